Source: an optimization exercise on an open RTL-to-GDS flow (aim: small area, a short achievable clock period and few clock cycles). Production flows keep margins and buffers that such runs may drop. Only simulation tests tie the RTL to the original design; equivalence was not proved. Runs are listed by start time; runs that overlapped did not see each other's results, and the first one shown may already differ from the original design. Not every run is shown, and edits may drop behaviour that the tests do not exercise.

$ cat design/flow/design.v
module xoodyak_build (
    input  logic         eph1,
    input  logic         reset,
    input  logic         start,
    input  logic [351:0] input_data,
    input  logic [5:0]   opmode,
    output logic [191:0] textout,
    output logic         finished
);
    typedef enum logic [1:0] {ST_IDLE, ST_PREP, ST_ROUND} state_t;
    localparam logic [2:0] OP_IDLE  = 3'd0;
    localparam logic [2:0] OP_INIT  = 3'd1;
    localparam logic [2:0] OP_NONCE = 3'd2;
    localparam logic [2:0] OP_ASSOC = 3'd3;
    localparam logic [2:0] OP_ENC   = 3'd4;
    localparam logic [2:0] OP_DEC   = 3'd5;
    localparam logic [2:0] OP_SQZ   = 3'd6;
    localparam logic [2:0] OP_RAT   = 3'd7;
    state_t         state, state_nxt;
    logic [383:0]   s, s_nxt;
    logic           phase_down, phase_down_nxt;
    logic [3:0]     rnd, rnd_nxt;
    logic [191:0]   textout_nxt;
    logic           finished_nxt;
    logic           capture;
    logic [2:0]     op_q;
    logic           cont_q;
    logic [351:0]   data_q;
    logic [383:0]   s_round;
    logic [191:0]   y;
    logic [191:0]   xy;
    logic [383:0]   absorb_mask;
    logic [7:0]     cu;
    logic [1:0]     unused_opmode;
    assign unused_opmode = opmode[4:3];
    function automatic logic [31:0] rotl(input logic [31:0] v, input int n);
        rotl = (v << n) | (v >> (32 - n));
    endfunction
    function automatic logic [31:0] round_const(input logic [3:0] r);
        logic [31:0] c;
        case (r)
            4'd0:    c = 32'h058;
            4'd1:    c = 32'h038;
            4'd2:    c = 32'h3C0;
            4'd3:    c = 32'h0D0;
            4'd4:    c = 32'h120;
            4'd5:    c = 32'h014;
            4'd6:    c = 32'h060;
            4'd7:    c = 32'h02C;
            4'd8:    c = 32'h380;
            4'd9:    c = 32'h0F0;
            4'd10:   c = 32'h1A0;
            4'd11:   c = 32'h012;
            default: c = 32'h000;
        endcase
        round_const = c;
    endfunction
    function automatic logic [383:0] xoodoo_round(input logic [383:0] s_in,
                                                  input logic [31:0]  rc);
        logic [31:0]  a [3][4];
        logic [31:0]  b [3][4];
        logic [31:0]  p [4];
        logic [31:0]  e [4];
        logic [31:0]  t [4];
        logic [383:0] s_out;
        for (int yy = 0; yy < 3; yy++)
            for (int x = 0; x < 4; x++)
                for (int k = 0; k < 4; k++)
                    a[yy][x][8*k +: 8] = s_in[383 - 8*(16*yy + 4*x + k) -: 8];
        for (int x = 0; x < 4; x++)
            p[x] = a[0][x] ^ a[1][x] ^ a[2][x];
        for (int x = 0; x < 4; x++)
            e[x] = rotl(p[(x + 3) % 4], 5) ^ rotl(p[(x + 3) % 4], 14);
        for (int yy = 0; yy < 3; yy++)
            for (int x = 0; x < 4; x++)
                a[yy][x] = a[yy][x] ^ e[x];
        for (int x = 0; x < 4; x++)
            t[x] = a[1][x];
        for (int x = 0; x < 4; x++) begin
            a[1][x] = t[(x + 3) % 4];
            a[2][x] = rotl(a[2][x], 11);
        end
        a[0][0] = a[0][0] ^ rc;
        for (int yy = 0; yy < 3; yy++)
            for (int x = 0; x < 4; x++)
                b[yy][x] = ~a[(yy + 1) % 3][x] & a[(yy + 2) % 3][x];
        for (int yy = 0; yy < 3; yy++)
            for (int x = 0; x < 4; x++)
                a[yy][x] = a[yy][x] ^ b[yy][x];
        for (int x = 0; x < 4; x++) begin
            a[1][x] = rotl(a[1][x], 1);
            t[x]    = a[2][x];
        end
        for (int x = 0; x < 4; x++)
            a[2][x] = rotl(t[(x + 2) % 4], 8);
        for (int yy = 0; yy < 3; yy++)
            for (int x = 0; x < 4; x++)
                for (int k = 0; k < 4; k++)
                    s_out[383 - 8*(16*yy + 4*x + k) -: 8] = a[yy][x][8*k +: 8];
        xoodoo_round = s_out;
    endfunction
    function automatic logic [383:0] down_mask(input logic [383:0] x,
                                               input int           n,
                                               input logic [7:0]   cd);
        logic [383:0] m;
        m = '0;
        for (int k = 0; k < 48; k++)
            if (k < n)
                m[383 - 8*k -: 8] = x[383 - 8*k -: 8];
        m[383 - 8*n -: 8] = m[383 - 8*n -: 8] ^ 8'h01;
        m[7:0] = m[7:0] ^ cd;
        down_mask = m;
    endfunction
    assign s_round = xoodoo_round(s, round_const(rnd));
    assign y       = s_round[383:192];
    assign xy      = data_q[351:160] ^ y;
    assign absorb_mask = (op_q == OP_NONCE)
                       ? down_mask({data_q[351:224], 256'b0}, 16, 8'h03)
                       : down_mask({data_q, 32'b0}, 44, cont_q ? 8'h00 : 8'h03);
    always_comb begin
        cu = 8'h00;
        case (op_q)
            OP_ENC, OP_DEC: cu = cont_q ? 8'h00 : 8'h80;
            OP_SQZ:         cu = cont_q ? 8'h00 : 8'h40;
            OP_RAT:         cu = 8'h10;
            default:        cu = 8'h00;
        endcase
    end
    always_comb begin
        state_nxt      = state;
        s_nxt          = s;
        phase_down_nxt = phase_down;
        rnd_nxt        = rnd;
        textout_nxt    = textout;
        finished_nxt   = 1'b0;
        capture        = 1'b0;
        case (state)
            ST_IDLE: begin
                if (start && (opmode[2:0] != OP_IDLE)) begin
                    capture   = 1'b1;
                    state_nxt = ST_PREP;
                end
            end
            ST_PREP: begin
                if (op_q == OP_INIT) begin
                    s_nxt          = down_mask({data_q[351:224], 256'b0}, 17, 8'h02);
                    phase_down_nxt = 1'b1;
                    finished_nxt   = 1'b1;
                    state_nxt      = ST_IDLE;
                end else if (((op_q == OP_NONCE) || (op_q == OP_ASSOC)) && !phase_down) begin
                    s_nxt          = s ^ absorb_mask;
                    phase_down_nxt = 1'b1;
                    finished_nxt   = 1'b1;
                    state_nxt      = ST_IDLE;
                end else begin
                    s_nxt     = {s[383:8], s[7:0] ^ cu};
                    rnd_nxt   = 4'd0;
                    state_nxt = ST_ROUND;
                end
            end
            ST_ROUND: begin
                if (rnd != 4'd11) begin
                    s_nxt   = s_round;
                    rnd_nxt = rnd + 4'd1;
                end else begin
                    case (op_q)
                        OP_NONCE, OP_ASSOC: s_nxt = s_round ^ absorb_mask;
                        OP_ENC: begin
                            textout_nxt = xy;
                            s_nxt = s_round ^ down_mask({data_q[351:160], 192'b0}, 24, 8'h00);
                        end
                        OP_DEC: begin
                            textout_nxt = xy;
                            s_nxt = s_round ^ down_mask({xy, 192'b0}, 24, 8'h00);
                        end
                        OP_SQZ: begin
                            textout_nxt = y;
                            s_nxt = s_round ^ down_mask('0, 0, 8'h00);
                        end
                        OP_RAT: s_nxt = s_round ^ down_mask({y[191:64], 256'b0}, 16, 8'h00);
                        default: s_nxt = s_round;
                    endcase
                    rnd_nxt        = 4'd0;
                    phase_down_nxt = 1'b1;
                    finished_nxt   = 1'b1;
                    state_nxt      = ST_IDLE;
                end
            end
            default: state_nxt = ST_IDLE;
        endcase
    end
    always_ff @(posedge eph1 or negedge reset) begin
        if (!reset)
            state <= ST_IDLE;
        else
            state <= state_nxt;
    end
    always_ff @(posedge eph1 or negedge reset) begin
        if (!reset) begin
            s          <= '0;
            phase_down <= 1'b0;
            rnd        <= 4'd0;
            textout    <= '0;
            finished   <= 1'b0;
            op_q       <= OP_IDLE;
            cont_q     <= 1'b0;
            data_q     <= '0;
        end else begin
            s          <= s_nxt;
            phase_down <= phase_down_nxt;
            rnd        <= rnd_nxt;
            textout    <= textout_nxt;
            finished   <= finished_nxt;
            if (capture) begin
                op_q   <= opmode[2:0];
                cont_q <= opmode[5];
                data_q <= input_data;
            end
        end
    end
endmodule
$ cat design/flow/run.sh
#!/bin/bash
# synth_recipe.tcl (not shown) runs the flow's synth.tcl, then flattens the netlist and writes it again
# the make line also repeats each setting of config.mk as NAME=value (left out here)
make -C /OpenROAD-flow-scripts/flow DESIGN_CONFIG=/design/flow/config.mk WORK_HOME=/design/flow/orfs CLKGATE_MAP_FILE= SYNTH_SCRIPT=/design/flow/synth_recipe.tcl finish
$ cat design/flow/config.mk
export PLATFORM = sky130hd
export DESIGN_NAME = xoodyak_build
export DESIGN_NICKNAME = xoodyak_build
export VERILOG_FILES = /design/flow/design.v
export SDC_FILE = /design/flow/constraint.sdc
export NUM_CORES = 4
export LEC_CHECK = 0
export CAP_MARGIN = 20
export CORE_MARGIN = 2
export CORE_UTILIZATION = 40
export SLEW_MARGIN = 20
$ cat design/flow/constraint.sdc
create_clock -name core_clock -period 5.0 [get_ports {eph1}]
set_input_delay 1.0000 -clock core_clock [delete_from_list [all_inputs] [get_ports {eph1}]]
set_output_delay 1.0000 -clock core_clock [all_outputs]
set_load 0.01 [all_outputs]
==> results of run 1 <==
## state kept, by name, summed over array words and instances, names as in the netlist
name,count
s,384
phase_down,1
rnd,4
cont_q,1
data_q,352
finished,1
textout,192
op_q,3
state,2
## stage by stage
stage	instance area, um2	utilization, %	setup slack (ps)	hold slack [ps]	instances
final	84240	47.32	1160	236.2	10150
after global routing	84230	47.31	1242	243.0	10150
after CTS	84230	47.31	1445	198.2	10150
after detailed placement	80270	45.09	1478	470.6	9940
after global placement	80250	45.07	1498	463.3	9940
after floorplan	71580	-	2359	482.0	7350
## cell usage in the layout (no fill, tap or decap), types with 14 or more instances in the layout
master and count:
xnor3_1 401, o211ai_1 52, a21oi_1 590, a31oi_1 85, mux2_2 359, nor3_1 23
clkinvlp_4 14, xnor3_2 37, bufinv_16 15, clkdlybuf4s50_1 550, dfrtp_1 940, xor3_1 69
o211a_1 133, xnor2_1 478, o22ai_1 144, xor2_1 536, nand3b_1 66, a21o_1 16
a211oi_1 67, and3_1 18, a31o_2 30, a222oi_1 80, nand2b_1 63, a22oi_1 25
clkbuf_8 15, o21a_1 66, nor2_1 393, clkinv_2 15, o21ai_0 681, a22o_1 49
nor2b_1 99, clkbuf_16 115, buf_12 39, inv_1 48, nand3_1 20, nand2_1 1064
buf_4 150, o21ai_1 18, a221o_1 15
## routing by layer
metal	part of all wire [%]	routed length, um	vias to the layer above	track usage [%]
met2	44	146900	3643	54.23
met5	0.0042	14	-	0
li1	-	-	26710	-
met1	40	133100	31370	47.83
met4	6.1	20280	2	17.79
met3	10	34890	691	8.639
## cells by family (layout without fill, tap and decap cells)
family	count (synthesis)	in the layout	share of synthesized area (%)
AND/OR/NAND/NOR	1815	1815	10.83
flip-flops	940	940	32.86
other	0	6	0
adder cells (fa/ha/maj)	11	11	0.1923
XOR/XNOR	1532	1532	28.79
multiplexers	371	371	5.931
buffers and inverters	554	994	2.910
AO/OA/AOI/OAI	2127	2127	18.49
## worst register-to-register path: cells and delay by family, from the launching register on
kind            cells  cell delay, ps
compound gates      1             290
flops               1             780
xor+xnor            4            2480
simple gates        2             170
## final timing paths
kind                                    from            to  slack [ps]  cells after the start
worst max register to register        s[329]         s[70]        1160                      7
min in group core_clock         textout[180]  textout[180]         480                      2
max in group asynchronous              reset   textout[78]        3360                      2
worst max-delay path                  s[329]         s[70]        1160                      7
worst min register to register  textout[180]  textout[180]         480                      2
worst min-delay path                   reset    textout[1]         240                      1
## final cells by class
class                      instances  area, um2  area share (%)
multi-input combinational       5856      46190           54.83
clock buffer                     143       3133           3.719
sequential                       940      23520           27.92
timing repair buffer             740       7427           8.816
tap                             2355       2947           3.498
clock inverter                    62      825.8          0.9803
inverter                          49      183.9          0.2183
antenna                            6      15.01         0.01782
==> impl_metrics.toml, run 1 <==
[floorplanning]
start_util_pct = 40.21
die-height_um = 427.0
dieArea_um2 = 182400
fp-row-count = 155
ios = 554
core_um2 = 178000
die-width_um = 427.0

[synth]
yosys_most_used_dff = "dfrtp_1"
syn_inst = 7350
synth.net_count = 7722
syn_avg_cell_area_um2 = 9.739
netlist.top_cell.by_area = "dfrtp_1"
synth_common_cells = "nand2_1, dfrtp_1, o21ai_0"
ys_seq_area_share_pct = 32.86
netlist_area_um2 = 71580
synthTopCellsByArea = "dfrtp_1, xnor3_1, xor2_1"
async_flop_share_pct = 100.0
yosys_warnings = 6
synth-edff-count = 0
synth_cell_types = 75
synth.most_common_cell = "nand2_1"
ys_seq_elements = 940
yosys.area.top_type_share_pct = 32.86

[place]
finalWeightedCongestion = 1.036
post-dp-hpwl_um = 254200
io_buffers = 551

[critical_path]
critPathCaptureType = "flop"
worstPathArrival_ps = 4510
path_cells = "xnor3_1 > xnor3_1 > nor2b_1 > xnor2_1 > xor2_1 > a211oi_1 > nor2_1"
cp_top_family = "XOR/XNOR gates"
worstSetupPathType = "flop to flop"
worst_ep_required_time_ps = 5670
crit_path_max_fanout = 6
critical_path_buf_inv_count = 0
cpMostUsedCell = "xnor3_1"
startpoint_type = "flop"
critPathMaxStageDelay_ps = 950
crit_slowest_cell = "xnor2_1"

[route]
firstDrtPassIters = 9
antenna_left = 0
vias_per_cell = 6.150
initialDrtViolationCount = 9070
vias = 62420
drc = 0
routed_wl_um = 335200
wire_per_inst_um = 33.02

[sta]
grt_setup_unrepaired = "false"
final.setup.tns_ps = 0
fin_skew_ps = 78.28
fin_crit_sh_pct = 76.80
slew_headroom_pct = 15.10
hold_viol = 0
max_freq_mhz = 260.4
setup_viol = 0
period_needed_ps = 3840
finalMaxSlewViolations = 0
worst_slew_pin_slew_ps = 1269

[grt]
grt_pass1_vias = 57860
grt_start_max_net_pins = 159
antenna_found_initial = 11
track_usage_pct = 35.82
grt_overflow_total = 0
grt_pass1_wl_um = 458100

[clock_network]
cts_tree = "built"
cts_sinks = 940
clk_latency_ps = 820
hold_buffers = 0
cts-htree-levels = 3
root_buffer = "clkbuf_16"
clk_pin_slew_ps = 60
cts_resized = 0
cts_made_buffers = 113
cts.path.max_buffers = 3
postCtsSetupBuffers = 0

[job]
drv_cap = 0

[worst_hold_path]
hp-class = "input port to async pin"

[cells_and_area]
fillers = 16560
area_delta_synth_final_pct = 17.69
nNetsFinal = 8072
drive_gt1_share_pct = 11.00

[outcome]
status = "finished clean"
Testbench counts, summed over its fixed seeds: cycles 46,026.
Power of run 1 is not shown: default switching activity piles up to over one toggle a cycle in this logic, so the estimate is an artifact.
==> run 2: changes to the inputs <==
==> design/flow/design.v (replaced) <==
module xoodyak_build (
    input  logic         eph1,
    input  logic         reset,
    input  logic         start,
    input  logic [351:0] input_data,
    input  logic [5:0]   opmode,
    output logic [191:0] textout,
    output logic         finished
);
    localparam int K = 2;           
    localparam int L = 12 / K;      
    localparam logic [2:0] OP_IDLE  = 3'd0;
    localparam logic [2:0] OP_INIT  = 3'd1;
    localparam logic [2:0] OP_NONCE = 3'd2;
    localparam logic [2:0] OP_ASSOC = 3'd3;
    localparam logic [2:0] OP_ENC   = 3'd4;
    localparam logic [2:0] OP_DEC   = 3'd5;
    localparam logic [2:0] OP_SQZ   = 3'd6;
    localparam logic [2:0] OP_RAT   = 3'd7;
    logic [383:0]   s, s_nxt;
    logic [351:0]   data_q;
    logic [2:0]     op_q;
    logic           cont_q;
    logic           busy;
    logic [3:0]     rnd;
    logic           phase_down;
    logic [2:0]     op_in;
    logic           cont_in;
    logic           acc, go_up, direct, last;
    logic [7:0]     cu;
    logic [383:0]   lc;
    logic [383:0]   rout;
    logic [191:0]   y;
    logic [383:0]   dn_keep, dn_x, in_x;
    logic           in_keep;
    logic [1:0]     unused_opmode;
    assign unused_opmode = opmode[4:3];
    assign op_in   = opmode[2:0];
    assign cont_in = opmode[5];
    function automatic logic [31:0] rotl(input logic [31:0] v, input int n);
        rotl = (v << n) | (v >> (32 - n));
    endfunction
    function automatic logic [31:0] round_const(input logic [3:0] r);
        logic [31:0] c;
        case (r)
            4'd0:    c = 32'h058;
            4'd1:    c = 32'h038;
            4'd2:    c = 32'h3C0;
            4'd3:    c = 32'h0D0;
            4'd4:    c = 32'h120;
            4'd5:    c = 32'h014;
            4'd6:    c = 32'h060;
            4'd7:    c = 32'h02C;
            4'd8:    c = 32'h380;
            4'd9:    c = 32'h0F0;
            4'd10:   c = 32'h1A0;
            4'd11:   c = 32'h012;
            default: c = 32'h000;
        endcase
        round_const = c;
    endfunction
    function automatic logic [383:0] xoodoo_lin(input logic [383:0] s_in,
                                                input logic [31:0]  rc);
        logic [31:0]  a [3][4];
        logic [31:0]  p [4];
        logic [31:0]  e [4];
        logic [31:0]  t [4];
        logic [383:0] s_out;
        for (int yy = 0; yy < 3; yy++)
            for (int x = 0; x < 4; x++)
                for (int k = 0; k < 4; k++)
                    a[yy][x][8*k +: 8] = s_in[383 - 8*(16*yy + 4*x + k) -: 8];
        for (int x = 0; x < 4; x++)
            p[x] = a[0][x] ^ a[1][x] ^ a[2][x];
        for (int x = 0; x < 4; x++)
            e[x] = rotl(p[(x + 3) % 4], 5) ^ rotl(p[(x + 3) % 4], 14);
        for (int yy = 0; yy < 3; yy++)
            for (int x = 0; x < 4; x++)
                a[yy][x] = a[yy][x] ^ e[x];
        for (int x = 0; x < 4; x++)
            t[x] = a[1][x];
        for (int x = 0; x < 4; x++) begin
            a[1][x] = t[(x + 3) % 4];
            a[2][x] = rotl(a[2][x], 11);
        end
        a[0][0] = a[0][0] ^ rc;
        for (int yy = 0; yy < 3; yy++)
            for (int x = 0; x < 4; x++)
                for (int k = 0; k < 4; k++)
                    s_out[383 - 8*(16*yy + 4*x + k) -: 8] = a[yy][x][8*k +: 8];
        xoodoo_lin = s_out;
    endfunction
    function automatic logic [383:0] xoodoo_nl(input logic [383:0] s_in);
        logic [31:0]  a [3][4];
        logic [31:0]  b [3][4];
        logic [31:0]  t [4];
        logic [383:0] s_out;
        for (int yy = 0; yy < 3; yy++)
            for (int x = 0; x < 4; x++)
                for (int k = 0; k < 4; k++)
                    a[yy][x][8*k +: 8] = s_in[383 - 8*(16*yy + 4*x + k) -: 8];
        for (int yy = 0; yy < 3; yy++)
            for (int x = 0; x < 4; x++)
                b[yy][x] = ~a[(yy + 1) % 3][x] & a[(yy + 2) % 3][x];
        for (int yy = 0; yy < 3; yy++)
            for (int x = 0; x < 4; x++)
                a[yy][x] = a[yy][x] ^ b[yy][x];
        for (int x = 0; x < 4; x++) begin
            a[1][x] = rotl(a[1][x], 1);
            t[x]    = a[2][x];
        end
        for (int x = 0; x < 4; x++)
            a[2][x] = rotl(t[(x + 2) % 4], 8);
        for (int yy = 0; yy < 3; yy++)
            for (int x = 0; x < 4; x++)
                for (int k = 0; k < 4; k++)
                    s_out[383 - 8*(16*yy + 4*x + k) -: 8] = a[yy][x][8*k +: 8];
        xoodoo_nl = s_out;
    endfunction
    function automatic logic [383:0] byte_range(input int lo, input int hi);
        logic [383:0] m;
        m = '0;
        for (int k = 0; k < 48; k++)
            if (k >= lo && k < hi)
                m[383 - 8*k -: 8] = 8'hFF;
        byte_range = m;
    endfunction
    function automatic logic [383:0] pad_at(input int n);
        logic [383:0] m;
        m = '0;
        m[383 - 8*n - 7] = 1'b1;
        pad_at = m;
    endfunction
    assign acc    = !busy && start && (op_in != OP_IDLE);
    assign go_up  = acc && (op_in[2] || (op_in[1] && phase_down));
    assign direct = acc && !go_up;
    assign last   = busy && (rnd == 4'(L - 1));
    always_comb begin
        cu = 8'h00;
        if (!busy) begin
            case (op_in)
                OP_ENC, OP_DEC: cu = cont_in ? 8'h00 : 8'h80;
                OP_SQZ:         cu = cont_in ? 8'h00 : 8'h40;
                OP_RAT:         cu = 8'h10;
                default:        cu = 8'h00;
            endcase
        end
    end
    assign lc = xoodoo_lin({376'b0, cu}, 32'h0);
    always_comb begin
        logic [383:0] t;
        logic [383:0] pre;
        t = s;
        for (int j = 0; j < K; j++) begin
            pre = xoodoo_lin(t, round_const(4'(K * rnd + j)));
            if (j == 0)
                pre = pre ^ lc;
            t = xoodoo_nl(pre);
        end
        rout = t;
    end
    assign y = rout[383:192];
    always_comb begin
        logic [383:0] dext;
        dext    = {data_q, 32'b0};
        dn_keep = '1;
        dn_x    = '0;
        if (last) begin
            case (op_q)
                OP_NONCE: begin
                    dn_x = (dext & byte_range(0, 16)) ^ pad_at(16);
                    dn_x[1:0] = dn_x[1:0] ^ 2'b11;
                end
                OP_ASSOC: begin
                    dn_x = (dext & byte_range(0, 44)) ^ pad_at(44);
                    dn_x[1:0] = dn_x[1:0] ^ (cont_q ? 2'b00 : 2'b11);
                end
                OP_ENC: dn_x = (dext & byte_range(0, 24)) ^ pad_at(24);
                OP_DEC: begin
                    dn_keep = ~byte_range(0, 24);
                    dn_x    = (dext & byte_range(0, 24)) ^ pad_at(24);
                end
                OP_SQZ: dn_x = pad_at(0);
                default: begin   
                    dn_keep = ~byte_range(0, 16);
                    dn_x    = pad_at(16);
                end
            endcase
        end
    end
    always_comb begin
        logic [383:0] dext;
        dext    = {input_data, 32'b0};
        in_keep = 1'b1;
        in_x    = '0;
        if (direct) begin
            case (op_in)
                OP_INIT: begin
                    in_keep = 1'b0;
                    in_x = (dext & byte_range(0, 16)) ^ pad_at(17);
                    in_x[1:0] = 2'b10;
                end
                OP_NONCE: begin
                    in_x = (dext & byte_range(0, 16)) ^ pad_at(16);
                    in_x[1:0] = 2'b11;
                end
                default: begin   
                    in_x = (dext & byte_range(0, 44)) ^ pad_at(44);
                    in_x[1:0] = cont_in ? 2'b00 : 2'b11;
                end
            endcase
        end
    end
    always_comb begin
        if (busy || go_up)
            s_nxt = (rout & dn_keep) ^ dn_x;
        else
            s_nxt = (s & {384{in_keep}}) ^ in_x;
    end
    always_ff @(posedge eph1 or negedge reset) begin
        if (!reset) begin
            s          <= '0;
            busy       <= 1'b0;
            rnd        <= 4'd0;
            phase_down <= 1'b0;
            finished   <= 1'b0;
            textout    <= '0;
        end else begin
            s        <= s_nxt;
            finished <= direct || last;
            if (acc)
                phase_down <= 1'b1;
            if (go_up) begin
                busy <= 1'b1;
                rnd  <= 4'd1;
            end else if (last) begin
                busy <= 1'b0;
                rnd  <= 4'd0;
            end else if (busy) begin
                rnd  <= rnd + 4'd1;
            end
            if (last && op_q[2] && (op_q != OP_RAT))
                textout <= y ^ (data_q[351:160] & {192{!op_q[1]}});
        end
    end
    always_ff @(posedge eph1) begin
        if (!busy) begin
            op_q   <= op_in;
            cont_q <= cont_in;
            data_q <= input_data;
        end
    end
endmodule
==> impl_metrics.toml, run 2 <==
[route]
vias = 83670
vias_per_cell = 6.235
antenna_left = 0
drc = 0
initialDrtViolationCount = 14710
wire_per_inst_um = 44.97
routed_wl_um = 603500
firstDrtPassIters = 13

[clock_network]
cts-htree-levels = 3
clk_latency_ps = 840
cts.path.max_buffers = 3
clk_pin_slew_ps = 60
cts_made_buffers = 115
cts_sinks = 939
cts_tree = "built"
root_buffer = "clkbuf_16"

[synth]
synth_common_cells = "nand2_1, xnor2_1, xnor3_1"
synth.net_count = 8167
synth_comb_area_leader = "XOR/XNOR gates"
ys_seq_area_share_pct = 30.26
netlist_area_um2 = 83540
synth_xor_area_share_pct = 43.82
async_flop_share_pct = 62.09
synthTopCellsByArea = "dfrtp_1, xnor3_1, edfxtp_1"
synth.most_common_cell = "nand2_1"
yosys_warnings = 19
synthSimpleGateAreaFrac_pct = 15.16
synth.area.mux_share_pct = 1.086
synth_cell_types = 82
ys_seq_elements = 939
yosys.area.top_type_share_pct = 17.46
netlist.top_cell.by_area = "dfrtp_1"
yosys_most_used_dff = "dfrtp_1"
synth-edff-count = 356
synth-compound-area-share_pct = 8.037
syn_avg_cell_area_um2 = 10.71
synthAdderAreaFrac_pct = 0.05991
syn_inst = 7802

[critical_path]
critical_path_buf_inv_count = 6
crit_path_max_fanout = 5
crit_start = "s[258]"
critPathCaptureType = "flop"
worstSetupPathType = "flop to flop"
cp_top_family = "XOR/XNOR gates"
cpMostUsedCell = "buf_4"
crit_slowest_cell = "dfrtp_1"
critPathMaxStageDelay_ps = 650
worst_ep_required_time_ps = 5690
r2r-start = "s[258]"
startpoint_type = "flop"
path_cells = "xor3_2 > buf_12 > xnor3_1 > buf_4 > nand2_1 > xor2_1 > buf_4 > xnor3_1 > xnor3_2 > buf_12 > xnor2_1 > buf_4 > buf_4 > o21a_1 > or4_1 > o211ai_1"
worstPathArrival_ps = 5860

[grt]
track_usage_pct = 55.84
grt_pass1_wl_um = 761100
grt_start_max_net_pins = 110
grt_pass1_vias = 77340
grt_overflow_total = 0
antenna_found_initial = 92

[sta]
slew_headroom_pct = 24.69
setup_viol = 24
final.setup.tns_ps = -1156
period_needed_ps = 5168
worst_slew_pin_slew_ps = 1130
max_freq_mhz = 193.5
grt_setup_unrepaired = "false"
fin_crit_sh_pct = 103.4
fin_skew_ps = 44.86
setup_slack_ps = -168.4
finalMaxSlewViolations = 0
hold_viol = 0

[cells_and_area]
drive_gt1_share_pct = 28.02
area_delta_synth_final_pct = 42.01
final_cells = 13420
reg.largest.list = "s x384, data_q x352, textout x192"
finish.instance_area_um2 = 118600
layout_commonest_cell = "buf_4"
nNetsFinal = 10840
final_cell_mix = "buf_4, nand2_1, xnor2_1, xnor3_1, xor2_1"
largest_register_ffs = 384
top_register = "s"

[floorplanning]
fp-row-count = 167
ios = 554
core_um2 = 207300
die-width_um = 461.0
dieArea_um2 = 212500
start_util_pct = 40.30
die-height_um = 461.0

[outcome]
so.violations = "negative setup slack"
status = "failed layout checks"

[place]
io_buffers = 551
placed_area_um2 = 114300
post-dp-hpwl_um = 505000
finalWeightedCongestion = 1.137
dp.cells = 13140

[worst_hold_path]
hp-class = "input port to async pin"

[job]
drv_cap = 0
==> run 2: area by class of cell <==
| class | instances | area, um2 |
|---|---|---|
| Clock inverter | 54 | 686.9 |
| Timing Repair Buffer | 2885 | 28070 |
| Clock buffer | 166 | 3413 |
| Inverter | 9 | 50.05 |
| Multi-Input combinational cell | 6520 | 57500 |
| Sequential cell | 939 | 25280 |
| Tap cell | 2788 | 3488 |
| Fill cell | 17100 | 88640 |
| Antenna cell | 58 | 145.1 |
==> run 2: timing repair <==
| action | in CTS | in global routing |
|---|---|---|
| hold buffers | 0 | 0 |
| endpoints found under the setup margin | 5 | 14 |
| setup buffers | 0 | 0 |
| resized for setup | 4 | 17 |
| gates cloned | 0 | 0 |
| pin swaps | 0 | 0 |
==> run 2: cell families (layout without fill, tap and decap cells) <==
logic type	Yosys count	after routing
XOR/XNOR	2625	2625
other	0	58
multiplexers	81	81
AND/OR/NAND/NOR	2801	2801
AO/OA/AOI/OAI	1009	1009
flip-flops	939	939
buffers and inverters	343	3114
adder cells (fa/ha/maj)	4	4
==> run 2: layer usage <==
metal | global-route usage [%] | vias up | routed length [um]
met2 | 73.80 | 7866 | 228200
met5 | 0 | - | 481
li1 | - | 32270 | -
met4 | 49.72 | 26 | 69550
met3 | 26.47 | 2092 | 93280
met1 | 66.74 | 41420 | 211900
==> run 2: per-stage QoR <==
step / hold WS (ps) / setup slack [ps] / utilization (%)
after floorplan: 435.0 / 291.3 / -
after global placement: 453.8 / -544.9 / 55.13
after detailed placement: 464.2 / -569.1 / 55.13
after CTS: 208.2 / 23.14 / 57.12
after global routing: 244.6 / 1.055 / 57.19
final: 216.2 / -168.4 / 57.23
==> run 2: worst paths after layout <==
check	slack, ps	depth (start not counted)	to
worst max-delay path	-170	16	s[280]
worst min-delay path	220	1	s[280]
worst max register to register	-170	16	s[280]
worst min register to register	480	2	textout[121]
max in group asynchronous	3420	3	s[242]
min in group core_clock	480	2	textout[121]
==> run 2: worst reg2reg max path, stage by stage, from the launching register on <==
cell	delay, ps
dfrtp_1	650
xor3_2	470
buf_12	210
xnor3_1	440
buf_4	180
nand2_1	70
xor2_1	150
buf_4	210
xnor3_1	530
xnor3_2	530
buf_12	190
xnor2_1	200
buf_4	160
buf_4	140
o21a_1	190
or4_1	510
o211ai_1	200
Testbench counts for the RTL of run 2, summed over its fixed seeds: cycles 19,794.
Power of run 2 is left out for the same reason.
==> run 3: changes to the inputs <==
--- a/design/flow/design.v
+++ b/design/flow/design.v
@@ -7,7 +7,7 @@
     output logic [191:0] textout,
     output logic         finished
 );
-    localparam int K = 2;           
+    localparam int K = 1;           
     localparam int L = 12 / K;      
     localparam logic [2:0] OP_IDLE  = 3'd0;
     localparam logic [2:0] OP_INIT  = 3'd1;
@@ -30,9 +30,6 @@
     logic [7:0]     cu;
     logic [383:0]   lc;
     logic [383:0]   rout;
-    logic [191:0]   y;
-    logic [383:0]   dn_keep, dn_x, in_x;
-    logic           in_keep;
     logic [1:0]     unused_opmode;
     assign unused_opmode = opmode[4:3];
     assign op_in   = opmode[2:0];
@@ -147,75 +144,109 @@
         end
     end
     assign lc = xoodoo_lin({376'b0, cu}, 32'h0);
+    function automatic int bidx(input int yy, input int x, input int z);
+        bidx = 376 - 32 * (4 * yy + x) - 8 * (z / 8) + (z % 8);
+    endfunction
+    logic [383:0] st  [K+1];
+    logic [383:0] pre [K];
+    logic [9:0]   rcv [K];
+    assign st[0] = s;
+    for (genvar j = 0; j < K; j++) begin : g_rnd
+        logic [127:0] p01, p, e;
+        logic [383:0] th, b, c;
+        logic [31:0]  rc_full;
+        assign rc_full = round_const(4'(K * rnd + j));
+        assign rcv[j]  = rc_full[9:0];
+        for (genvar x = 0; x < 4; x++) begin : g_x
+            for (genvar z = 0; z < 32; z++) begin : g_z
+                xo2 u_p0 (.a(st[j][bidx(0, x, z)]), .b(st[j][bidx(1, x, z)]), .y(p01[32 * x + z]));
+                xo2 u_p1 (.a(p01[32 * x + z]),      .b(st[j][bidx(2, x, z)]), .y(p[32 * x + z]));
+                xo2 u_e  (.a(p[32 * ((x + 3) % 4) + (z + 27) % 32]),
+                          .b(p[32 * ((x + 3) % 4) + (z + 18) % 32]), .y(e[32 * x + z]));
+                for (genvar yy = 0; yy < 3; yy++) begin : g_y
+                    xo2 u_t (.a(st[j][bidx(yy, x, z)]), .b(e[32 * x + z]), .y(th[bidx(yy, x, z)]));
+                end
+                if (x == 0 && z < 10) begin : g_iota
+                    assign b[bidx(0, x, z)] = th[bidx(0, x, z)] ^ rcv[j][z];
+                end else begin : g_noiota
+                    assign b[bidx(0, x, z)] = th[bidx(0, x, z)];
+                end
+                assign b[bidx(1, x, z)] = th[bidx(1, (x + 3) % 4, z)];
+                assign b[bidx(2, x, z)] = th[bidx(2, x, (z + 21) % 32)];
+            end
+        end
+        if (j == 0) begin : g_inj
+            assign pre[j] = b ^ lc;
+        end else begin : g_noinj
+            assign pre[j] = b;
+        end
+        for (genvar x = 0; x < 4; x++) begin : g_cx
+            for (genvar z = 0; z < 32; z++) begin : g_cz
+                for (genvar yy = 0; yy < 3; yy++) begin : g_cy
+                    chi1 u_c (.a(pre[j][bidx(yy, x, z)]),
+                              .b(pre[j][bidx((yy + 1) % 3, x, z)]),
+                              .c(pre[j][bidx((yy + 2) % 3, x, z)]),
+                              .y(c[bidx(yy, x, z)]));
+                end
+                assign st[j+1][bidx(0, x, z)] = c[bidx(0, x, z)];
+                assign st[j+1][bidx(1, x, z)] = c[bidx(1, x, (z + 31) % 32)];
+                assign st[j+1][bidx(2, x, z)] = c[bidx(2, (x + 2) % 4, (z + 24) % 32)];
+            end
+        end
+    end
+    assign rout = st[K];
+    logic          roundsel, hold;
+    logic          is_n, is_a, is_e, is_d, is_sq, is_r;
+    logic          g_lo, g_mid, g_hi;      
+    logic          h_lo, h_mid;            
+    logic          in_lo, in_hi;           
+    logic [383:0]  dext, iext, gm, x, w, padx, padw, selx;
+    assign is_n  = (op_q == OP_NONCE);
+    assign is_a  = (op_q == OP_ASSOC);
+    assign is_e  = (op_q == OP_ENC);
+    assign is_d  = (op_q == OP_DEC);
+    assign is_sq = (op_q == OP_SQZ);
+    assign is_r  = (op_q == OP_RAT);
+    assign roundsel = busy || go_up;
+    assign hold     = !busy && !acc;
+    assign g_lo  = last && (is_n || is_a || is_e || is_d);
+    assign g_mid = last && (is_a || is_e || is_d);
+    assign g_hi  = last && is_a;
+    assign h_lo  = last && (is_d || is_r);
+    assign h_mid = last && is_d;
+    assign in_lo = direct;
+    assign in_hi = direct && (op_in == OP_ASSOC);
+    assign dext = {data_q, 32'b0};
+    assign iext = {input_data, 32'b0};
     always_comb begin
-        logic [383:0] t;
-        logic [383:0] pre;
-        t = s;
-        for (int j = 0; j < K; j++) begin
-            pre = xoodoo_lin(t, round_const(4'(K * rnd + j)));
-            if (j == 0)
-                pre = pre ^ lc;
-            t = xoodoo_nl(pre);
-        end
-        rout = t;
-    end
-    assign y = rout[383:192];
-    always_comb begin
-        logic [383:0] dext;
-        dext    = {data_q, 32'b0};
-        dn_keep = '1;
-        dn_x    = '0;
+        gm   = ({384{g_lo}} & byte_range(0, 16)) | ({384{g_mid}} & byte_range(16, 24))
+             | ({384{g_hi}} & byte_range(24, 44));
+        selx = ~(({384{h_lo}} & byte_range(0, 16)) | ({384{h_mid}} & byte_range(16, 24)))
+             & {384{roundsel}};
+        padx = '0;
         if (last) begin
             case (op_q)
-                OP_NONCE: begin
-                    dn_x = (dext & byte_range(0, 16)) ^ pad_at(16);
-                    dn_x[1:0] = dn_x[1:0] ^ 2'b11;
-                end
-                OP_ASSOC: begin
-                    dn_x = (dext & byte_range(0, 44)) ^ pad_at(44);
-                    dn_x[1:0] = dn_x[1:0] ^ (cont_q ? 2'b00 : 2'b11);
-                end
-                OP_ENC: dn_x = (dext & byte_range(0, 24)) ^ pad_at(24);
-                OP_DEC: begin
-                    dn_keep = ~byte_range(0, 24);
-                    dn_x    = (dext & byte_range(0, 24)) ^ pad_at(24);
-                end
-                OP_SQZ: dn_x = pad_at(0);
-                default: begin   
-                    dn_keep = ~byte_range(0, 16);
-                    dn_x    = pad_at(16);
-                end
+                OP_NONCE: begin padx = pad_at(16); padx[1:0] = 2'b11; end
+                OP_ASSOC: begin padx = pad_at(44); padx[1:0] = cont_q ? 2'b00 : 2'b11; end
+                OP_ENC, OP_DEC: padx = pad_at(24);
+                OP_SQZ:   padx = pad_at(0);
+                default:  padx = pad_at(16);
             endcase
         end
-    end
-    always_comb begin
-        logic [383:0] dext;
-        dext    = {input_data, 32'b0};
-        in_keep = 1'b1;
-        in_x    = '0;
+        padw = '0;
         if (direct) begin
             case (op_in)
-                OP_INIT: begin
-                    in_keep = 1'b0;
-                    in_x = (dext & byte_range(0, 16)) ^ pad_at(17);
-                    in_x[1:0] = 2'b10;
-                end
-                OP_NONCE: begin
-                    in_x = (dext & byte_range(0, 16)) ^ pad_at(16);
-                    in_x[1:0] = 2'b11;
-                end
-                default: begin   
-                    in_x = (dext & byte_range(0, 44)) ^ pad_at(44);
-                    in_x[1:0] = cont_in ? 2'b00 : 2'b11;
-                end
+                OP_INIT:  begin padw = pad_at(17); padw[1:0] = 2'b10; end
+                OP_NONCE: begin padw = pad_at(16); padw[1:0] = 2'b11; end
+                default:  begin padw = pad_at(44); padw[1:0] = cont_in ? 2'b00 : 2'b11; end
             endcase
         end
-    end
-    always_comb begin
-        if (busy || go_up)
-            s_nxt = (rout & dn_keep) ^ dn_x;
-        else
-            s_nxt = (s & {384{in_keep}}) ^ in_x;
+        x = rout ^ (dext & gm);
+        w = ({384{hold}} & s)
+          | (iext & (({384{in_lo}} & byte_range(0, 16)) | ({384{in_hi}} & byte_range(16, 44))))
+          | ({384{h_mid}} & byte_range(0, 24) & dext)
+          | padw;
+        s_nxt = (selx & (x ^ padx)) | (~selx & w);
     end
     always_ff @(posedge eph1 or negedge reset) begin
         if (!reset) begin
@@ -239,8 +270,8 @@
             end else if (busy) begin
                 rnd  <= rnd + 4'd1;
             end
-            if (last && op_q[2] && (op_q != OP_RAT))
-                textout <= y ^ (data_q[351:160] & {192{!op_q[1]}});
+            if (last && (is_e || is_d || is_sq))
+                textout <= x[383:192];
         end
     end
     always_ff @(posedge eph1) begin
@@ -251,3 +282,34 @@
         end
     end
 endmodule
+module xo2 (
+    input  logic a,
+    input  logic b,
+    output logic y
+);
+    assign y = a ^ b;
+endmodule
+module chi1 (
+    input  logic a,
+    input  logic b,
+    input  logic c,
+    output logic y
+);
+    logic t;
+    orn  u_n (.b(b), .c(c), .y(t));
+    xn2  u_x (.a(a), .b(t), .y(y));
+endmodule
+module orn (
+    input  logic b,
+    input  logic c,
+    output logic y
+);
+    assign y = b | ~c;
+endmodule
+module xn2 (
+    input  logic a,
+    input  logic b,
+    output logic y
+);
+    assign y = ~(a ^ b);
+endmodule
--- a/design/flow/config.mk
+++ b/design/flow/config.mk
@@ -9,3 +9,5 @@
 export CORE_MARGIN = 2
 export CORE_UTILIZATION = 40
 export SLEW_MARGIN = 20
+export SYNTH_HIERARCHICAL = 1
+export SYNTH_MINIMUM_KEEP_SIZE = 0
==> impl_metrics.toml, run 3 <==
[synth]
synth_common_cells = "xor2_1, dfrtp_1, o21ai_0"
netlist.top_cell.by_area = "dfrtp_1"
yosys.area.top_type_share_pct = 25.90
ys_seq_area_share_pct = 44.88
syn_inst = 5435
synthTopCellsByArea = "dfrtp_1, edfxtp_1, xor2_1"
synth_cell_types = 59
netlist_area_um2 = 56320
async_flop_share_pct = 62.09
synth-edff-count = 356
synth.net_count = 5804
yosys_warnings = 21
synth.most_common_cell = "xor2_1"
yosys_most_used_dff = "dfrtp_1"
ys_seq_elements = 939
syn_avg_cell_area_um2 = 10.36

[cells_and_area]
area_delta_synth_final_pct = 20.08
reg.largest.list = "s x384, data_q x352, textout x192"
finish.instance_area_um2 = 67630
layout_commonest_cell = "xor2_1"
multi_input_comb_area_um2 = 29340
final_cell_mix = "xor2_1, dfrtp_1, clkdlybuf4s50_1, o21ai_0, nand2_1"
drive_gt1_share_pct = 5.031
nNetsFinal = 6238
top_register = "s"
fillers = 13060
final-seq-area_um2 = 25280
largest_register_ffs = 384

[sta]
fin_skew_ps = 92.50
slew_headroom_pct = 15.71
fin_crit_sh_pct = 85.13
finalMaxSlewViolations = 0
max_freq_mhz = 234.9
period_needed_ps = 4257
setup_slack_ps = 743.3
hold_viol = 0
grt_setup_unrepaired = "false"
worst_slew_pin_slew_ps = 1264
setup_viol = 0

[job]
drv_cap = 0

[floorplanning]
start_util_pct = 40.32
dieArea_um2 = 143800
core_um2 = 139700
fp-row-count = 137
ios = 554
die-width_um = 379.2
die-height_um = 379.2

[route]
vias_per_cell = 5.925
firstDrtPassIters = 7
wire_per_inst_um = 32.88
drc = 0
routed_wl_um = 258100
antenna_left = 0
initialDrtViolationCount = 6103
vias = 46500

[clock_network]
hold_buffers = 0
root_buffer = "clkbuf_16"
cts-htree-levels = 3
cts.path.max_buffers = 3
cts_made_buffers = 107
clk_pin_slew_ps = 60
postCtsSetupBuffers = 0
cts_sinks = 939
clk_latency_ps = 810
cts_tree = "built"
cts_resized = 0

[critical_path]
critPathCaptureType = "flop"
worstSetupPathType = "flop to flop"
worstPathArrival_ps = 4910
critPathMaxStageDelay_ps = 870
crit_slowest_cell = "xor2_1"
cpMostUsedCell = "xor2_1"
crit_path_max_fanout = 3
path_cells = "xor2_1 > xor2_1 > xor2_1 > xor2_1 > nand2b_1 > xnor2_1 > xor2_1 > a22oi_1"
worst_ep_required_time_ps = 5660
startpoint_type = "flop"

[place]
finalWeightedCongestion = 1.039
io_buffers = 551
post-place-ws_ps = 969.2
post-dp-hpwl_um = 195800
placed_area_um2 = 64010

[grt]
antenna_found_initial = 10
grt_overflow_total = 0
grt_pass1_wl_um = 348900
grt_pass1_vias = 43770
track_usage_pct = 35.05
grt_start_max_net_pins = 155

[worst_hold_path]
hp-class = "input port to async pin"

[outcome]
status = "finished clean"
==> run 3: changes by cell type in the layout (fill, tap and decap cells not counted), moves of 237 or more <==
cell,previous run,this run
nand2b_1,138,392
a21oi_1,247,10
xor2_1,609,1140
nand2_1,1496,421
buf_12,402,36
xnor2_1,968,400
nor2b_1,277,3
o21ai_0,194,446
nor2_1,438,5
buf_4,1932,72
xnor3_1,627,0
==> run 3: modules after synthesis (local to each module, per instance), excerpt <==
module / flops+latches / area [um2] / times used / cells inside
orn: 0 / 6.256 / 384 / 1
xn2: 0 / 8.758 / 384 / 1
xo2: 0 / 8.758 / 768 / 1
xoodyak_build: 939 / 43830 / 1 / 3899
==> run 3: critical path, delay by kind of cell (launching register included) <==
kind,cells,cell delay (ps)
and+or+nand+nor,1,150
AOI/OAI and AO/OA,1,80
xor gates and xnor gates,6,3400
DFF,1,490
==> run 3: routing by layer <==
metal / global-route usage (%) / vias to the layer above / routed length [um]
li1: - / 19900 / -
met2: 50.91 / 2738 / 110500
met4: 19.20 / 8 / 15590
met5: 0 / - / 57
met1: 48.41 / 23440 / 106700
met3: 7.580 / 415 / 25240
==> run 3: kinds of logic (layout without fill, tap and decap cells) <==
kind of cell | after synthesis | after routing | share of synthesized area (%)
AO/OA/AOI/OAI | 1217 | 1217 | 14.99
adder cells (fa/ha/maj) | 8 | 8 | 0.1777
multiplexers | 65 | 65 | 1.155
other | 0 | 10 | 0
flip-flops | 939 | 939 | 44.88
XOR/XNOR | 1541 | 1541 | 23.96
buffers and inverters | 403 | 931 | 3.281
AND/OR/NAND/NOR | 1262 | 1262 | 11.55
==> run 3: layout make-up <==
class	count	share of cell area, %
Antenna cell	10	0.03700
Timing Repair Buffer	659	10.03
Clock buffer	161	4.570
Tap cell	1876	3.471
Clock inverter	42	0.7456
Inverter	69	0.3885
Sequential cell	939	37.38
Multi-Input combinational cell	4093	43.38
==> run 3: final timing paths <==
path                             startpoint           end  slack (ps)  depth (start not counted)
worst max register to register       s[219]         s[72]         740                          8
worst max-delay path                 s[219]         s[72]         740                          8
max in group asynchronous             reset        s[173]        3540                          2
worst min-delay path                  reset  textout[106]         240                          1
worst min register to register  data_q[308]        s[340]         450                          1
min in group core_clock         data_q[308]        s[340]         450                          1
==> run 3: per-stage QoR <==
step                TNS (ps)  std cells  util [%]  hold slack (ps)
floorplan           -1046520       5435         -            480.2
global placement           0       7636     45.82            462.6
detailed placement         0       7636     45.82            469.3
CTS                        0       7839     48.39            219.6
global route               0       7845     48.40            263.1
finish                     0       7849     48.41            237.1
Testbench counts for the RTL of run 3, summed over its fixed seeds: cycles 39,108.
Power of run 3 is left out for the same reason.
==> run 4: changes to the inputs <==
==> design/flow/design.v (replaced) <==
module xoodyak_build (
    input  logic         eph1,
    input  logic         reset,
    input  logic         start,
    input  logic [351:0] input_data,
    input  logic [5:0]   opmode,
    output logic [191:0] textout,
    output logic         finished
);
    localparam logic [2:0] OP_IDLE  = 3'd0;
    localparam logic [2:0] OP_INIT  = 3'd1;
    localparam logic [2:0] OP_NONCE = 3'd2;
    localparam logic [2:0] OP_ASSOC = 3'd3;
    localparam logic [2:0] OP_ENC   = 3'd4;
    localparam logic [2:0] OP_DEC   = 3'd5;
    localparam logic [2:0] OP_SQZ   = 3'd6;
    localparam logic [2:0] OP_RAT   = 3'd7;
    logic [383:0]   s, s_nxt;
    logic [351:0]   data_q;
    logic [2:0]     op_q;
    logic           cont_q;
    logic           busy;
    logic [3:0]     rnd;
    logic           phase_down;
    logic [191:0]   textout_nxt;
    logic [2:0]     op_in;
    logic           cont_in;
    logic           acc, go_up, direct, last;
    logic [7:0]     cu;
    logic [1:0]     unused_opmode;
    assign unused_opmode = opmode[4:3];
    assign op_in   = opmode[2:0];
    assign cont_in = opmode[5];
    function automatic logic [31:0] rotl(input logic [31:0] v, input int n);
        rotl = (v << n) | (v >> (32 - n));
    endfunction
    function automatic logic [31:0] round_const(input logic [3:0] r);
        logic [31:0] c;
        case (r)
            4'd0:    c = 32'h058;
            4'd1:    c = 32'h038;
            4'd2:    c = 32'h3C0;
            4'd3:    c = 32'h0D0;
            4'd4:    c = 32'h120;
            4'd5:    c = 32'h014;
            4'd6:    c = 32'h060;
            4'd7:    c = 32'h02C;
            4'd8:    c = 32'h380;
            4'd9:    c = 32'h0F0;
            4'd10:   c = 32'h1A0;
            4'd11:   c = 32'h012;
            default: c = 32'h000;
        endcase
        round_const = c;
    endfunction
    function automatic logic [383:0] xoodoo_lin(input logic [383:0] s_in);
        logic [31:0]  a [3][4];
        logic [31:0]  p [4];
        logic [31:0]  e [4];
        logic [31:0]  t [4];
        logic [383:0] s_out;
        for (int yy = 0; yy < 3; yy++)
            for (int x = 0; x < 4; x++)
                for (int k = 0; k < 4; k++)
                    a[yy][x][8*k +: 8] = s_in[383 - 8*(16*yy + 4*x + k) -: 8];
        for (int x = 0; x < 4; x++)
            p[x] = a[0][x] ^ a[1][x] ^ a[2][x];
        for (int x = 0; x < 4; x++)
            e[x] = rotl(p[(x + 3) % 4], 5) ^ rotl(p[(x + 3) % 4], 14);
        for (int yy = 0; yy < 3; yy++)
            for (int x = 0; x < 4; x++)
                a[yy][x] = a[yy][x] ^ e[x];
        for (int x = 0; x < 4; x++)
            t[x] = a[1][x];
        for (int x = 0; x < 4; x++) begin
            a[1][x] = t[(x + 3) % 4];
            a[2][x] = rotl(a[2][x], 11);
        end
        for (int yy = 0; yy < 3; yy++)
            for (int x = 0; x < 4; x++)
                for (int k = 0; k < 4; k++)
                    s_out[383 - 8*(16*yy + 4*x + k) -: 8] = a[yy][x][8*k +: 8];
        xoodoo_lin = s_out;
    endfunction
    function automatic int bidx(input int yy, input int x, input int z);
        bidx = 376 - 32 * (4 * yy + x) - 8 * (z / 8) + (z % 8);
    endfunction
    function automatic int fidx(input int yy, input int x, input int z);
        if (yy == 0)      fidx = bidx(0, x, z);
        else if (yy == 1) fidx = bidx(1, x, (z + 1) % 32);
        else              fidx = bidx(2, (x + 2) % 4, (z + 8) % 32);
    endfunction
    function automatic int byte_of(input int idx);
        byte_of = (383 - idx) / 8;
    endfunction
    function automatic int bit_of(input int idx);
        bit_of = idx % 8;
    endfunction
    function automatic logic is_padx(input int idx);
        int kb;
        kb = byte_of(idx);
        is_padx = (bit_of(idx) == 0 && (kb == 0 || kb == 16 || kb == 24 || kb == 44))
               || (kb == 47 && bit_of(idx) < 2);
    endfunction
    function automatic logic is_padw(input int idx);
        int kb;
        kb = byte_of(idx);
        is_padw = (bit_of(idx) == 0 && (kb == 16 || kb == 17 || kb == 44))
               || (kb == 47 && bit_of(idx) < 2);
    endfunction
    assign acc    = !busy && start && (op_in != OP_IDLE);
    assign go_up  = acc && (op_in[2] || (op_in[1] && phase_down));
    assign direct = acc && !go_up;
    assign last   = busy && (rnd == 4'd11);
    always_comb begin
        cu = 8'h00;
        if (!busy) begin
            case (op_in)
                OP_ENC, OP_DEC: cu = cont_in ? 8'h00 : 8'h80;
                OP_SQZ:         cu = cont_in ? 8'h00 : 8'h40;
                OP_RAT:         cu = 8'h10;
                default:        cu = 8'h00;
            endcase
        end
    end
    logic           is_n, is_a, is_e, is_d, is_sq, is_r;
    logic           g_lo, g_mid, g_hi;      
    logic           sx_lo, sx_mid, sx_hi;   
    logic           hold;                   
    logic           in_lo, in_hi;           
    logic           dq_sel;                 
    logic           tx_en, tx_hold;
    logic [383:0]   padx, padw;
    logic [383:0]   lc;
    logic [9:0]     rcv;
    logic [383:0]   dext, iext;
    assign is_n  = (op_q == OP_NONCE);
    assign is_a  = (op_q == OP_ASSOC);
    assign is_e  = (op_q == OP_ENC);
    assign is_d  = (op_q == OP_DEC);
    assign is_sq = (op_q == OP_SQZ);
    assign is_r  = (op_q == OP_RAT);
    assign g_lo   = last && (is_n || is_a || is_e || is_d);
    assign g_mid  = last && (is_a || is_e || is_d);
    assign g_hi   = last && is_a;
    assign sx_lo  = (busy || go_up) && !(last && (is_d || is_r));
    assign sx_mid = (busy || go_up) && !(last && is_d);
    assign sx_hi  = busy || go_up;
    assign hold   = !busy && !acc;
    assign in_lo  = direct;
    assign in_hi  = direct && (op_in == OP_ASSOC);
    assign dq_sel = last && is_d;
    assign tx_en   = last && (is_e || is_d || is_sq);
    assign tx_hold = !tx_en;
    assign dext = {data_q, 32'b0};
    assign iext = {input_data, 32'b0};
    always_comb begin
        padx = '0;
        if (last) begin
            case (op_q)
                OP_NONCE: begin padx[383 - 8*16 - 7] = 1'b1; padx[1:0] = 2'b11; end
                OP_ASSOC: begin padx[383 - 8*44 - 7] = 1'b1; padx[1:0] = cont_q ? 2'b00 : 2'b11; end
                OP_ENC, OP_DEC: padx[383 - 8*24 - 7] = 1'b1;
                OP_SQZ:   padx[383 - 7] = 1'b1;
                default:  padx[383 - 8*16 - 7] = 1'b1;
            endcase
        end
        padw = '0;
        if (direct) begin
            case (op_in)
                OP_INIT:  begin padw[383 - 8*17 - 7] = 1'b1; padw[1:0] = 2'b10; end
                OP_NONCE: begin padw[383 - 8*16 - 7] = 1'b1; padw[1:0] = 2'b11; end
                default:  begin padw[383 - 8*44 - 7] = 1'b1; padw[1:0] = cont_in ? 2'b00 : 2'b11; end
            endcase
        end
    end
    assign lc = xoodoo_lin({376'b0, cu});
    always_comb begin
        logic [31:0] rc_full;
        rc_full = round_const(rnd);
        rcv = rc_full[9:0];
    end
    logic [127:0] p01, p, e;
    logic [383:0] th, b, pre, c, x;
    for (genvar xx = 0; xx < 4; xx++) begin : g_x
        for (genvar z = 0; z < 32; z++) begin : g_z
            xo2 u_p0 (.a(s[bidx(0, xx, z)]), .b(s[bidx(1, xx, z)]), .y(p01[32 * xx + z]));
            xo2 u_p1 (.a(p01[32 * xx + z]),  .b(s[bidx(2, xx, z)]), .y(p[32 * xx + z]));
            xo2 u_e  (.a(p[32 * ((xx + 3) % 4) + (z + 27) % 32]),
                      .b(p[32 * ((xx + 3) % 4) + (z + 18) % 32]), .y(e[32 * xx + z]));
            for (genvar yy = 0; yy < 3; yy++) begin : g_y
                xo2 u_t (.a(s[bidx(yy, xx, z)]), .b(e[32 * xx + z]), .y(th[bidx(yy, xx, z)]));
            end
            if (xx == 0 && z < 10) begin : g_iota
                assign b[bidx(0, xx, z)] = th[bidx(0, xx, z)] ^ rcv[z];
            end else begin : g_noiota
                assign b[bidx(0, xx, z)] = th[bidx(0, xx, z)];
            end
            assign b[bidx(1, xx, z)] = th[bidx(1, (xx + 3) % 4, z)];
            assign b[bidx(2, xx, z)] = th[bidx(2, xx, (z + 21) % 32)];
        end
    end
    assign pre = b ^ lc;
    for (genvar xx = 0; xx < 4; xx++) begin : g_cx
        for (genvar z = 0; z < 32; z++) begin : g_cz
            for (genvar yy = 0; yy < 3; yy++) begin : g_cy
                localparam int F  = fidx(yy, xx, z);
                localparam int KB = byte_of(F);
                if (is_padx(F)) begin : g_pad
                    logic dd;
                    if (KB < 44) begin : g_pd
                        assign dd = (dext[F] & (KB < 16 ? g_lo : (KB < 24 ? g_mid : g_hi))) ^ padx[F];
                    end else begin : g_pn
                        assign dd = padx[F];
                    end
                    chi1d u_c (.a(pre[bidx(yy, xx, z)]),
                               .b(pre[bidx((yy + 1) % 3, xx, z)]),
                               .c(pre[bidx((yy + 2) % 3, xx, z)]),
                               .d(dd),
                               .y(c[bidx(yy, xx, z)]));
                end else if (KB < 44) begin : g_dat
                    chi1x u_c (.a(pre[bidx(yy, xx, z)]),
                               .b(pre[bidx((yy + 1) % 3, xx, z)]),
                               .c(pre[bidx((yy + 2) % 3, xx, z)]),
                               .p(dext[F]),
                               .q(KB < 16 ? g_lo : (KB < 24 ? g_mid : g_hi)),
                               .y(c[bidx(yy, xx, z)]));
                end else begin : g_nod
                    chi1 u_c (.a(pre[bidx(yy, xx, z)]),
                              .b(pre[bidx((yy + 1) % 3, xx, z)]),
                              .c(pre[bidx((yy + 2) % 3, xx, z)]),
                              .y(c[bidx(yy, xx, z)]));
                end
            end
            assign x[bidx(0, xx, z)] = c[bidx(0, xx, z)];
            assign x[bidx(1, xx, z)] = c[bidx(1, xx, (z + 31) % 32)];
            assign x[bidx(2, xx, z)] = c[bidx(2, (xx + 2) % 4, (z + 24) % 32)];
        end
    end
    for (genvar i = 0; i < 384; i++) begin : g_s
        localparam int KB = byte_of(i);
        if (is_padw(i)) begin : g_pw
            assign s_nxt[i] = (x[i] & (KB < 16 ? sx_lo : (KB < 24 ? sx_mid : sx_hi)))
                            | (s[i] & hold)
                            | (KB < 44 && iext[i] & (KB < 16 ? in_lo : in_hi))
                            | (KB < 24 && dext[i] & dq_sel)
                            | padw[i];
        end else if (KB < 24) begin : g_lo
            sb4 u_s (.x(x[i]), .sx(KB < 16 ? sx_lo : sx_mid), .s(s[i]), .h(hold),
                     .di(iext[i]), .ai(KB < 16 ? in_lo : in_hi),
                     .dq(dext[i]), .aq(dq_sel), .y(s_nxt[i]));
        end else if (KB < 44) begin : g_hi
            sb3 u_s (.x(x[i]), .sx(sx_hi), .s(s[i]), .h(hold),
                     .di(iext[i]), .ai(in_hi), .y(s_nxt[i]));
        end else begin : g_top
            ao22 u_s (.a(x[i]), .b(sx_hi), .c(s[i]), .d(hold), .y(s_nxt[i]));
        end
    end
    for (genvar i = 0; i < 192; i++) begin : g_t
        if (i == 184) begin : g_t0
            assign textout_nxt[i] = tx_en ? (x[192 + i] ^ is_sq) : textout[i];
        end else begin : g_tn
            ao22 u_t (.a(x[192 + i]), .b(tx_en), .c(textout[i]), .d(tx_hold), .y(textout_nxt[i]));
        end
    end
    always_ff @(posedge eph1 or negedge reset) begin
        if (!reset) begin
            s          <= '0;
            busy       <= 1'b0;
            rnd        <= 4'd0;
            phase_down <= 1'b0;
            finished   <= 1'b0;
            textout    <= '0;
        end else begin
            s        <= s_nxt;
            textout  <= textout_nxt;
            finished <= direct || last;
            if (acc)
                phase_down <= 1'b1;
            if (go_up) begin
                busy <= 1'b1;
                rnd  <= 4'd1;
            end else if (last) begin
                busy <= 1'b0;
                rnd  <= 4'd0;
            end else if (busy) begin
                rnd  <= rnd + 4'd1;
            end
        end
    end
    always_ff @(posedge eph1) begin
        if (!busy) begin
            op_q   <= op_in;
            cont_q <= cont_in;
            data_q <= input_data;
        end
    end
endmodule
module xo2 (
    input  logic a,
    input  logic b,
    output logic y
);
    assign y = a ^ b;
endmodule
module xn2 (
    input  logic a,
    input  logic b,
    output logic y
);
    assign y = ~(a ^ b);
endmodule
module orn (
    input  logic b,
    input  logic c,
    output logic y
);
    assign y = b | ~c;
endmodule
module xand (
    input  logic a,
    input  logic p,
    input  logic q,
    output logic y
);
    assign y = a ^ (p & q);
endmodule
module chi1 (
    input  logic a,
    input  logic b,
    input  logic c,
    output logic y
);
    logic t;
    orn u_n (.b(b), .c(c), .y(t));
    xn2 u_x (.a(a), .b(t), .y(y));
endmodule
module chi1d (
    input  logic a,
    input  logic b,
    input  logic c,
    input  logic d,
    output logic y
);
    logic t, u;
    xo2 u_a (.a(a), .b(d), .y(u));
    orn u_n (.b(b), .c(c), .y(t));
    xn2 u_x (.a(u), .b(t), .y(y));
endmodule
module chi1x (
    input  logic a,
    input  logic b,
    input  logic c,
    input  logic p,
    input  logic q,
    output logic y
);
    logic t, u;
    xand u_a (.a(a), .p(p), .q(q), .y(u));
    orn  u_n (.b(b), .c(c), .y(t));
    xn2  u_x (.a(u), .b(t), .y(y));
endmodule
module ao22 (
    input  logic a,
    input  logic b,
    input  logic c,
    input  logic d,
    output logic y
);
    assign y = (a & b) | (c & d);
endmodule
module sb3 (
    input  logic x,
    input  logic sx,
    input  logic s,
    input  logic h,
    input  logic di,
    input  logic ai,
    output logic y
);
    assign y = (x & sx) | (s & h) | (di & ai);
endmodule
module sb4 (
    input  logic x,
    input  logic sx,
    input  logic s,
    input  logic h,
    input  logic di,
    input  logic ai,
    input  logic dq,
    input  logic aq,
    output logic y
);
    assign y = (x & sx) | (s & h) | (di & ai) | (dq & aq);
endmodule
--- a/design/flow/config.mk
+++ b/design/flow/config.mk
@@ -7,7 +7,7 @@
 export LEC_CHECK = 0
 export CAP_MARGIN = 20
 export CORE_MARGIN = 2
-export CORE_UTILIZATION = 40
+export CORE_UTILIZATION = 60
 export SLEW_MARGIN = 20
 export SYNTH_HIERARCHICAL = 1
 export SYNTH_MINIMUM_KEEP_SIZE = 0
==> impl_metrics.toml, run 4 <==
[sta]
grt_setup_unrepaired = "false"
slew_headroom_pct = 10.92
max_freq_mhz = 259.6
fin_skew_ps = 25.38
worst_slew_pin_slew_ps = 1328
final.setup.tns_ps = 0
fin_crit_sh_pct = 77.04
hold_viol = 0
setup_slack_ps = 1148
finalMaxSlewViolations = 0
period_needed_ps = 3852
setup_viol = 0

[clock_network]
cts_resized = 0
cts.path.max_buffers = 3
clk_pin_slew_ps = 60
cts_made_buffers = 101
root_buffer = "clkbuf_16"
clk_latency_ps = 690
cts_sinks = 939
cts-htree-levels = 3
postCtsSetupBuffers = 0
cts_tree = "built"
hold_buffers = 0

[synth]
yosys_warnings = 11
synth.most_common_cell = "xor2_1"
ys_seq_area_share_pct = 49.62
netlist.top_cell.by_area = "dfrtp_1"
synth.net_count = 4816
async_flop_share_pct = 62.09
synth-edff-count = 356
yosys.area.top_type_share_pct = 28.64
synth-compound-area-share_pct = 13.03
synthSimpleGateAreaFrac_pct = 9.330
synthTopCellsByArea = "dfrtp_1, edfxtp_1, xor2_1"
syn_avg_cell_area_um2 = 11.46
yosys_most_used_dff = "dfrtp_1"
synth_cell_types = 47
syn_inst = 4447
synth_xor_area_share_pct = 26.46
synthAdderAreaFrac_pct = 0.1965
synth_comb_area_leader = "XOR/XNOR gates"
synth_common_cells = "xor2_1, xnor2_1, dfrtp_1"
ys_seq_elements = 939
synth.area.mux_share_pct = 0.01965
netlist_area_um2 = 50940

[grt]
grt_pass1_vias = 39620
grt_start_max_net_pins = 169
grt_overflow_total = 0
track_usage_pct = 46.66
antenna_found_initial = 40
grt_pass1_wl_um = 287800

[cells_and_area]
drive_gt1_share_pct = 5.320
area_delta_synth_final_pct = 23.03
final_cell_mix = "xor2_1, xnor2_1, dfrtp_1, nand2_1, clkdlybuf4s50_1"
top_register = "s"
layout_commonest_cell = "xor2_1"
nNetsFinal = 5545
finish.instance_area_um2 = 62680
largest_register_ffs = 384
reg.largest.list = "s x384, data_q x352, textout x192"

[place]
finalWeightedCongestion = 1.023
post-place-ws_ps = 1190
post-dp-hpwl_um = 150200
placed_area_um2 = 58860
io_buffers = 551

[critical_path]
worstSetupPathType = "flop to flop"
critPathCaptureType = "flop"
path_cells = "xor2_1 > xor2_1 > xor2_1 > xor2_1 > xnor2_1 > xnor2_1 > xnor2_1 > a222oi_1 > inv_1"
crit_slowest_cell = "xor2_1"
cpMostUsedCell = "xor2_1"
worstPathArrival_ps = 4410
worst_ep_required_time_ps = 5560
critPathMaxStageDelay_ps = 830
critical_path_buf_inv_count = 1
crit_path_max_fanout = 3
startpoint_type = "flop"
cp_top_family = "XOR/XNOR gates"

[floorplanning]
start_util_pct = 60.78
die-width_um = 295.4
die-height_um = 295.4
fp-row-count = 106
ios = 554
core_um2 = 83820
dieArea_um2 = 87250

[route]
wire_per_inst_um = 32.03
routed_wl_um = 206300
initialDrtViolationCount = 7404
vias_per_cell = 6.463
vias = 41610
antenna_left = 0
firstDrtPassIters = 10
drc = 0

[worst_hold_path]
hp-class = "input port to async pin"

[outcome]
status = "finished clean"

[job]
drv_cap = 0
[run 4: changes by cell type after synthesis, sizes merged, moves of 125 or more]
cell,delta
a221o,-125
a221oi,-127
a222oi,+159
a22oi,+224
and2,-126
buf,-172
clkbuf,-153
nand2,+131
nand3,-289
o21ai,-539
xnor2,+355
xor2,-357
[run 4: logic make-up after synthesis]
| family | Yosys count |
|---|---|
| compound gates | 800 |
| xor+xnor | 1539 |
| fa+ha+maj | 8 |
| buf+inv | 178 |
| flops | 939 |
| mux | 1 |
| simple gates | 982 |
[run 4: modules after synthesis (local to each module, per instance), a selection]
module | cell area, um2 | cells
xoodyak_build | 26340 | 1097
sb4 | 18.77 | 3
sb3 | 13.76 | 2
xand | 12.51 | 2
ao22 | 8.758 | 1
xn2 | 8.758 | 1
xo2 | 8.758 | 1
orn | 6.256 | 1
[run 4: stage by stage]
step / hold slack [ps] / cells / util, %
3_5_place_dp: 480.4 / 6206 / 70.22
2_1_floorplan: 471.8 / 4447 / -
6_report: 333.9 / 6439 / 74.77
4_1_cts: 355.3 / 6396 / 74.62
5_1_grt: 362.7 / 6427 / 74.74
3_3_place_gp: 479.3 / 6206 / 70.22
[run 4: cell type report]
class | count | area, um2
tap | 1134 | 1419
clock buffer | 134 | 2949
inverter | 169 | 649.4
multi-input combinational | 3330 | 25070
timing repair buffer | 635 | 6471
clock inverter | 56 | 733.2
sequential | 939 | 25280
antenna | 42 | 105.1
fill | 5918 | 21140
[run 4: per-layer routing]
metal  share of wire [%]  global-route usage, %  vias up
met5               0.027                      0        -
met4                 7.6                  30.43        8
met3                  14                  13.18      601
met2                  43                  67.87     3351
met1                  35                  61.23    20470
li1                    -                      -    17190
[run 4: worst paths after layout]
path                       cells after the start  slack (ps)        start      endpoint
max                                            9        1150       s[182]         s[87]
min                                            1         330        reset   textout[53]
max reg2reg                                    9        1150       s[182]         s[87]
min reg2reg                                    2         490  data_q[305]        s[337]
max in group asynchronous                      2        3560        reset  textout[125]
min in group core_clock                        2         490  data_q[305]        s[337]
Testbench counts for the RTL of run 4, summed over its fixed seeds: cycles 39,108.
Power of run 4 is left out for the same reason.
==> run 5: changes to the inputs <==
--- a/design/flow/config.mk
+++ b/design/flow/config.mk
@@ -8,6 +8,7 @@
 export CAP_MARGIN = 20
 export CORE_MARGIN = 2
 export CORE_UTILIZATION = 60
+export SETUP_SLACK_MARGIN = 1.5
 export SLEW_MARGIN = 20
 export SYNTH_HIERARCHICAL = 1
 export SYNTH_MINIMUM_KEEP_SIZE = 0
==> impl_metrics.toml, run 5 <==
[cells_and_area]
fillers = 5939
largest_register_ffs = 384
top_register = "s"
area_delta_synth_final_pct = 22.68
final-seq-area_um2 = 25280
final_util_pct = 74.56
final_cell_mix = "xor2_1, xnor2_1, dfrtp_1, nand2_1, clkdlybuf4s50_1"
reg.largest.list = "s x384, data_q x352, textout x192"
layout_commonest_cell = "xor2_1"
nNetsFinal = 5528
drive_gt1_share_pct = 5.300
finish.instance_area_um2 = 62500
multi_input_comb_area_um2 = 25330

[route]
firstDrtPassIters = 11
antenna_left = 0
drc = 0
routed_wl_um = 206000
initialDrtViolationCount = 7006
vias = 41600
wire_per_inst_um = 32.09
vias_per_cell = 6.481

[floorplanning]
die-height_um = 295.4
core_um2 = 83820
start_util_pct = 60.78
ios = 554
die-width_um = 295.4
fp-row-count = 106
dieArea_um2 = 87250

[synth]
synth_common_cells = "xor2_1, xnor2_1, dfrtp_1"
synth_cell_types = 47
synth.most_common_cell = "xor2_1"
syn_inst = 4447
synth-edff-count = 356
async_flop_share_pct = 62.09
synth_xor_area_share_pct = 26.46
syn_avg_cell_area_um2 = 11.46
ys_seq_area_share_pct = 49.62
yosys.area.top_type_share_pct = 28.64
synth.net_count = 4816
synthSimpleGateAreaFrac_pct = 9.330
synth.area.mux_share_pct = 0.01965
yosys_warnings = 11
synth-compound-area-share_pct = 13.03
netlist_area_um2 = 50940
synth_comb_area_leader = "XOR/XNOR gates"
yosys_most_used_dff = "dfrtp_1"
ys_seq_elements = 939
netlist.top_cell.by_area = "dfrtp_1"
synthTopCellsByArea = "dfrtp_1, edfxtp_1, xor2_1"
synthAdderAreaFrac_pct = 0.1965

[grt]
grt_pass1_vias = 39980
grt_overflow_total = 0
grt_start_max_net_pins = 152
track_usage_pct = 46.57
antenna_found_initial = 45
grt_pass1_wl_um = 287700

[clock_network]
cts.path.max_buffers = 3
cts_sinks = 939
cts_made_buffers = 100
clk_latency_ps = 690
cts_tree = "built"
root_buffer = "clkbuf_16"
clk_pin_slew_ps = 60
hold_buffers = 0
postCtsSetupBuffers = 0
cts-htree-levels = 3

[critical_path]
cpMostUsedCell = "xor2_1"
critPathMaxStageDelay_ps = 770
r2r-start = "s[227]"
worst_ep_required_time_ps = 5620
rr_worst_depth = 7
crit_slowest_cell = "xnor2_1"
worstSetupPathType = "flop to flop"
r2r_slack_ps = 1260
path_cells = "xor2_1 > xor2_1 > xor2_2 > xor2_1 > nand2b_1 > xnor2_1 > a22o_1"
r2r_end = "s[9]"
critPathCaptureType = "flop"
worstPathArrival_ps = 4360
crit_path_max_fanout = 3
startpoint_type = "flop"

[sta]
slew_headroom_pct = 17.42
max_freq_mhz = 267.2
grt_setup_unrepaired = "true"
finalMaxSlewViolations = 0
period_needed_ps = 3742
final.setup.tns_ps = 0
fin_skew_ps = 24.43
setup_slack_ps = 1258
worst_slew_pin_slew_ps = 1235
setup_viol = 0
hold_viol = 0
fin_crit_sh_pct = 74.84

[outcome]
status = "finished clean"

[place]
placed_area_um2 = 58870
finalWeightedCongestion = 1.018
post-dp-hpwl_um = 149300
post-place-ws_ps = 1036
io_buffers = 551

[worst_hold_path]
hp-class = "input port to async pin"

[job]
drv_cap = 0
==> run 5: routing by layer <==
| layer | wire length [um] | global-route usage (%) | share of wire [%] | vias to the layer above |
|---|---|---|---|---|
| met5 | 96 | 0 | 0.047 | - |
| met4 | 16090 | 29.74 | 7.8 | 14 |
| met3 | 29240 | 13.82 | 14 | 643 |
| met2 | 88190 | 68.08 | 43 | 3291 |
| met1 | 72380 | 60.65 | 35 | 20530 |
| li1 | - | - | - | 17120 |
==> run 5: area by class of cell <==
| cell class | count | share of cell area, % |
|---|---|---|
| Clock inverter | 39 | 0.6587 |
| Tap cell | 1134 | 2.270 |
| Timing Repair Buffer | 619 | 10.29 |
| Inverter | 169 | 1.039 |
| Antenna cell | 40 | 0.1602 |
| Clock buffer | 149 | 4.607 |
| Sequential cell | 939 | 40.45 |
| Multi-Input combinational cell | 3330 | 40.53 |
==> run 5: critical path: cells and delay by family, from the launching register on <==
family	cells	cell delay, ps
XOR/XNOR	5	2690
flip-flops	1	510
AO/OA/AOI/OAI	1	260
AND/OR/NAND/NOR	1	200
==> run 5: logic make-up (layout without fill, tap and decap cells) <==
kind of cell | count (synthesis) | count (layout)
AOI/OAI and AO/OA | 800 | 800
DFF | 939 | 939
buffers and inverters | 178 | 976
other | 0 | 40
xor gates and xnor gates | 1539 | 1539
and+or+nand+nor | 982 | 982
muxes | 1 | 1
adders and majority gates | 8 | 8
==> run 5: timing repair <==
| item | CTS | global route |
|---|---|---|
| resized for setup | 11 | 21 |
| endpoints found under the setup margin | 16 | 31 |
| cloned | 0 | 0 |
==> run 5: through the flow <==
| step | std cells | hold slack (ps) |
|---|---|---|
| floorplan | 4447 | 471.8 |
| global placement | 6191 | 479.3 |
| detailed placement | 6191 | 480.8 |
| CTS | 6379 | 375.4 |
| global route | 6408 | 393.7 |
| finish | 6419 | 354.1 |
==> run 5: worst max path at each step <==
| stage | from | endpoint | cells past startpoint |
|---|---|---|---|
| finish | s[227] | s[9] | 7 |
| global route | s[142] | s[253] | 10 |
| CTS | s[289] | s[240] | 8 |
| detailed placement | opmode[1] | s[44] | 8 |
| global placement | opmode[2] | s[44] | 8 |
| floorplan | busy | s[256] | 6 |
==> run 5: modules after synthesis (local to each module, per instance), a selection <==
module	cells	times used	area, um2
ao22	1	220	8.758
orn	1	384	6.256
sb3	2	160	13.76
sb4	3	190	18.77
xand	2	349	12.51
xn2	1	384	8.758
xo2	1	774	8.758
xoodyak_build	1097	1	26340
Power of run 5 is left out for the same reason.
==> run 6: changes to the inputs <==
--- a/design/flow/design.v
+++ b/design/flow/design.v
@@ -25,7 +25,10 @@
     logic [191:0]   textout_nxt;
     logic [2:0]     op_in;
     logic           cont_in;
-    logic           acc, go_up, direct, last;
+    logic           idle, acc, go_up, direct, up_start, pre_last;
+    logic           s_ok;                   
+    logic           pend;                   
+    logic           last;                   
     logic [7:0]     cu;
     logic [1:0]     unused_opmode;
     assign unused_opmode = opmode[4:3];
@@ -53,11 +56,10 @@
         endcase
         round_const = c;
     endfunction
-    function automatic logic [383:0] xoodoo_lin(input logic [383:0] s_in);
+    function automatic logic [383:0] xoodoo_theta(input logic [383:0] s_in);
         logic [31:0]  a [3][4];
         logic [31:0]  p [4];
         logic [31:0]  e [4];
-        logic [31:0]  t [4];
         logic [383:0] s_out;
         for (int yy = 0; yy < 3; yy++)
             for (int x = 0; x < 4; x++)
@@ -70,17 +72,16 @@
         for (int yy = 0; yy < 3; yy++)
             for (int x = 0; x < 4; x++)
                 a[yy][x] = a[yy][x] ^ e[x];
-        for (int x = 0; x < 4; x++)
-            t[x] = a[1][x];
-        for (int x = 0; x < 4; x++) begin
-            a[1][x] = t[(x + 3) % 4];
-            a[2][x] = rotl(a[2][x], 11);
-        end
         for (int yy = 0; yy < 3; yy++)
             for (int x = 0; x < 4; x++)
                 for (int k = 0; k < 4; k++)
                     s_out[383 - 8*(16*yy + 4*x + k) -: 8] = a[yy][x][8*k +: 8];
-        xoodoo_lin = s_out;
+        xoodoo_theta = s_out;
+    endfunction
+    function automatic logic is_inj(input int yy, input int x, input int z);
+        is_inj = (yy == 2 && x == 3 && (z == 28 || z == 30 || z == 31))
+              || (x == 0 && (z == 1 || z == 3 || z == 4 || z == 10 || z == 12 || z == 13))
+              || (yy == 0 && x == 0 && z < 10);
     endfunction
     function automatic int bidx(input int yy, input int x, input int z);
         bidx = 376 - 32 * (4 * yy + x) - 8 * (z / 8) + (z % 8);
@@ -108,30 +109,34 @@
         is_padw = (bit_of(idx) == 0 && (kb == 16 || kb == 17 || kb == 44))
                || (kb == 47 && bit_of(idx) < 2);
     endfunction
-    assign acc    = !busy && start && (op_in != OP_IDLE);
-    assign go_up  = acc && (op_in[2] || (op_in[1] && phase_down));
-    assign direct = acc && !go_up;
-    assign last   = busy && (rnd == 4'd11);
-    always_comb begin
-        cu = 8'h00;
-        if (!busy) begin
-            case (op_in)
-                OP_ENC, OP_DEC: cu = cont_in ? 8'h00 : 8'h80;
-                OP_SQZ:         cu = cont_in ? 8'h00 : 8'h40;
-                OP_RAT:         cu = 8'h10;
-                default:        cu = 8'h00;
-            endcase
-        end
-    end
+    assign idle     = !busy && !pend;
+    assign acc      = idle && start && (op_in != OP_IDLE);
+    assign go_up    = acc && (op_in[2] || (op_in[1] && phase_down));
+    assign direct   = acc && !go_up;
+    assign up_start = (go_up && s_ok) || pend;
+    assign pre_last = busy && (rnd == 4'd10);
+    function automatic logic [7:0] colour(input logic [2:0] op, input logic cont);
+        case (op)
+            OP_ENC, OP_DEC: colour = cont ? 8'h00 : 8'h80;
+            OP_SQZ:         colour = cont ? 8'h00 : 8'h40;
+            OP_RAT:         colour = 8'h10;
+            default:        colour = 8'h00;
+        endcase
+    endfunction
+    logic       busy_c;
+    logic [7:0] cu_pend;
+    assign cu = cu_pend | (busy_c ? 8'h00 : colour(op_in, cont_in));
     logic           is_n, is_a, is_e, is_d, is_sq, is_r;
     logic           g_lo, g_mid, g_hi;      
-    logic           sx_lo, sx_mid, sx_hi;   
+    logic           sb_lo, sb_mid;          
+    logic           sxn_lo, sxn_mid, sxn_hi;  
     logic           hold;                   
     logic           in_lo, in_hi;           
     logic           dq_sel;                 
     logic           tx_en, tx_hold;
+    logic           busy_nxt;
     logic [383:0]   padx, padw;
-    logic [383:0]   lc;
+    logic [383:0]   inj;
     logic [9:0]     rcv;
     logic [383:0]   dext, iext;
     assign is_n  = (op_q == OP_NONCE);
@@ -140,18 +145,14 @@
     assign is_d  = (op_q == OP_DEC);
     assign is_sq = (op_q == OP_SQZ);
     assign is_r  = (op_q == OP_RAT);
-    assign g_lo   = last && (is_n || is_a || is_e || is_d);
-    assign g_mid  = last && (is_a || is_e || is_d);
-    assign g_hi   = last && is_a;
-    assign sx_lo  = (busy || go_up) && !(last && (is_d || is_r));
-    assign sx_mid = (busy || go_up) && !(last && is_d);
-    assign sx_hi  = busy || go_up;
-    assign hold   = !busy && !acc;
-    assign in_lo  = direct;
-    assign in_hi  = direct && (op_in == OP_ASSOC);
-    assign dq_sel = last && is_d;
-    assign tx_en   = last && (is_e || is_d || is_sq);
-    assign tx_hold = !tx_en;
+    assign busy_nxt = up_start || (busy && !last);
+    assign sxn_lo   = !(sb_lo || up_start);
+    assign sxn_mid  = !(sb_mid || up_start);
+    assign sxn_hi   = !(busy || up_start);
+    assign hold     = idle && !acc;
+    assign in_lo    = direct;
+    assign in_hi    = direct && (op_in == OP_ASSOC);
+    assign tx_hold  = !tx_en;
     assign dext = {data_q, 32'b0};
     assign iext = {input_data, 32'b0};
     always_comb begin
@@ -174,33 +175,47 @@
             endcase
         end
     end
-    assign lc = xoodoo_lin({376'b0, cu});
     always_comb begin
-        logic [31:0] rc_full;
-        rc_full = round_const(rnd);
-        rcv = rc_full[9:0];
+        inj = xoodoo_theta({376'b0, cu});
+        for (int z = 0; z < 10; z++)
+            inj[bidx(0, 0, z)] = inj[bidx(0, 0, z)] ^ rcv[z];
+    end
+    logic [3:0]  rnd_nxt;
+    logic [31:0] rc_nxt;
+    always_comb begin
+        if (up_start)   rnd_nxt = 4'd1;
+        else if (last)  rnd_nxt = 4'd0;
+        else if (busy)  rnd_nxt = rnd + 4'd1;
+        else            rnd_nxt = rnd;
+        rc_nxt = round_const(rnd_nxt);
     end
-    logic [127:0] p01, p, e;
-    logic [383:0] th, b, pre, c, x;
+    logic [127:0] p01, q, r;
+    logic [383:0] th, b, pre, c, xb;    
+    logic         xb_t0;                
     for (genvar xx = 0; xx < 4; xx++) begin : g_x
         for (genvar z = 0; z < 32; z++) begin : g_z
             xo2 u_p0 (.a(s[bidx(0, xx, z)]), .b(s[bidx(1, xx, z)]), .y(p01[32 * xx + z]));
-            xo2 u_p1 (.a(p01[32 * xx + z]),  .b(s[bidx(2, xx, z)]), .y(p[32 * xx + z]));
-            xo2 u_e  (.a(p[32 * ((xx + 3) % 4) + (z + 27) % 32]),
-                      .b(p[32 * ((xx + 3) % 4) + (z + 18) % 32]), .y(e[32 * xx + z]));
+            xo2 u_r  (.a(p01[32 * ((xx + 3) % 4) + (z + 27) % 32]),
+                      .b(p01[32 * ((xx + 3) % 4) + (z + 18) % 32]), .y(r[32 * xx + z]));
+            xo2 u_q  (.a(s[bidx(2, (xx + 3) % 4, (z + 27) % 32)]),
+                      .b(s[bidx(2, (xx + 3) % 4, (z + 18) % 32)]), .y(q[32 * xx + z]));
             for (genvar yy = 0; yy < 3; yy++) begin : g_y
-                xo2 u_t (.a(s[bidx(yy, xx, z)]), .b(e[32 * xx + z]), .y(th[bidx(yy, xx, z)]));
-            end
-            if (xx == 0 && z < 10) begin : g_iota
-                assign b[bidx(0, xx, z)] = th[bidx(0, xx, z)] ^ rcv[z];
-            end else begin : g_noiota
-                assign b[bidx(0, xx, z)] = th[bidx(0, xx, z)];
+                logic aq;
+                if (is_inj(yy, xx, z)) begin : g_i
+                    logic si;
+                    xo2 u_i (.a(s[bidx(yy, xx, z)]), .b(inj[bidx(yy, xx, z)]), .y(si));
+                    xo2 u_q (.a(si), .b(q[32 * xx + z]), .y(aq));
+                end else begin : g_n
+                    xo2 u_q (.a(s[bidx(yy, xx, z)]), .b(q[32 * xx + z]), .y(aq));
+                end
+                xo2 u_t (.a(aq), .b(r[32 * xx + z]), .y(th[bidx(yy, xx, z)]));
             end
+            assign b[bidx(0, xx, z)] = th[bidx(0, xx, z)];
             assign b[bidx(1, xx, z)] = th[bidx(1, (xx + 3) % 4, z)];
             assign b[bidx(2, xx, z)] = th[bidx(2, xx, (z + 21) % 32)];
         end
     end
-    assign pre = b ^ lc;
+    assign pre = b;
     for (genvar xx = 0; xx < 4; xx++) begin : g_cx
         for (genvar z = 0; z < 32; z++) begin : g_cz
             for (genvar yy = 0; yy < 3; yy++) begin : g_cy
@@ -218,6 +233,14 @@
                                .c(pre[bidx((yy + 2) % 3, xx, z)]),
                                .d(dd),
                                .y(c[bidx(yy, xx, z)]));
+                    if (F == 376) begin : g_t0
+                        chi1x u_ct (.a(pre[bidx(yy, xx, z)]),
+                                    .b(pre[bidx((yy + 1) % 3, xx, z)]),
+                                    .c(pre[bidx((yy + 2) % 3, xx, z)]),
+                                    .p(dext[F]),
+                                    .q(g_lo),
+                                    .y(xb_t0));
+                    end
                 end else if (KB < 44) begin : g_dat
                     chi1x u_c (.a(pre[bidx(yy, xx, z)]),
                                .b(pre[bidx((yy + 1) % 3, xx, z)]),
@@ -232,64 +255,84 @@
                               .y(c[bidx(yy, xx, z)]));
                 end
             end
-            assign x[bidx(0, xx, z)] = c[bidx(0, xx, z)];
-            assign x[bidx(1, xx, z)] = c[bidx(1, xx, (z + 31) % 32)];
-            assign x[bidx(2, xx, z)] = c[bidx(2, (xx + 2) % 4, (z + 24) % 32)];
+            assign xb[bidx(0, xx, z)] = c[bidx(0, xx, z)];
+            assign xb[bidx(1, xx, z)] = c[bidx(1, xx, (z + 31) % 32)];
+            assign xb[bidx(2, xx, z)] = c[bidx(2, (xx + 2) % 4, (z + 24) % 32)];
         end
     end
     for (genvar i = 0; i < 384; i++) begin : g_s
         localparam int KB = byte_of(i);
         if (is_padw(i)) begin : g_pw
-            assign s_nxt[i] = (x[i] & (KB < 16 ? sx_lo : (KB < 24 ? sx_mid : sx_hi)))
-                            | (s[i] & hold)
-                            | (KB < 44 && iext[i] & (KB < 16 ? in_lo : in_hi))
-                            | (KB < 24 && dext[i] & dq_sel)
-                            | padw[i];
+            logic wn;
+            assign wn = !((s[i] & hold)
+                        | (KB < 44 && iext[i] & (KB < 16 ? in_lo : in_hi))
+                        | (KB < 24 && dext[i] & dq_sel)
+                        | padw[i]);
+            oai21 u_s (.a(xb[i]), .b(KB < 16 ? sxn_lo : (KB < 24 ? sxn_mid : sxn_hi)), .c(wn),
+                       .y(s_nxt[i]));
         end else if (KB < 24) begin : g_lo
-            sb4 u_s (.x(x[i]), .sx(KB < 16 ? sx_lo : sx_mid), .s(s[i]), .h(hold),
+            sn4 u_s (.xb(xb[i]), .sxn(KB < 16 ? sxn_lo : sxn_mid), .s(s[i]), .h(hold),
                      .di(iext[i]), .ai(KB < 16 ? in_lo : in_hi),
                      .dq(dext[i]), .aq(dq_sel), .y(s_nxt[i]));
         end else if (KB < 44) begin : g_hi
-            sb3 u_s (.x(x[i]), .sx(sx_hi), .s(s[i]), .h(hold),
+            sn3 u_s (.xb(xb[i]), .sxn(sxn_hi), .s(s[i]), .h(hold),
                      .di(iext[i]), .ai(in_hi), .y(s_nxt[i]));
         end else begin : g_top
-            ao22 u_s (.a(x[i]), .b(sx_hi), .c(s[i]), .d(hold), .y(s_nxt[i]));
+            sn2 u_s (.xb(xb[i]), .sxn(sxn_hi), .s(s[i]), .h(hold), .y(s_nxt[i]));
         end
     end
     for (genvar i = 0; i < 192; i++) begin : g_t
-        if (i == 184) begin : g_t0
-            assign textout_nxt[i] = tx_en ? (x[192 + i] ^ is_sq) : textout[i];
-        end else begin : g_tn
-            ao22 u_t (.a(x[192 + i]), .b(tx_en), .c(textout[i]), .d(tx_hold), .y(textout_nxt[i]));
-        end
+        sn2 u_t (.xb(i == 184 ? xb_t0 : xb[192 + i]), .sxn(tx_hold), .s(textout[i]),
+                 .h(tx_hold), .y(textout_nxt[i]));
+    end
+    always_ff @(posedge eph1) begin
+        s <= s_nxt;
     end
     always_ff @(posedge eph1 or negedge reset) begin
         if (!reset) begin
-            s          <= '0;
+            s_ok       <= 1'b0;
+            pend       <= 1'b0;
+            cu_pend    <= 8'h00;
+            busy_c     <= 1'b0;
             busy       <= 1'b0;
             rnd        <= 4'd0;
+            rcv        <= 10'h058;
             phase_down <= 1'b0;
             finished   <= 1'b0;
             textout    <= '0;
+            last       <= 1'b0;
+            g_lo       <= 1'b0;
+            g_mid      <= 1'b0;
+            g_hi       <= 1'b0;
+            dq_sel     <= 1'b0;
+            tx_en      <= 1'b0;
+            sb_lo      <= 1'b0;
+            sb_mid     <= 1'b0;
         end else begin
-            s        <= s_nxt;
             textout  <= textout_nxt;
             finished <= direct || last;
-            if (acc)
+            last     <= pre_last;
+            g_lo     <= pre_last && (is_n || is_a || is_e || is_d);
+            g_mid    <= pre_last && (is_a || is_e || is_d);
+            g_hi     <= pre_last && is_a;
+            dq_sel   <= pre_last && is_d;
+            tx_en    <= pre_last && (is_e || is_d || is_sq);
+            sb_lo    <= busy_nxt && !(pre_last && (is_d || is_r));
+            sb_mid   <= busy_nxt && !(pre_last && is_d);
+            if (acc) begin
                 phase_down <= 1'b1;
-            if (go_up) begin
-                busy <= 1'b1;
-                rnd  <= 4'd1;
-            end else if (last) begin
-                busy <= 1'b0;
-                rnd  <= 4'd0;
-            end else if (busy) begin
-                rnd  <= rnd + 4'd1;
+                s_ok       <= 1'b1;
             end
+            pend    <= go_up && !s_ok;
+            cu_pend <= (go_up && !s_ok) ? colour(op_in, cont_in) : 8'h00;
+            busy_c  <= busy_nxt || (go_up && !s_ok);
+            busy <= busy_nxt;
+            rnd  <= rnd_nxt;
+            rcv  <= rc_nxt[9:0];
         end
     end
     always_ff @(posedge eph1) begin
-        if (!busy) begin
+        if (idle) begin
             op_q   <= op_in;
             cont_q <= cont_in;
             data_q <= input_data;
@@ -303,13 +346,6 @@
 );
     assign y = a ^ b;
 endmodule
-module xn2 (
-    input  logic a,
-    input  logic b,
-    output logic y
-);
-    assign y = ~(a ^ b);
-endmodule
 module orn (
     input  logic b,
     input  logic c,
@@ -333,7 +369,7 @@
 );
     logic t;
     orn u_n (.b(b), .c(c), .y(t));
-    xn2 u_x (.a(a), .b(t), .y(y));
+    xo2 u_x (.a(a), .b(t), .y(y));
 endmodule
 module chi1d (
     input  logic a,
@@ -345,7 +381,7 @@
     logic t, u;
     xo2 u_a (.a(a), .b(d), .y(u));
     orn u_n (.b(b), .c(c), .y(t));
-    xn2 u_x (.a(u), .b(t), .y(y));
+    xo2 u_x (.a(u), .b(t), .y(y));
 endmodule
 module chi1x (
     input  logic a,
@@ -358,31 +394,70 @@
     logic t, u;
     xand u_a (.a(a), .p(p), .q(q), .y(u));
     orn  u_n (.b(b), .c(c), .y(t));
-    xn2  u_x (.a(u), .b(t), .y(y));
+    xo2  u_x (.a(u), .b(t), .y(y));
 endmodule
-module ao22 (
+module oai21 (
+    input  logic a,
+    input  logic b,
+    input  logic c,
+    output logic y
+);
+    assign y = ~((a | b) & c);
+endmodule
+module nd2 (
+    input  logic a,
+    input  logic b,
+    output logic y
+);
+    assign y = ~(a & b);
+endmodule
+module aoi22 (
     input  logic a,
     input  logic b,
     input  logic c,
     input  logic d,
     output logic y
 );
-    assign y = (a & b) | (c & d);
+    assign y = ~((a & b) | (c & d));
 endmodule
-module sb3 (
-    input  logic x,
-    input  logic sx,
+module aoi222 (
+    input  logic a,
+    input  logic b,
+    input  logic c,
+    input  logic d,
+    input  logic e,
+    input  logic f,
+    output logic y
+);
+    assign y = ~((a & b) | (c & d) | (e & f));
+endmodule
+module sn2 (
+    input  logic xb,
+    input  logic sxn,
+    input  logic s,
+    input  logic h,
+    output logic y
+);
+    logic w;
+    nd2   u_w (.a(s), .b(h), .y(w));
+    oai21 u_y (.a(xb), .b(sxn), .c(w), .y(y));
+endmodule
+module sn3 (
+    input  logic xb,
+    input  logic sxn,
     input  logic s,
     input  logic h,
     input  logic di,
     input  logic ai,
     output logic y
 );
-    assign y = (x & sx) | (s & h) | (di & ai);
-endmodule
-module sb4 (
-    input  logic x,
-    input  logic sx,
+    logic w;
+    aoi22 u_w (.a(s), .b(h), .c(di), .d(ai), .y(w));
+    oai21 u_y (.a(xb), .b(sxn), .c(w), .y(y));
+endmodule
+module sn4 (
+    input  logic xb,
+    input  logic sxn,
     input  logic s,
     input  logic h,
     input  logic di,
@@ -391,5 +466,7 @@
     input  logic aq,
     output logic y
 );
-    assign y = (x & sx) | (s & h) | (di & ai) | (dq & aq);
+    logic w;
+    aoi222 u_w (.a(s), .b(h), .c(di), .d(ai), .e(dq), .f(aq), .y(w));
+    oai21  u_y (.a(xb), .b(sxn), .c(w), .y(y));
 endmodule
==> design/flow/flow/run.sh (new file) <==
#!/bin/bash
# Layout flow: the standard ORFS flow (standard.sh, unchanged synthesis
# and steps), with plain buf_1 cells as the input/output port buffers
# instead of the delay-cell buffers buffer_ports picks by default.
# ORFS writes each step's full log under orfs/logs/; make's own output goes
# to make_finish.log in the work folder.
set -euo pipefail
export BUFFER_PORTS_ARGS="-buffer_cell sky130_fd_sc_hd__buf_1"
bash standard.sh finish > make_finish.log 2>&1
==> design/flow/standard.sh (new file) <==
#!/bin/bash
# synth_recipe.tcl (not shown) runs the flow's synth.tcl, then flattens the netlist and writes it again
# the make line also repeats each setting of config.mk as NAME=value (left out here)
make -C /OpenROAD-flow-scripts/flow DESIGN_CONFIG=/design/flow/config.mk WORK_HOME=/design/flow/orfs CLKGATE_MAP_FILE= SYNTH_SCRIPT=/design/flow/synth_recipe.tcl "${@:-finish}"
--- a/design/flow/config.mk
+++ b/design/flow/config.mk
@@ -8,7 +8,9 @@
 export CAP_MARGIN = 20
 export CORE_MARGIN = 2
 export CORE_UTILIZATION = 60
-export SETUP_SLACK_MARGIN = 1.5
+export CTS_CLUSTER_DIAMETER = 100
+export CTS_CLUSTER_SIZE = 20
+export SETUP_SLACK_MARGIN = 2.0
 export SLEW_MARGIN = 20
 export SYNTH_HIERARCHICAL = 1
 export SYNTH_MINIMUM_KEEP_SIZE = 0
removed: design/flow/run.sh
==> impl_metrics.toml, run 6 <==
[critical_path]
r2r-start = "s[241]"
cp-endpoint = "s[310]"
worstPathArrival_ps = 3800
startpoint_type = "flop"
critPathCaptureType = "flop"
r2r_end = "s[310]"
r2r_slack_ps = 1740
rr_worst_depth = 6
crit_cells = 6
cpMostUsedCell = "xor2_1"
worstSetupPathType = "flop to flop"
path_cells = "xor2_1 > xor2_1 > xor2_1 > nand2b_1 > xor2_1 > o21ai_1"
crit_slowest_cell = "xor2_1"
critical_path_buf_inv_count = 0
worst_ep_required_time_ps = 5540
crit_start = "s[241]"
critPathMaxStageDelay_ps = 850
cp_top_family = "XOR/XNOR gates"
crit_path_max_fanout = 3

[synth]
netlist_area_um2 = 52990
yosys_warnings = 19
synth_common_cells = "xor2_1, nand2_1, o21ai_1"
synth.net_count = 5285
synth_cell_types = 50
synthTopCellsByArea = "xor2_1, edfxtp_1, dfxtp_1"
netlist.top_cell.by_area = "xor2_1"
ys_seq_area_share_pct = 45.12
yosys_most_used_dff = "dfxtp_1"
ys_seq_elements = 961
syn_inst = 4913
synth.most_common_cell = "xor2_1"
synth-edff-count = 356
async_flop_share_pct = 23.00
yosys.area.top_type_share_pct = 26.08
syn_avg_cell_area_um2 = 10.79

[floorplanning]
dieArea_um2 = 90720
start_util_pct = 60.80
die-height_um = 301.2
ios = 554
die-width_um = 301.2
fp-row-count = 108
core_um2 = 87160

[sta]
finalMaxSlewViolations = 0
period_needed_ps = 3259
max_freq_mhz = 306.8
setup_slack_ps = 1741
final.setup.tns_ps = 0
hold_viol = 0
grt_setup_unrepaired = "true"
setup_viol = 0
slew_headroom_pct = 19.06
worst_slew_pin_slew_ps = 1214
whs_ps = 411.2
fin_crit_sh_pct = 65.18
fin_skew_ps = 40.87

[grt]
grt_pass1_vias = 40060
grt_start_max_net_pins = 197
antenna_found_initial = 22
grt_pass1_wl_um = 304200
track_usage_pct = 47.98
grt_overflow_total = 0

[clock_network]
cts_sinks = 961
cts_made_buffers = 55
cts.path.max_buffers = 3
root_buffer = "clkbuf_16"
clk_pin_slew_ps = 90
cts-htree-levels = 2
clk_latency_ps = 690
cts_tree = "built"

[place]
io_buffers = 551
finalWeightedCongestion = 1.081
post-dp-hpwl_um = 172600
placed_area_um2 = 57370
post-place-ws_ps = 1128

[route]
initialDrtViolationCount = 8172
antenna_left = 0
firstDrtPassIters = 11
drc = 0
vias = 43670
vias_per_cell = 6.409
wire_per_inst_um = 32.88
routed_wl_um = 224000

[cells_and_area]
reg.largest.list = "s x384, data_q x352, textout x192"
largest_register_ffs = 384
final_cell_mix = "xor2_1, nand2_1, o21ai_1, buf_1, nand2b_1"
finish.instance_area_um2 = 59690
area_delta_synth_final_pct = 12.64
drive_gt1_share_pct = 7.005
layout_commonest_cell = "xor2_1"
top_register = "s"
nNetsFinal = 5965

[outcome]
status = "finished clean"

[job]
drv_cap = 0

[worst_hold_path]
hp-class = "input port to async pin"
## run 6: how the worst min path moves through the flow
stage	cells past startpoint	start	endpoint
final	1	reset	textout[42]
after CTS	1	reset	textout[42]
after floorplan	1	phase_down	phase_down
after global placement	2	textout[11]	textout[11]
after global routing	1	reset	textout[42]
after detailed placement	2	textout[173]	textout[173]
## run 6: kinds of logic (layout without fill, tap and decap cells)
group           after synthesis  in the layout  share of synthesized area, %
mux                           3              3                       0.05903
simple gates               1023           1023                         9.203
buf+inv                      20            746                        0.1535
other cells                   1             20                      0.007076
fa+ha+maj                    11             11                        0.2597
compound gates              965            965                         13.31
xor+xnor                   1929           1929                         31.88
flops                       961            961                         45.12
## run 6: metal layers
metal / part of all wire (%) / up-vias / GRT usage (%)
met5: 0.030 / - / 0
met4: 8.1 / 10 / 31.97
met3: 14 / 675 / 14.18
met2: 42 / 3415 / 69.52
met1: 36 / 21240 / 62.17
li1: - / 18320 / -
## run 6: modules after synthesis, one instance, submodules excluded, a selection
| module | area [um2] | copies in the design | cells | flops+latches |
|---|---|---|---|---|
| aoi22 | 12.51 | 160 | 1 | 0 |
| aoi222 | 10.01 | 190 | 1 | 0 |
| nd2 | 3.754 | 221 | 1 | 0 |
| oai21 | 5.005 | 576 | 1 | 0 |
| orn | 6.256 | 385 | 1 | 0 |
| xand | 12.51 | 350 | 2 | 0 |
| xo2 | 8.758 | 1571 | 1 | 0 |
| xoodyak_build | 24830 | 1 | 1110 | 961 |
## run 6: layout make-up
cell class / count / area [um2]
diodes: 19 / 47.55
clock buffers: 98 / 1580
clock inverters: 5 / 51.30
fillers: 6867 / 27470
inverters: 16 / 66.31
multi-input cells: 3932 / 29580
flip-flops and latches: 961 / 23930
well taps: 1155 / 1445
repair buffers: 627 / 2989
## run 6: stage by stage
step | cells | util (%)
detailed placement | 6682 | 65.83
CTS | 6785 | 67.96
finish | 6813 | 68.48
global placement | 6682 | 65.82
global route | 6798 | 68.44
floorplan | 4913 | -
## run 6: repair_timing
action | CTS | global route
setup buffers | 0 | 9
pin swaps | 1 | 2
hold buffers | 0 | 0
setup endpoints to repair | 88 | 439
resized for setup | 32 | 46
Testbench counts for the RTL of run 6, summed over its fixed seeds: cycles 39,108.
Power of run 6 is left out for the same reason.
==> run 7: changes to the inputs <==
--- a/design/flow/config.mk
+++ b/design/flow/config.mk
@@ -10,7 +10,7 @@
 export CORE_UTILIZATION = 60
 export CTS_CLUSTER_DIAMETER = 100
 export CTS_CLUSTER_SIZE = 20
-export SETUP_SLACK_MARGIN = 2.0
+export SETUP_SLACK_MARGIN = 2.5
 export SLEW_MARGIN = 20
 export SYNTH_HIERARCHICAL = 1
 export SYNTH_MINIMUM_KEEP_SIZE = 0
==> impl_metrics.toml, run 7 <==
[sta]
grt_setup_unrepaired = "true"
slew_headroom_pct = 21.53
period_needed_ps = 2679
fin_skew_ps = 38.39
fin_crit_sh_pct = 53.57
max_freq_mhz = 373.3
finalMaxSlewViolations = 0
hold_viol = 0
setup_viol = 0
worst_slew_pin_slew_ps = 1177

[route]
wire_per_inst_um = 33.53
antenna_left = 0
drc = 0
firstDrtPassIters = 14
initialDrtViolationCount = 8395
vias = 44080
routed_wl_um = 230500
vias_per_cell = 6.414

[critical_path]
crit_path_max_fanout = 3
worstPathArrival_ps = 3210
worst_ep_required_time_ps = 5530
startpoint_type = "flop"
worstSetupPathType = "flop to flop"
critPathCaptureType = "flop"

[cells_and_area]
layout_commonest_cell = "xor2_1"
largest_register_ffs = 384
finish.instance_area_um2 = 65370
final_util_pct = 75.00
final_cells = 6873
top_register = "s"
final_cell_mix = "xor2_1, nand2_1, o21ai_1, buf_1, nand2b_1"
area_delta_synth_final_pct = 23.36
drive_gt1_share_pct = 16.99
reg.largest.list = "s x384, data_q x352, textout x192"
nNetsFinal = 6025

[synth]
ys_seq_area_share_pct = 45.12
yosys.area.top_type_share_pct = 26.08
yosys_warnings = 19
syn_inst = 4913
synth_common_cells = "xor2_1, nand2_1, o21ai_1"
synth_cell_types = 50
synth.most_common_cell = "xor2_1"
async_flop_share_pct = 23.00
synthTopCellsByArea = "xor2_1, edfxtp_1, dfxtp_1"
netlist_area_um2 = 52990
synth-edff-count = 356
ys_seq_elements = 961
yosys_most_used_dff = "dfxtp_1"
netlist.top_cell.by_area = "xor2_1"
syn_avg_cell_area_um2 = 10.79
synth.net_count = 5285

[clock_network]
clk_latency_ps = 690
root_buffer = "clkbuf_16"
hold_buffers = 0
cts-htree-levels = 2
cts_made_buffers = 55
clk_pin_slew_ps = 90
cts.path.max_buffers = 3
cts_sinks = 961
cts_tree = "built"

[floorplanning]
die-height_um = 301.2
ios = 554
start_util_pct = 60.80
core_um2 = 87160
dieArea_um2 = 90720
die-width_um = 301.2
fp-row-count = 108

[grt]
use_met3_pct = 15.08
top_usage_layer = "met2"
grt_overflow_total = 0
grt_start_max_net_pins = 197
track_usage_pct = 49.05
grt_pass1_vias = 40990
antenna_found_initial = 16
grt.met1_usage_pct = 63.38
grtUsageMet2_pct = 69.89
grt_pass1_wl_um = 309400

[place]
placed_area_um2 = 57370
post-dp-hpwl_um = 172600
dp.cells = 6682
finalWeightedCongestion = 1.081
io_buffers = 551

[job]
drv_cap = 0

[worst_hold_path]
hp-class = "input port to async pin"

[outcome]
status = "finished clean"
run 7: cell counts after synthesis:
Identical to the previous run, type by type.
run 7: kinds of logic (layout without fill, tap and decap cells):
group	Yosys count	in the layout	share of synthesized area, %
muxes	3	3	0.05903
AOI/OAI and AO/OA	965	965	13.31
other	1	20	0.007076
DFF	961	961	45.12
adders and majority gates	11	11	0.2597
and+or+nand+nor	1023	1024	9.203
buffers and inverters	20	805	0.1535
xor gates and xnor gates	1929	1929	31.88
run 7: final cells by class:
type	instances	area [um2]
multi-input cells	3933	34320
flip-flops and latches	961	24060
fillers	6057	21790
repair buffers	686	3805
clock buffers	98	1580
well taps	1155	1445
inverters	16	66.31
clock inverters	5	51.30
diodes	19	47.55
run 7: modules after synthesis, one instance, submodules excluded, excerpt:
module,times used,flip-flops and latches
xo2,1571,0
oai21,576,0
xand,350,0
xoodyak_build,1,961
nd2,221,0
aoi22,160,0
aoi222,190,0
orn,385,0
run 7: worst paths after layout:
| check | startpoint | to | cells after the start | slack [ps] |
|---|---|---|---|---|
| max | s[345] | textout[87] | 6 | 2320 |
| min | reset | textout[26] | 1 | 420 |
| max reg2reg | s[345] | textout[87] | 6 | 2320 |
| min reg2reg | textout[173] | textout[173] | 2 | 490 |
| max in group asynchronous | reset | textout[106] | 2 | 3570 |
| min in group core_clock | textout[173] | textout[173] | 2 | 490 |
run 7: worst max-delay path: stages, from the launching register on:
cell and delay (ps):
dfxtp_1 580, xor2_4 380, xor2_2 430, xor2_1 500
nand2b_1 190, xor2_1 330, o21ai_1 100
run 7: repair_timing:
action / CTS / global route
hold endpoints to repair: 0 / 0
pin swaps: 32 / 38
gates cloned: 1 / 1
gates resized for setup: 498 / 259
endpoints found under the setup margin: 815 / 572
setup buffers: 33 / 34
run 7: metrics by stage:
stage	setup WS [ps]	hold slack [ps]	TNS (ps)
after global placement	1149	468.5	0
final	2321	415.2	0
after floorplan	-11940	478.4	-4859010
after global routing	2319	486.4	0
after detailed placement	1128	476.1	0
after CTS	2371	443.7	0
run 7: layer usage:
metal / vias up / part of all wire [%]
met2: 3689 / 42
met4: 6 / 9.3
met5: - / 0.017
met3: 805 / 15
met1: 21460 / 34
li1: 18120 / -
Power of run 7 is left out for the same reason.
==> run 8: changes to the inputs <==
--- a/design/flow/design.v
+++ b/design/flow/design.v
@@ -34,9 +34,6 @@
     assign unused_opmode = opmode[4:3];
     assign op_in   = opmode[2:0];
     assign cont_in = opmode[5];
-    function automatic logic [31:0] rotl(input logic [31:0] v, input int n);
-        rotl = (v << n) | (v >> (32 - n));
-    endfunction
     function automatic logic [31:0] round_const(input logic [3:0] r);
         logic [31:0] c;
         case (r)
@@ -56,32 +53,16 @@
         endcase
         round_const = c;
     endfunction
-    function automatic logic [383:0] xoodoo_theta(input logic [383:0] s_in);
-        logic [31:0]  a [3][4];
-        logic [31:0]  p [4];
-        logic [31:0]  e [4];
-        logic [383:0] s_out;
-        for (int yy = 0; yy < 3; yy++)
-            for (int x = 0; x < 4; x++)
-                for (int k = 0; k < 4; k++)
-                    a[yy][x][8*k +: 8] = s_in[383 - 8*(16*yy + 4*x + k) -: 8];
-        for (int x = 0; x < 4; x++)
-            p[x] = a[0][x] ^ a[1][x] ^ a[2][x];
-        for (int x = 0; x < 4; x++)
-            e[x] = rotl(p[(x + 3) % 4], 5) ^ rotl(p[(x + 3) % 4], 14);
-        for (int yy = 0; yy < 3; yy++)
-            for (int x = 0; x < 4; x++)
-                a[yy][x] = a[yy][x] ^ e[x];
-        for (int yy = 0; yy < 3; yy++)
-            for (int x = 0; x < 4; x++)
-                for (int k = 0; k < 4; k++)
-                    s_out[383 - 8*(16*yy + 4*x + k) -: 8] = a[yy][x][8*k +: 8];
-        xoodoo_theta = s_out;
-    endfunction
-    function automatic logic is_inj(input int yy, input int x, input int z);
-        is_inj = (yy == 2 && x == 3 && (z == 28 || z == 30 || z == 31))
-              || (x == 0 && (z == 1 || z == 3 || z == 4 || z == 10 || z == 12 || z == 13))
-              || (yy == 0 && x == 0 && z < 10);
+    function automatic logic is_rc(input int yy, input int x, input int z);
+        is_rc = (yy == 0 && x == 0 && z < 10);
+    endfunction
+    function automatic int colour_bit(input int x, input int z);
+        colour_bit = -1;
+        if (x == 0) begin
+            if (z == 1 || z == 10) colour_bit = 4;
+            if (z == 3 || z == 12) colour_bit = 6;
+            if (z == 4 || z == 13) colour_bit = 7;
+        end
     endfunction
     function automatic int bidx(input int yy, input int x, input int z);
         bidx = 376 - 32 * (4 * yy + x) - 8 * (z / 8) + (z % 8);
@@ -136,7 +117,7 @@
     logic           tx_en, tx_hold;
     logic           busy_nxt;
     logic [383:0]   padx, padw;
-    logic [383:0]   inj;
+    logic [383:0]   inj;                    
     logic [9:0]     rcv;
     logic [383:0]   dext, iext;
     assign is_n  = (op_q == OP_NONCE);
@@ -176,7 +157,7 @@
         end
     end
     always_comb begin
-        inj = xoodoo_theta({376'b0, cu});
+        inj = '0;
         for (int z = 0; z < 10; z++)
             inj[bidx(0, 0, z)] = inj[bidx(0, 0, z)] ^ rcv[z];
     end
@@ -195,20 +176,33 @@
     for (genvar xx = 0; xx < 4; xx++) begin : g_x
         for (genvar z = 0; z < 32; z++) begin : g_z
             xo2 u_p0 (.a(s[bidx(0, xx, z)]), .b(s[bidx(1, xx, z)]), .y(p01[32 * xx + z]));
-            xo2 u_r  (.a(p01[32 * ((xx + 3) % 4) + (z + 27) % 32]),
-                      .b(p01[32 * ((xx + 3) % 4) + (z + 18) % 32]), .y(r[32 * xx + z]));
+            if (colour_bit(xx, z) >= 0) begin : g_rc
+                logic r0;
+                xo2 u_r  (.a(p01[32 * ((xx + 3) % 4) + (z + 27) % 32]),
+                          .b(p01[32 * ((xx + 3) % 4) + (z + 18) % 32]), .y(r0));
+                xo2 u_rc (.a(r0), .b(cu[colour_bit(xx, z)]), .y(r[32 * xx + z]));
+            end else begin : g_r
+                xo2 u_r  (.a(p01[32 * ((xx + 3) % 4) + (z + 27) % 32]),
+                          .b(p01[32 * ((xx + 3) % 4) + (z + 18) % 32]), .y(r[32 * xx + z]));
+            end
             xo2 u_q  (.a(s[bidx(2, (xx + 3) % 4, (z + 27) % 32)]),
                       .b(s[bidx(2, (xx + 3) % 4, (z + 18) % 32)]), .y(q[32 * xx + z]));
             for (genvar yy = 0; yy < 3; yy++) begin : g_y
                 logic aq;
-                if (is_inj(yy, xx, z)) begin : g_i
+                if (is_rc(yy, xx, z)) begin : g_i
                     logic si;
                     xo2 u_i (.a(s[bidx(yy, xx, z)]), .b(inj[bidx(yy, xx, z)]), .y(si));
                     xo2 u_q (.a(si), .b(q[32 * xx + z]), .y(aq));
                 end else begin : g_n
                     xo2 u_q (.a(s[bidx(yy, xx, z)]), .b(q[32 * xx + z]), .y(aq));
                 end
-                xo2 u_t (.a(aq), .b(r[32 * xx + z]), .y(th[bidx(yy, xx, z)]));
+                if (yy == 2 && xx == 3 && (z == 28 || z == 30 || z == 31)) begin : g_cs
+                    logic aqc;
+                    xo2 u_c (.a(aq), .b(cu[z - 24]), .y(aqc));
+                    xo2 u_t (.a(aqc), .b(r[32 * xx + z]), .y(th[bidx(yy, xx, z)]));
+                end else begin : g_ct
+                    xo2 u_t (.a(aq), .b(r[32 * xx + z]), .y(th[bidx(yy, xx, z)]));
+                end
             end
             assign b[bidx(0, xx, z)] = th[bidx(0, xx, z)];
             assign b[bidx(1, xx, z)] = th[bidx(1, (xx + 3) % 4, z)];
--- a/design/flow/config.mk
+++ b/design/flow/config.mk
@@ -10,7 +10,7 @@
 export CORE_UTILIZATION = 60
 export CTS_CLUSTER_DIAMETER = 100
 export CTS_CLUSTER_SIZE = 20
-export SETUP_SLACK_MARGIN = 2.5
+export SETUP_SLACK_MARGIN = 2.6
 export SLEW_MARGIN = 20
 export SYNTH_HIERARCHICAL = 1
 export SYNTH_MINIMUM_KEEP_SIZE = 0
==> impl_metrics.toml, run 8 <==
[sta]
worst_slew_pin_slew_ps = 1076
setup_slack_ps = 2433
slew_headroom_pct = 28.28
hold_viol = 0
whs_ps = 422.9
max_freq_mhz = 389.5
finalMaxSlewViolations = 0
period_needed_ps = 2567
grt_setup_unrepaired = "true"
fin_skew_ps = 58.41
setup_viol = 0
fin_crit_sh_pct = 51.35

[route]
vias_per_cell = 6.616
vias = 45590
routed_wl_um = 243700
wire_per_inst_um = 35.36
drc = 0
antenna_left = 0
initialDrtViolationCount = 8597
firstDrtPassIters = 14

[place]
post-place-ws_ps = 1180
post-dp-hpwl_um = 172200
io_buffers = 551
dp.cells = 6654
finalWeightedCongestion = 1.053

[synth]
yosys.area.top_type_share_pct = 25.92
syn_inst = 4893
synth.area.mux_share_pct = 0.07808
synth.most_common_cell = "xor2_1"
ys_seq_elements = 961
synth-edff-count = 356
netlist.top_cell.by_area = "xor2_1"
synthAdderAreaFrac_pct = 0.2129
synth_xor_area_share_pct = 31.75
synth_common_cells = "xor2_1, nand2_1, o21ai_1"
synthSimpleGateAreaFrac_pct = 9.246
netlist_area_um2 = 52880
yosys_most_used_dff = "dfxtp_1"
async_flop_share_pct = 23.00
syn_avg_cell_area_um2 = 10.81
synth_cell_types = 52
synth-compound-area-share_pct = 13.37
yosys_warnings = 16
synthTopCellsByArea = "xor2_1, edfxtp_1, dfxtp_1"
synth_comb_area_leader = "XOR/XNOR gates"
synth.net_count = 5263
ys_seq_area_share_pct = 45.22

[critical_path]
crit_slowest_cell = "xor2_2"
crit_path_max_fanout = 3
critPathMaxStageDelay_ps = 680
path_cells = "xor2_2 > xor2_2 > xor2_2 > nand2b_1 > xor2_1 > o21ai_1"
cpMostUsedCell = "xor2_2"
worstSetupPathType = "flop to flop"
startpoint_type = "flop"
worst_ep_required_time_ps = 5570
worstPathArrival_ps = 3140
critPathCaptureType = "flop"

[clock_network]
cts_made_buffers = 55
cts_sinks = 961
cts-htree-levels = 2
clk_pin_slew_ps = 90
root_buffer = "clkbuf_16"
cts.path.max_buffers = 3
clk_latency_ps = 700
cts_tree = "built"
hold_buffers = 0

[worst_hold_path]
hp-class = "input port to async pin"

[cells_and_area]
drive_gt1_share_pct = 21.54
nNetsFinal = 6049
top_register = "s"
final_cells = 6891
layout_commonest_cell = "xor2_1"
final_cell_mix = "xor2_1, nand2_1, o21ai_1, buf_1, nand2b_1"
area_delta_synth_final_pct = 30.20
final_util_pct = 79.12
reg.largest.list = "s x384, data_q x352, textout x192"
largest_register_ffs = 384
fillers = 5470

[floorplanning]
start_util_pct = 60.77
fp-row-count = 108
die-width_um = 300.9
die-height_um = 300.9
core_um2 = 87020
dieArea_um2 = 90530
ios = 554

[grt]
grt_start_max_net_pins = 134
antenna_found_initial = 15
grt_pass1_vias = 41920
grt_pass1_wl_um = 315900
grt_overflow_total = 0
track_usage_pct = 50.22

[outcome]
status = "finished clean"

[job]
drv_cap = 0
-- run 8: cells by family after synthesis --
group / count (synthesis)
flip-flops: 961
XOR/XNOR: 1917
AND/OR/NAND/NOR: 1020
multiplexers: 4
buffers and inverters: 16
AO/OA/AOI/OAI: 965
adder cells (fa/ha/maj): 9
other: 1
-- run 8: layout make-up --
type | instances | area (um2) | area share (%)
Inverter | 12 | 52.55 | 0.07633
Tap cell | 1155 | 1445 | 2.099
Antenna cell | 11 | 27.53 | 0.03998
Clock inverter | 5 | 45.04 | 0.06542
Clock buffer | 98 | 1590 | 2.310
Timing Repair Buffer | 729 | 4806 | 6.980
Multi-Input combinational cell | 3920 | 36700 | 53.30
Sequential cell | 961 | 24190 | 35.13
-- run 8: worst paths after layout --
kind	startpoint	to	slack, ps	cells past startpoint
hold reg to reg	textout[169]	textout[169]	490	2
setup / recovery	s[238]	s[316]	2430	6
min in group core_clock	textout[169]	textout[169]	490	2
max in group asynchronous	reset	textout[75]	3640	2
hold / removal	reset	textout[190]	420	1
setup reg to reg	s[238]	s[316]	2430	6
-- run 8: timing repair --
item                       4_1_cts  5_1_grt
gates resized for setup        718      418
setup buffers                   42       65
pin swaps                       44       72
gates cloned                     6       10
setup endpoints to repair      662      457
-- run 8: stage by stage --
stage / cell area [um2] / TNS [ps]
after floorplan: 52900 / -5118720
after global placement: 57180 / 0
after detailed placement: 57180 / 0
after CTS: 64680 / 0
after global routing: 68840 / 0
final: 68850 / 0
-- run 8: Yosys stat by module, one instance, submodules excluded, a selection --
| module | flops+latches | cells | area, um2 | copies in the design |
|---|---|---|---|---|
| xo2 | 0 | 1 | 8.758 | 1562 |
| oai21 | 0 | 1 | 5.005 | 576 |
| orn | 0 | 1 | 6.256 | 385 |
| xand | 0 | 2 | 12.51 | 350 |
| nd2 | 0 | 1 | 3.754 | 221 |
| aoi22 | 0 | 1 | 12.51 | 160 |
| xoodyak_build | 961 | 1099 | 24800 | 1 |
| aoi222 | 0 | 1 | 10.01 | 190 |
-- run 8: critical path, delay by kind of cell, from the launching register on --
family,cells,cell delay [ps]
AOI/OAI and AO/OA,1,90
xor gates and xnor gates,4,1680
DFF,1,510
and+or+nand+nor,1,210
-- run 8: metal layers --
metal	wire, um	global-route usage (%)	vias to the layer above
met4	24370	37.72	6
met1	79560	63.82	22260
met3	39300	16.23	1024
met5	51	0.2116	-
met2	100400	71.55	4249
li1	-	-	18050
Testbench counts for the RTL of run 8, summed over its fixed seeds: cycles 39,108.
Power of run 8 is left out for the same reason.
==> run 9: changes to the inputs <==
--- a/design/flow/design.v
+++ b/design/flow/design.v
@@ -325,11 +325,17 @@
             rcv  <= rc_nxt[9:0];
         end
     end
+    logic [351:0] data_nxt;
+    logic         not_idle;
+    assign not_idle = !idle;
+    for (genvar i = 0; i < 352; i++) begin : g_dq
+        ao22 u_d (.a(input_data[i]), .b(idle), .c(data_q[i]), .d(not_idle), .y(data_nxt[i]));
+    end
     always_ff @(posedge eph1) begin
+        data_q <= data_nxt;
         if (idle) begin
             op_q   <= op_in;
             cont_q <= cont_in;
-            data_q <= input_data;
         end
     end
 endmodule
@@ -390,6 +396,15 @@
     orn  u_n (.b(b), .c(c), .y(t));
     xo2  u_x (.a(u), .b(t), .y(y));
 endmodule
+module ao22 (
+    input  logic a,
+    input  logic b,
+    input  logic c,
+    input  logic d,
+    output logic y
+);
+    assign y = (a & b) | (c & d);
+endmodule
 module oai21 (
     input  logic a,
     input  logic b,
==> impl_metrics.toml, run 9 <==
[synth]
syn_avg_cell_area_um2 = 10.00
netlist_area_um2 = 52480
synth_cell_types = 58
synth_common_cells = "xor2_1, dfxtp_1, nand2_1"
synth.most_common_cell = "xor2_1"
ys_seq_elements = 961
yosys_warnings = 16
synth-edff-count = 4
synthTopCellsByArea = "dfxtp_1, xor2_1, dfrtp_1"
syn_inst = 5248
async_flop_share_pct = 23.00
yosys_most_used_dff = "dfxtp_1"
ys_seq_area_share_pct = 38.85
synth.net_count = 5618
yosys.area.top_type_share_pct = 28.07
netlist.top_cell.by_area = "dfxtp_1"

[cells_and_area]
drive_gt1_share_pct = 19.31
final-seq-area_um2 = 20620
final_cells = 7253
layout_commonest_cell = "xor2_1"
reg.largest.list = "s x384, data_q x352, textout x192"
final_cell_mix = "xor2_1, dfxtp_1, nand2_1, o21ai_1, buf_1"
nNetsFinal = 6415
fillers = 5737
top_register = "s"
multi_input_comb_area_um2 = 39180
largest_register_ffs = 384
area_delta_synth_final_pct = 28.76

[clock_network]
cts-htree-levels = 2
cts_tree = "built"
cts_made_buffers = 55
hold_buffers = 0
root_buffer = "clkbuf_16"
clk_latency_ps = 680
cts_sinks = 961
clk_pin_slew_ps = 100
cts.path.max_buffers = 3

[critical_path]
cp_top_family = "XOR/XNOR gates"
cpMostUsedCell = "xor2_1"
worstPathArrival_ps = 3260
worstSetupPathType = "flop to flop"
r2r_slack_ps = 2290
critPathCaptureType = "flop"
r2r_end = "s[6]"
startpoint_type = "flop"
cp-endpoint = "s[6]"
crit_start = "s[9]"
path_cells = "xor2_1 > xor2_1 > xor2_4 > buf_12 > nand2b_1 > xor2_2 > o21ai_1"
crit_slowest_cell = "xor2_2"
crit_cells = 7
r2r-start = "s[9]"
critPathMaxStageDelay_ps = 590
worst_ep_required_time_ps = 5540
crit_path_max_fanout = 4
critical_path_buf_inv_count = 1
rr_worst_depth = 7

[worst_hold_path]
hp-class = "input port to async pin"

[floorplanning]
dieArea_um2 = 89860
ios = 554
die-height_um = 299.8
core_um2 = 86750
fp-row-count = 108
start_util_pct = 60.50
die-width_um = 299.8

[sta]
hold_viol = 0
setup_viol = 0
fin_skew_ps = 26.09
period_needed_ps = 2715
slew_headroom_pct = 11.23
final.setup.tns_ps = 0
worst_slew_pin_slew_ps = 1332
fin_crit_sh_pct = 54.29
setup_slack_ps = 2285
max_freq_mhz = 368.4
grt_setup_unrepaired = "true"
finalMaxSlewViolations = 0

[route]
routed_wl_um = 242300
wire_per_inst_um = 33.41
drc = 0
initialDrtViolationCount = 7814
antenna_left = 0
vias = 48070
firstDrtPassIters = 8
vias_per_cell = 6.628

[grt]
track_usage_pct = 50.45
antenna_found_initial = 18
grt_start_max_net_pins = 169
grt_overflow_total = 0
grt_pass1_vias = 44180
grt_pass1_wl_um = 322700

[outcome]
status = "finished clean"

[place]
post-place-ws_ps = 1416
finalWeightedCongestion = 1.078
io_buffers = 551
dp.cells = 7029
post-dp-hpwl_um = 174600

[job]
drv_cap = 0
-- run 9: layout make-up --
class / count / area share [%]
antenna: 12 / 0.04444
clock buffer: 94 / 2.316
clock inverter: 4 / 0.07406
inverter: 12 / 0.1111
multi-input combinational: 4270 / 57.97
sequential: 961 / 30.51
tap: 1155 / 2.138
timing repair buffer: 744 / 6.812
timing repair inverter: 1 / 0.01666
-- run 9: kinds of logic (layout without fill, tap and decap cells) --
family                     Yosys count  after routing  synth area share [%]
muxes                                3              3               0.05960
and+or+nand+nor                   1019           1020                 9.321
AOI/OAI and AO/OA                 1319           1319                 19.36
xor gates and xnor gates          1918           1918                 32.02
buffers and inverters               18            855                0.1693
DFF                                961            961                 38.85
other                                1             13              0.007145
adders and majority gates            9              9                0.2146
-- run 9: repair_timing --
action                     CTS  global route
setup buffers               41            63
pin swaps                   62            57
setup endpoints to repair  576           612
cloned                       2             8
gates resized for setup    669           361
-- run 9: how the worst min path moves through the flow --
| stage | end | from |
|---|---|---|
| 2_1_floorplan | data_q[0] | data_q[0] |
| 3_3_place_gp | data_q[61] | data_q[61] |
| 3_5_place_dp | data_q[41] | data_q[41] |
| 4_1_cts | rnd[0] | reset |
| 5_1_grt | rnd[0] | reset |
| 6_report | rnd[0] | reset |
-- run 9: per-module statistics from Yosys, one instance, submodules excluded, a selection --
module         cells  flip-flops and latches  area (um2)  copies in the design
orn                1                       0       6.256                   385
xo2                1                       0       8.758                  1562
xand               2                       0       12.51                   350
aoi222             1                       0       10.01                   190
xoodyak_build   1102                     961       21320                     1
ao22               1                       0       8.758                   352
oai21              1                       0       5.005                   576
nd2                1                       0       3.754                   221
aoi22              1                       0       12.51                   160
-- run 9: per-layer routing --
metal  routed length, um  track usage, %
met4               23350           36.29
met3               36190           15.91
met5                 176               0
met1               82480           64.07
met2              100100           72.70
-- run 9: through the flow --
step / util [%] / cell area, um2 / hold slack, ps
after floorplan: - / 52520 / 439.6
after global placement: 65.58 / 56890 / 451.7
after detailed placement: 65.60 / 56910 / 452.7
after CTS: 73.87 / 64080 / 391.0
after global routing: 77.88 / 67570 / 443.8
final: 77.90 / 67580 / 391.2
Testbench counts for the RTL of run 9, summed over its fixed seeds: cycles 39,108.
Power of run 9 is left out for the same reason.
==> run 10: changes to the inputs <==
==> design/flow/run.sh (new file) <==
#!/bin/bash
# synth_recipe.tcl (not shown) runs the flow's synth.tcl, then flattens the netlist and writes it again
# the make line also repeats each setting of config.mk as NAME=value (left out here)
make -C /OpenROAD-flow-scripts/flow DESIGN_CONFIG=/design/flow/config.mk WORK_HOME=/design/flow/orfs CLKGATE_MAP_FILE= SYNTH_SCRIPT=/design/flow/synth_recipe.tcl finish
removed: design/flow/flow/run.sh
removed: design/flow/standard.sh
==> impl_metrics.toml, run 10 <==
[synth]
syn_inst = 5248
synth_common_cells = "xor2_1, dfxtp_1, nand2_1"
synth_cell_types = 58
yosys.area.top_type_share_pct = 28.07
netlist.top_cell.by_area = "dfxtp_1"
synth.net_count = 5618
synth-edff-count = 4
synthTopCellsByArea = "dfxtp_1, xor2_1, dfrtp_1"
async_flop_share_pct = 23.00
netlist_area_um2 = 52480
syn_avg_cell_area_um2 = 10.00
synth.most_common_cell = "xor2_1"
yosys_most_used_dff = "dfxtp_1"
ys_seq_elements = 961
ys_seq_area_share_pct = 38.85
yosys_warnings = 16

[worst_hold_path]
hp-class = "input port to async pin"

[grt]
antenna_found_initial = 15
grt_pass1_wl_um = 336200
track_usage_pct = 52.35
grt_overflow_total = 0
grt_pass1_vias = 46470
grt_start_max_net_pins = 193

[floorplanning]
core_um2 = 86750
dieArea_um2 = 89860
die-height_um = 299.8
die-width_um = 299.8
fp-row-count = 108
ios = 554
start_util_pct = 60.50

[job]
drv_cap = 0

[sta]
fin_skew_ps = 46.02
final.setup.tns_ps = 0
max_freq_mhz = 384.8
finalMaxSlewViolations = 0
grt_setup_unrepaired = "true"
fin_crit_sh_pct = 51.98
setup_viol = 0
hold_viol = 0
slew_headroom_pct = 31.85
setup_slack_ps = 2401
worst_slew_pin_slew_ps = 1020
period_needed_ps = 2599

[cells_and_area]
drive_gt1_share_pct = 19.17
final_cell_mix = "xor2_1, dfxtp_1, nand2_1, o21ai_1, nand2b_1"
nNetsFinal = 6407
area_delta_synth_final_pct = 34.76
reg.largest.list = "s x384, data_q x352, textout x192"
top_register = "s"
layout_commonest_cell = "xor2_1"
fillers = 4982
largest_register_ffs = 384

[clock_network]
cts_made_buffers = 55
root_buffer = "clkbuf_16"
cts_tree = "built"
clk_latency_ps = 690
cts_sinks = 961
clk_pin_slew_ps = 100
cts.path.max_buffers = 3
cts-htree-levels = 2

[route]
vias = 49410
met2WireLength_um = 102700
vias_per_cell = 6.826
antenna_left = 0
wire_per_inst_um = 34.90
routed_wl_um = 252600
dr_wl_met3_um = 41580
top_layer_used = "met5"
wl_met1_um = 81400
drc = 0
initialDrtViolationCount = 9249
firstDrtPassIters = 13

[critical_path]
crit_path_max_fanout = 3
cpMostUsedCell = "xor2_4"
startpoint_type = "flop"
cp_top_family = "XOR/XNOR gates"
crit_start = "s[359]"
worstPathArrival_ps = 3140
critPathCaptureType = "flop"
crit_slowest_cell = "dfxtp_1"
worstSetupPathType = "flop to flop"
worst_ep_required_time_ps = 5540
r2r-start = "s[359]"
critPathMaxStageDelay_ps = 650
path_cells = "xor2_4 > xor2_4 > xor2_1 > nand2b_1 > xor2_2 > o21ai_1"
critical_path_buf_inv_count = 0

[place]
post-place-ws_ps = 882.2
post-dp-hpwl_um = 177800
io_buffers = 551
finalWeightedCongestion = 1.064

[outcome]
status = "finished clean"
-- run 10: cell count changes in the layout (fill, tap and decap cells not counted), moves of 7 or more --
| cell | delta |
|---|---|
| buf_6 | -7 |
| xor2_2 | +11 |
| clkdlybuf4s50_1 | +352 |
| buf_12 | +12 |
| buf_1 | -547 |
| buf_4 | -13 |
| xor2_4 | -15 |
| dlygate4sd2_1 | +190 |
-- run 10: layer usage --
| layer | vias up | GRT usage, % |
|---|---|---|
| met1 | 23690 | 64.93 |
| met5 | - | 0 |
| li1 | 19510 | - |
| met3 | 1431 | 17.79 |
| met2 | 4757 | 75.33 |
| met4 | 14 | 39.74 |
-- run 10: final timing paths --
path	end	slack [ps]	cells past startpoint
max in group asynchronous	textout[124]	3890	2
max	s[200]	2400	6
max reg2reg	s[200]	2400	6
min reg2reg	data_q[47]	480	1
min	rnd[0]	100	1
min in group core_clock	data_q[47]	480	1
-- run 10: layout make-up --
type,count,area [um2],area share (%)
Multi-Input combinational cell,4269,38950,55.07
Sequential cell,961,20640,29.18
Timing Repair Buffer,738,8020,11.34
Clock buffer,91,1554,2.197
Tap cell,1155,1445,2.043
Inverter,12,56.30,0.07961
Clock inverter,5,47.55,0.06722
Antenna cell,7,17.52,0.02477
-- run 10: per-module statistics from Yosys (local to each module, per instance), excerpt --
module / cells inside / copies in the design / flops+latches / cell area, um2
xo2: 1 / 1562 / 0 / 8.758
aoi22: 1 / 160 / 0 / 12.51
orn: 1 / 385 / 0 / 6.256
aoi222: 1 / 190 / 0 / 10.01
xoodyak_build: 1102 / 1 / 961 / 21320
ao22: 1 / 352 / 0 / 8.758
-- run 10: logic make-up (layout without fill, tap and decap cells) --
family	after synthesis	count (layout)	synth area share [%]
buf+inv	18	846	0.1693
other cells	1	8	0.007145
simple gates	1019	1019	9.321
flops	961	961	38.85
compound gates	1319	1319	19.36
xor+xnor	1918	1918	32.02
mux	3	3	0.05960
fa+ha+maj	9	9	0.2146
-- run 10: timing repair --
item                       in CTS  in global routing
hold buffers                    0                  0
setup endpoints to repair    1008                671
gates resized for setup       898                336
cloned                          6                  6
pin swaps                      58                 51
setup buffers                  44                 47
-- run 10: worst register-to-register path, cell delays in order (launching register included) --
cell and delay, ps:
dfxtp_1 650, xor2_4 340, xor2_4 310, xor2_1 350, nand2b_1 310, xor2_2 390
o21ai_1 120
-- run 10: through the flow --
stage               hold slack, ps  cells  util (%)  instance area (um2)
global route                 101.5   7233     81.51                70720
CTS                          102.0   7178     77.98                67650
finish                       101.7   7238     81.53                70730
detailed placement           452.8   7032     69.68                60450
floorplan                    439.6   5248         -                52520
global placement             451.7   7032     69.67                60440
Power of run 10 is left out for the same reason.

-- afterwards: timing with drivers on the ports --
The flow's constraints put no driver on any port. The routed layouts listed below were extracted and timed again, unchanged, in two steps. Step 1 (the two cells are an assumption about what drives the block):
set clk [get_ports {eph1}]
set_driving_cell -lib_cell sky130_fd_sc_hd__clkbuf_16 $clk
set_driving_cell -lib_cell sky130_fd_sc_hd__buf_2 [delete_from_list [all_inputs] $clk]
Step 2 adds t to the input delays and takes it off the output delays; t is the mean of the earliest and latest rising clock arrival at the registers after step 1. Input paths then give back, and output paths get back, about the clock's delay inside the block. a / b / c = ideal ports / drivers / drivers and shift; a / b = the first two.
run	t (ns)	slack for setup (ns)	worst hold slack (ns)	slew at the worst register clock pin (ns)	pins driven straight from the clock port
run 1	0.867	1.160 / 1.160 / 1.160	0.236 / 0.199 / 0.477	0.07 / 0.07	1
run 2	0.929	-0.168 / -0.168 / -0.653	0.216 / 0.157 / 0.478	0.08 / 0.08	1
run 3	0.852	0.743 / 0.743 / 0.743	0.237 / 0.200 / 0.452	0.07 / 0.07	1
run 4	0.757	1.148 / 1.148 / 1.033	0.334 / 0.311 / 0.492	0.07 / 0.07	1
run 5	0.756	1.258 / 1.258 / 0.980	0.354 / 0.328 / 0.487	0.07 / 0.07	1
run 6	0.743	1.741 / 1.741 / 1.277	0.411 / 0.362 / 0.492	0.10 / 0.10	1
run 7	0.749	2.321 / 2.321 / 1.730	0.415 / 0.362 / 0.493	0.10 / 0.10	1
run 8	0.747	2.433 / 2.433 / 1.829	0.423 / 0.368 / 0.494	0.11 / 0.11	1
run 9	0.748	2.285 / 2.285 / 1.796	0.391 / 0.339 / 0.478	0.10 / 0.10	1
run 10	0.744	2.401 / 2.401 / 1.766	0.102 / 0.077 / 0.477	0.10 / 0.10	1
The setup slack of run 10, which loses most, moves by 0.000 ns with the drivers and by -0.635 ns with both steps.
